This design comes from an exercise in tuning for small area on the open sky130 flow, not from production work. Where RTL was checked, it was by simulation tests only, not by an equivalence proof against the original. The runs stand in the order in which they began. Some may have run side by side, so a run need not build on the results above it, and the first need not be the original design. The series may have gaps, and a smaller design here may also do less where the tests do not look. Only the layout flow was run in run 2; the RTL was not checked for function there. The clock port is modelled as an ideal driver; clocking choices that lean on that would not hold on a real chip.

[design/flow/run.sh]
#!/bin/bash
# synth_recipe.tcl (not shown) runs the flow's synth.tcl, then flattens the netlist and writes it again
# the make line also repeats each setting of config.mk as NAME=value (left out here)
make -C /OpenROAD-flow-scripts/flow DESIGN_CONFIG=/design/flow/config.mk WORK_HOME=/design/flow/orfs CLKGATE_MAP_FILE= SYNTH_SCRIPT=/design/flow/synth_recipe.tcl finish
[design/flow/config.mk]
export PLATFORM = sky130hd
export DESIGN_NAME = riscvCore
export DESIGN_NICKNAME = riscvCore
export VERILOG_FILES = /design/flow/design.v
export SDC_FILE = /design/flow/constraint.sdc
export NUM_CORES = 4
export LEC_CHECK = 0
export CAP_MARGIN = 20
export CORE_MARGIN = 2
export CORE_UTILIZATION = 40
export SLEW_MARGIN = 20
[design/flow/constraint.sdc]
create_clock -name core_clock -period 10.0 [get_ports {clk}]
set_input_delay 2.0000 -clock core_clock [delete_from_list [all_inputs] [get_ports {clk}]]
set_output_delay 2.0000 -clock core_clock [all_outputs]
set_load 0.01 [all_outputs]
[design/flow/design.v]
package riscvPkg;
    localparam logic [3:0] stClear = 4'd0;
    localparam logic [3:0] stFetch = 4'd1;
    localparam logic [3:0] stWait1 = 4'd2;
    localparam logic [3:0] stRound1 = 4'd3;
    localparam logic [3:0] stRotate = 4'd4;
    localparam logic [3:0] stRound2 = 4'd5;
    localparam logic [3:0] stMemory = 4'd6;
    localparam logic [3:0] stWait2 = 4'd7;
    localparam logic [3:0] stTrapped = 4'd8;
endpackage
module registerFile
(
    input  logic clk,
    input  logic clear,
    input  logic writeEnable,
    input  logic [4:0] writeIndex,
    input  logic writeBit,
    input  logic [4:0] readIndexA,
    input  logic [4:0] readIndexB,
    output logic readBitA,
    output logic readBitB
);
    logic [31:0] head;
    assign head[0] = 1'b0;
    genvar r;
    generate
        for (r = 1; r < 32; r++)
        begin : gen_reg
            logic [31:0] ring;
            logic sel;
            assign sel = clear | (writeEnable & (writeIndex == r));
            always_ff @(posedge clk)
                ring <= {sel ? (writeBit & ~clear) : ring[0], ring[31:1]};
            assign head[r] = ring[0];
        end
    endgenerate
    assign readBitA = head[readIndexA];
    assign readBitB = head[readIndexB];
endmodule
module riscvCore
#(
    parameter logic [31:0] resetAddress = '0
)
(
    input  logic clk,
    input  logic reset,
    output logic trap,
    output logic memEnable,
    output logic memWrite,
    output logic [31:0] memAddress,
    output logic [31:0] memWriteData,
    input  logic [31:0] memReadData,
    input  logic memReady
);
    logic [3:0] state;
    logic [3:0] nextState;
    logic [4:0] cnt;
    logic first;
    logic last;
    logic [31:2] ir;
    logic [31:0] mar;
    logic [31:0] mdr;
    logic carryMain;
    logic carryInc;
    logic equalAcc;
    logic flag;
    assign first = (cnt == 5'd0);
    assign last = (cnt == 5'd31);
    logic [4:0] op;
    logic [2:0] f3;
    logic isBranch, isJal, isJalr, isLoad, isStore, isLui, isAuipc;
    logic isAluOp, isOp, isShift, isSlt, isRight;
    logic legal;
    assign op = ir[6:2];
    assign f3 = ir[14:12];
    assign isBranch = op[4] & ~op[0];
    assign isJal = op[4] & op[1];
    assign isJalr = op[4] & op[0] & ~op[1];
    assign isLoad = ~op[4] & ~op[3] & ~op[2];
    assign isStore = ~op[4] & op[3] & ~op[2];
    assign isLui = ~op[4] & op[2] & op[0] & op[3];
    assign isAuipc = ~op[4] & op[2] & op[0] & ~op[3];
    assign isAluOp = ~op[4] & op[2] & ~op[0];
    assign isOp = isAluOp & op[3];
    assign isShift = isAluOp & (f3[1:0] == 2'b01);
    assign isSlt = isAluOp & (f3[2:1] == 2'b01);
    assign isRight = f3[2];
    always_comb
    begin
        case (memReadData[6:0])
            7'b0000011, 7'b0010011, 7'b0010111, 7'b0100011, 7'b0110011,
            7'b0110111, 7'b1100011, 7'b1100111, 7'b1101111:
                legal = 1'b1;
            default:
                legal = 1'b0;
        endcase
    end
    logic inClear, inFetch, inRound1, inRotate, inRound2, inMemory;
    assign inClear = (state == riscvPkg::stClear);
    assign inFetch = (state == riscvPkg::stFetch);
    assign inRound1 = (state == riscvPkg::stRound1);
    assign inRotate = (state == riscvPkg::stRotate);
    assign inRound2 = (state == riscvPkg::stRound2);
    assign inMemory = (state == riscvPkg::stMemory);
    logic immBit;
    logic immMid;
    logic immLow;
    logic immHigh;
    always_comb
    begin
        immMid = (cnt <= 5'd10) ? ir[6'd20 + {1'b0, cnt}] : ir[31];
        immLow = ir[4'd7 + {1'b0, cnt[2:0]}];
        immHigh = ir[cnt];
        if (isStore)
            immBit = (cnt <= 5'd4) ? immLow : immMid;
        else if (isBranch)
            immBit = first ? 1'b0 : (cnt <= 5'd4) ? immLow : (cnt == 5'd11) ? ir[7] : immMid;
        else if (isLui | isAuipc)
            immBit = (cnt < 5'd12) ? 1'b0 : immHigh;
        else if (isJal)
            immBit = first ? 1'b0 : (cnt <= 5'd10) ? immMid : (cnt == 5'd11) ? ir[20] :
                     (cnt <= 5'd19) ? immHigh : ir[31];
        else
            immBit = immMid;
    end
    logic rs1Bit;
    logic rs2Bit;
    logic regWrite;
    logic regBit;
    registerFile regs
    (
        .clk(clk),
        .clear(inClear),
        .writeEnable(regWrite),
        .writeIndex(ir[11:7]),
        .writeBit(regBit),
        .readIndexA(ir[19:15]),
        .readIndexB(ir[24:20]),
        .readBitA(rs1Bit),
        .readBitB(rs2Bit)
    );
    logic pcBit;
    logic aBit;
    logic bBit;
    logic subMode;
    logic bEff;
    logic carryIn;
    logic sumBit;
    logic carryOut;
    logic aluBit;
    logic equalNow;
    logic lessU;
    logic lessS;
    logic taken;
    assign pcBit = pcRing[0];
    assign aBit = isLui ? 1'b0 : (isAuipc | isJal | (isBranch & inRound2)) ? pcBit : rs1Bit;
    assign bBit = (isOp | (isBranch & inRound1)) ? rs2Bit : immBit;
    assign subMode = isBranch ? inRound1 : (isSlt | (isOp & (f3 == 3'b000) & ir[30]));
    assign bEff = bBit ^ subMode;
    assign carryIn = first ? subMode : carryMain;
    assign sumBit = aBit ^ bEff ^ carryIn;
    assign carryOut = (aBit & bEff) | (aBit & carryIn) | (bEff & carryIn);
    always_comb
    begin
        case (f3)
            3'b100: aluBit = aBit ^ bBit;
            3'b110: aluBit = aBit | bBit;
            3'b111: aluBit = aBit & bBit;
            default: aluBit = sumBit;
        endcase
    end
    assign equalNow = (first | equalAcc) & ~(aBit ^ bBit);
    assign lessU = ~carryOut;
    assign lessS = lessU ^ aBit ^ bBit;
    always_comb
    begin
        case (f3)
            3'b000: taken = equalNow;
            3'b001: taken = ~equalNow;
            3'b100: taken = lessS;
            3'b101: taken = ~lessS;
            3'b110: taken = lessU;
            3'b111: taken = ~lessU;
            default: taken = 1'b0;
        endcase
    end
    logic shiftLess;
    assign shiftLess = ((isRight & inRound2) ? ~cnt : cnt) < ir[29:25];
    logic [31:0] pcRing;
    logic incCarry;
    logic incBit;
    logic jumpNow;
    logic nextPcBit;
    logic pcWrite;
    assign incCarry = (cnt == 5'd2) | carryInc;
    assign incBit = pcBit ^ incCarry;
    assign jumpNow = (inRound1 & (isJal | isJalr)) | (inRound2 & isBranch & flag);
    assign nextPcBit = jumpNow ? (sumBit & ~first) : incBit;
    assign pcWrite = inClear | (inRound1 & ~isBranch) | (inRound2 & isBranch);
    logic marShift;
    logic marIn;
    logic mdrShift;
    logic mdrIn;
    assign regWrite = (inRound1 & ((isAluOp & ~isSlt & ~isShift) | isLui | isAuipc | isJal | isJalr)) |
                      (inRound2 & (isSlt | isShift | isLoad));
    always_comb
    begin
        if (inRound2)
        begin
            if (isLoad)
                regBit = mdr[0];
            else if (isSlt)
                regBit = first & flag;
            else if (isRight)
                regBit = shiftLess ? flag : mdr[0];
            else
                regBit = ~shiftLess & mdr[0];
        end
        else if (isAluOp)
            regBit = aluBit;
        else if (isJal | isJalr)
            regBit = incBit;
        else
            regBit = sumBit;
    end
    assign marShift = inClear | (inRound1 & ~isBranch) | (inRound2 & (isBranch | isLoad | isStore));
    always_comb
    begin
        if (inClear)
            marIn = resetAddress[cnt];
        else if (inRound1 & (isLoad | isStore))
            marIn = sumBit;
        else if (inRound2 & (isLoad | isStore))
            marIn = pcBit;
        else
            marIn = nextPcBit;
    end
    assign mdrShift = (inRound1 & (isStore | isShift)) | (inRotate & shiftLess) |
                      (inRound2 & ((isShift & (isRight | ~shiftLess)) | isLoad));
    assign mdrIn = inRound1 ? (isStore ? rs2Bit : aBit) : mdr[0];
    always_comb
    begin
        nextState = state;
        case (state)
            riscvPkg::stClear:
                if (last)
                    nextState = riscvPkg::stFetch;
            riscvPkg::stFetch:
                if (memReady)
                    nextState = !legal ? riscvPkg::stTrapped : last ? riscvPkg::stRound1 : riscvPkg::stWait1;
            riscvPkg::stWait1:
                if (last)
                    nextState = riscvPkg::stRound1;
            riscvPkg::stRound1:
                if (last)
                begin
                    if (isLoad | isStore)
                        nextState = riscvPkg::stMemory;
                    else if (isShift & isRight)
                        nextState = riscvPkg::stRotate;
                    else if (isBranch | isSlt | isShift)
                        nextState = riscvPkg::stRound2;
                    else
                        nextState = riscvPkg::stFetch;
                end
            riscvPkg::stRotate:
                if (last)
                    nextState = riscvPkg::stRound2;
            riscvPkg::stRound2:
                if (last)
                    nextState = riscvPkg::stFetch;
            riscvPkg::stMemory:
                if (memReady)
                    nextState = last ? riscvPkg::stRound2 : riscvPkg::stWait2;
            riscvPkg::stWait2:
                if (last)
                    nextState = riscvPkg::stRound2;
            default:
                nextState = riscvPkg::stTrapped;
        endcase
    end
    always_ff @(posedge clk)
    begin
        if (reset)
        begin
            state <= riscvPkg::stClear;
            cnt <= 5'd0;
        end
        else
        begin
            state <= nextState;
            cnt <= cnt + 5'd1;
        end
    end
    always_ff @(posedge clk)
    begin
        carryMain <= carryOut;
        carryInc <= pcBit & incCarry & ~last;
        pcRing <= {pcWrite ? (inClear ? resetAddress[cnt] : nextPcBit) : pcBit, pcRing[31:1]};
        equalAcc <= equalNow;
        if (inRound1 & last)
            flag <= isShift ? (aBit & ir[30]) : isBranch ? taken : (f3[0] ? lessU : lessS);
        if (inFetch & memReady)
            ir <= memReadData[31:2];
        else if (inRound1 & isShift & (cnt < 5'd5))
            ir[29:25] <= {bBit, ir[29:26]};
        if (marShift)
            mar <= {marIn, mar[31:1]};
        if (inMemory & memReady)
            mdr <= memReadData;
        else if (mdrShift)
            mdr <= {mdrIn, mdr[31:1]};
    end
    assign trap = (state == riscvPkg::stTrapped);
    assign memEnable = inFetch | inMemory;
    assign memWrite = inMemory & isStore;
    assign memAddress = mar;
    assign memWriteData = mdr;
endmodule
==> results of run 1 <==
## layout make-up
class	count	area, um2	share of cell area
clock buffers	140	2870	0.0864
clock inverters	38	480	0.0145
well taps	931	1160	0.0350
repair buffers	108	1080	0.0326
inverters	22	82.6	0.00248
multi-input cells	483	3970	0.119
flip-flops and latches	1131	23600	0.710
## worst reg2reg max path, stage by stage (launching register included)
cell and delay (ns):
dfxtp_1 0.83, inv_1 0.22, ha_1 0.46, mux4_1 0.32
o21bai_1 0.14, a32oi_1 0.12, a22oi_1 0.32, a31oi_1 0.18
a221oi_4 0.48, or2_2 0.21, inv_1 0.08, xnor2_1 0.15
fa_1 0.59, mux2_2 0.18, o21ai_0 0.12, o21ai_4 0.75
mux2i_1 0.22, a41oi_1 0.23
## layout by cell type (no fill, tap or decap), types with 8 or more instances in the layout
cell type / instances
clkinv_2: 16
mux2_2: 43
nand2_1: 35
mux2i_1: 43
nand2b_1: 14
nor2_1: 39
mux4_2: 23
o21ai_0: 49
clkbuf_8: 20
nand3_1: 8
clkbuf_1: 19
a21oi_1: 27
clkdlybuf4s50_1: 101
nor3_1: 10
a41oi_1: 31
edfxtp_1: 95
ha_1: 14
inv_1: 22
clkbuf_16: 101
dfxtp_1: 1035
## sequential cells by signal (all words and copies together), names as in the netlist, 4 cells and up
| signal | flops |
|---|---|
| cnt | 5 |
| mdr | 32 |
| state | 4 |
| pcRing | 32 |
| mar | 32 |
| regs.gen.ring | 992 |
| ir | 30 |
## metrics by stage
step	worst slack (ns)	std cells	hold slack, ns	cell area [um2]
2_1_floorplan	5.24	1692	0.310	27800
3_3_place_gp	4.00	2674	0.310	29900
3_5_place_dp	4.16	2674	0.312	29900
4_1_cts	4.15	2852	0.298	33200
5_1_grt	3.90	2853	0.300	33200
6_report	4.28	2853	0.299	33200
## final timing paths
| kind | from | endpoint | slack, ns | cells past startpoint |
|---|---|---|---|---|
| setup / recovery | cnt[1] | regs.gen_reg[18].ring[31] | 4.28 | 17 |
| hold / removal | regs.gen_reg[12].ring[7] | regs.gen_reg[12].ring[6] | 0.30 | 0 |
| setup reg to reg | cnt[1] | regs.gen_reg[18].ring[31] | 4.28 | 17 |
| hold reg to reg | regs.gen_reg[12].ring[7] | regs.gen_reg[12].ring[6] | 0.30 | 0 |
## kinds of logic after synthesis
group           synth area share
mux                       0.0543
xor+xnor                 0.00342
compound gates            0.0451
flops                      0.847
fa+ha+maj                0.00701
buf+inv                   0.0116
simple gates              0.0312
## layer usage
metal	wire length, um	share of wire
met1	23100	0.51
met2	18800	0.42
met3	2040	0.045
met4	932	0.021
met5	0	0
==> flow_summary.ini, run 1 <==
[sta]
finalSetupViolations = 0
slew_headroom = 0.256
rsz0062_at_grt = no
worst_slew_pin_slew_ns = 1.12
clock_skew_ns = 0.0286
maxSlewViolCount = 0
tns_ns = 0
hold_viol_final = 0
fmax_mhz = 175
fin_crit_ns = 5.72
fin_crit_sh = 0.572

[global_route]
grt_overflow_total = 0
globalRouteTotalUtil = 0.127
grt_pass1_wl_mm = 70.5
grt_util_met2 = 0.183
top_usage_layer = met1
grt_max_degree = 36
grt_pass1_vias = 12600
antenna_found_initial = 1
met3_usage = 0.0323
gr-usage-met1 = 0.186

[worst_setup_path]
worst_path_max_delay_cell = dfxtp_1
critPathMaxFanout = 31
startpoint_type = flop
crit_family = compound AO/OA/AOI/OAI gates
cp.required_ns = 10.54
crit_chain = inv_1 > ha_1 > mux4_1 > o21bai_1 > a32oi_1 > a22oi_1 > a31oi_1 > a221oi_4 > or2_2 > inv_1 > xnor2_1 > fa_1 > mux2_2 > o21ai_0 > o21ai_4 > mux2i_1 > a41oi_1
criticalPathCategory = flop to flop
max_stage_delay_ns = 0.83
cp_common_cell = inv_1
endpoint_kind = flop
path_buf_inv = 2
cp.arrival_ns = 6.26

[synth]
synthesis.nets = 1742
netlist_instances = 1692
synth_top_cell_area_share = 0.745
synthFlopType = dfxtp_1
yosys_warnings = 2
synth_area_leaders = dfxtp_1 (74%), edfxtp_1 (10%), mux4_2 (1.9%)
synth_seq_cells = 1131
synthTopCellsByCount = dfxtp_1 (1036), edfxtp_1 (95), o21ai_0 (51)
seq_area_frac_synth = 0.847
synth_cell_types = 71
avgSynthCellArea_um2 = 16.5
synth_edf_count = 95
synth_area_leader_cell = dfxtp_1
synth_area_um2 = 27800
yosysMostFrequentCell = dfxtp_1
ys_async_sr_fraction = 0

[detailed_routing]
post_drt_via_cell_ratio = 4.38
wl_per_cell_um = 15.7
drtIter0Drc = 632
firstDrtPassIters = 7
ant_nets = 0
drc = 0
num_vias = 12500
wirelength_mm = 44.9

[finish]
num_antenna_cells = 0
final_util = 0.484
nFillCells = 5889
drive_gt1_frac = 0.133
areaGrowthSynthToFinish_pct = 19.4
final_nets = 1893

[clock_tree]
cts-root-buf = clkbuf_16
max-clock-path-buffers = 3
postCtsSetupBuffers = 0
htreeDepth = 3
clkLatencyLatePin_ns = 0.64
cts_tree = done
clkSlewWorstSetupHoldPaths_ns = 0.07
cts.sinks = 1131
cts_made_buffers = 97
hold_buffers = 0
post_cts_resized = 0

[placed_design]
io_buffers = 101
hpwlAfterDp_mm = 27.8
place_congestion = 0.789

[outcome]
status = complete, no violations

[floorplan]
die_h_um = 268
core-area_um2 = 68700
pin_count = 102
start_util = 0.405
die_w_um = 268
placementRows = 96
die_area_um2 = 71700

[flow_run]
cap_violations = 0

[worst_hold_path]
min_path_type = flop to flop
Power of run 1 is not shown: the default activity estimate is doubtful for this run.
==> run 2, diff against run 1 <==
--- a/design/flow/design.v
+++ b/design/flow/design.v
@@ -9,4 +9,5 @@
     localparam logic [3:0] stWait2 = 4'd7;
     localparam logic [3:0] stTrapped = 4'd8;
+    localparam logic [3:0] stFix = 4'd9;
 endpackage
 module registerFile
@@ -64,4 +65,5 @@
     logic carryMain;
     logic carryInc;
+    logic borrow;
     logic equalAcc;
     logic flag;
@@ -72,4 +74,5 @@
     logic isBranch, isJal, isJalr, isLoad, isStore, isLui, isAuipc;
     logic isAluOp, isOp, isShift, isSlt, isRight;
+    logic rdZero, rs2Zero, tempInMdr, tempInReg;
     logic legal;
     assign op = ir[6:2];
@@ -87,4 +90,8 @@
     assign isSlt = isAluOp & (f3[2:1] == 2'b01);
     assign isRight = f3[2];
+    assign rdZero = (ir[11:7] == 5'd0);
+    assign rs2Zero = (ir[24:20] == 5'd0);
+    assign tempInMdr = isBranch | (isLoad & rdZero) | (isStore & rs2Zero);
+    assign tempInReg = (isLoad & ~rdZero) | (isStore & ~rs2Zero);
     always_comb
     begin
@@ -97,7 +104,8 @@
         endcase
     end
-    logic inClear, inFetch, inRound1, inRotate, inRound2, inMemory;
+    logic inClear, inFetch, inFix, inRound1, inRotate, inRound2, inMemory;
     assign inClear = (state == riscvPkg::stClear);
     assign inFetch = (state == riscvPkg::stFetch);
+    assign inFix = (state == riscvPkg::stFix);
     assign inRound1 = (state == riscvPkg::stRound1);
     assign inRotate = (state == riscvPkg::stRotate);
@@ -134,44 +142,48 @@
         .clear(inClear),
         .writeEnable(regWrite),
-        .writeIndex(ir[11:7]),
+        .writeIndex(isStore ? ir[24:20] : ir[11:7]),
         .writeBit(regBit),
         .readIndexA(ir[19:15]),
-        .readIndexB(ir[24:20]),
+        .readIndexB(isLoad ? ir[11:7] : ir[24:20]),
         .readBitA(rs1Bit),
         .readBitB(rs2Bit)
     );
     logic pcBit;
-    logic aBit;
-    logic bBit;
+    logic regB;
+    logic addA;
     logic subMode;
-    logic bEff;
+    logic addB;
     logic carryIn;
     logic sumBit;
     logic carryOut;
     logic aluBit;
+    logic borrowIn;
+    logic borrowOut;
     logic equalNow;
     logic lessU;
     logic lessS;
     logic taken;
-    assign pcBit = pcRing[0];
-    assign aBit = isLui ? 1'b0 : (isAuipc | isJal | (isBranch & inRound2)) ? pcBit : rs1Bit;
-    assign bBit = (isOp | (isBranch & inRound1)) ? rs2Bit : immBit;
-    assign subMode = isBranch ? inRound1 : (isSlt | (isOp & (f3 == 3'b000) & ir[30]));
-    assign bEff = bBit ^ subMode;
+    assign pcBit = mar[0];
+    assign regB = (isOp | isBranch) ? rs2Bit : immBit;
+    assign addA = isLui ? 1'b0 : (isAuipc | isJal | isBranch) ? pcBit : rs1Bit;
+    assign subMode = isOp & (f3 == 3'b000) & ir[30];
+    assign addB = (isBranch ? immBit : regB) ^ subMode;
     assign carryIn = first ? subMode : carryMain;
-    assign sumBit = aBit ^ bEff ^ carryIn;
-    assign carryOut = (aBit & bEff) | (aBit & carryIn) | (bEff & carryIn);
+    assign sumBit = addA ^ addB ^ carryIn;
+    assign carryOut = (addA & addB) | (addA & carryIn) | (addB & carryIn);
     always_comb
     begin
         case (f3)
-            3'b100: aluBit = aBit ^ bBit;
-            3'b110: aluBit = aBit | bBit;
-            3'b111: aluBit = aBit & bBit;
+            3'b100: aluBit = rs1Bit ^ regB;
+            3'b110: aluBit = rs1Bit | regB;
+            3'b111: aluBit = rs1Bit & regB;
             default: aluBit = sumBit;
         endcase
     end
-    assign equalNow = (first | equalAcc) & ~(aBit ^ bBit);
-    assign lessU = ~carryOut;
-    assign lessS = lessU ^ aBit ^ bBit;
+    assign borrowIn = ~first & borrow;
+    assign borrowOut = (~rs1Bit & regB) | (~(rs1Bit ^ regB) & borrowIn);
+    assign equalNow = (first | equalAcc) & ~(rs1Bit ^ regB);
+    assign lessU = borrowOut;
+    assign lessS = lessU ^ rs1Bit ^ regB;
     always_comb
     begin
@@ -188,29 +200,25 @@
     logic shiftLess;
     assign shiftLess = ((isRight & inRound2) ? ~cnt : cnt) < ir[29:25];
-    logic [31:0] pcRing;
     logic incCarry;
     logic incBit;
-    logic jumpNow;
-    logic nextPcBit;
-    logic pcWrite;
     assign incCarry = (cnt == 5'd2) | carryInc;
     assign incBit = pcBit ^ incCarry;
-    assign jumpNow = (inRound1 & (isJal | isJalr)) | (inRound2 & isBranch & flag);
-    assign nextPcBit = jumpNow ? (sumBit & ~first) : incBit;
-    assign pcWrite = inClear | (inRound1 & ~isBranch) | (inRound2 & isBranch);
     logic marShift;
     logic marIn;
     logic mdrShift;
     logic mdrIn;
-    assign regWrite = (inRound1 & ((isAluOp & ~isSlt & ~isShift) | isLui | isAuipc | isJal | isJalr)) |
-                      (inRound2 & (isSlt | isShift | isLoad));
+    logic parkedBit;
+    assign parkedBit = tempInMdr ? mdr[0] : rs2Bit;
+    assign regWrite = (inRound1 & (isAluOp & ~isShift | isLui | isAuipc | isJal | isJalr | tempInReg)) |
+                      (inRound2 & (isShift | tempInReg)) |
+                      inFix;
     always_comb
     begin
-        if (inRound2)
+        if (inFix)
+            regBit = flag;
+        else if (inRound2)
         begin
-            if (isLoad)
+            if (isLoad | isStore)
                 regBit = mdr[0];
-            else if (isSlt)
-                regBit = first & flag;
             else if (isRight)
                 regBit = shiftLess ? flag : mdr[0];
@@ -219,25 +227,37 @@
         end
         else if (isAluOp)
-            regBit = aluBit;
-        else if (isJal | isJalr)
-            regBit = incBit;
-        else
+            regBit = aluBit & ~isSlt;
+        else if (isLui | isAuipc)
             regBit = sumBit;
+        else
+            regBit = incBit;
     end
-    assign marShift = inClear | (inRound1 & ~isBranch) | (inRound2 & (isBranch | isLoad | isStore));
+    assign marShift = inClear | inRound1 | (inRound2 & (isBranch | isLoad | isStore));
     always_comb
     begin
         if (inClear)
             marIn = resetAddress[cnt];
-        else if (inRound1 & (isLoad | isStore))
+        else if (inRound2)
+            marIn = parkedBit;
+        else if (isLoad | isStore)
             marIn = sumBit;
-        else if (inRound2 & (isLoad | isStore))
-            marIn = pcBit;
+        else if (isJal | isJalr | isBranch)
+            marIn = sumBit & ~first;
+        else
+            marIn = incBit;
+    end
+    assign mdrShift = (inRound1 & (isShift | tempInMdr | isStore)) | (inRotate & shiftLess) |
+                      (inRound2 & ((isShift & (isRight | ~shiftLess)) | isBranch | isLoad | isStore));
+    always_comb
+    begin
+        if (~inRound1)
+            mdrIn = mdr[0];
+        else if (isShift)
+            mdrIn = rs1Bit;
+        else if (tempInMdr)
+            mdrIn = incBit;
         else
-            marIn = nextPcBit;
+            mdrIn = rs2Bit;
     end
-    assign mdrShift = (inRound1 & (isStore | isShift)) | (inRotate & shiftLess) |
-                      (inRound2 & ((isShift & (isRight | ~shiftLess)) | isLoad));
-    assign mdrIn = inRound1 ? (isStore ? rs2Bit : aBit) : mdr[0];
     always_comb
     begin
@@ -260,9 +280,13 @@
                     else if (isShift & isRight)
                         nextState = riscvPkg::stRotate;
-                    else if (isBranch | isSlt | isShift)
+                    else if (isShift | (isBranch & ~taken))
                         nextState = riscvPkg::stRound2;
+                    else if (isSlt)
+                        nextState = riscvPkg::stFix;
                     else
                         nextState = riscvPkg::stFetch;
                 end
+            riscvPkg::stFix:
+                nextState = riscvPkg::stFetch;
             riscvPkg::stRotate:
                 if (last)
@@ -298,15 +322,15 @@
         carryMain <= carryOut;
         carryInc <= pcBit & incCarry & ~last;
-        pcRing <= {pcWrite ? (inClear ? resetAddress[cnt] : nextPcBit) : pcBit, pcRing[31:1]};
+        borrow <= borrowOut;
         equalAcc <= equalNow;
         if (inRound1 & last)
-            flag <= isShift ? (aBit & ir[30]) : isBranch ? taken : (f3[0] ? lessU : lessS);
+            flag <= isShift ? (rs1Bit & ir[30]) : (f3[0] ? lessU : lessS);
         if (inFetch & memReady)
             ir <= memReadData[31:2];
         else if (inRound1 & isShift & (cnt < 5'd5))
-            ir[29:25] <= {bBit, ir[29:26]};
+            ir[29:25] <= {regB, ir[29:26]};
         if (marShift)
             mar <= {marIn, mar[31:1]};
-        if (inMemory & memReady)
+        if (inMemory & memReady & isLoad & ~rdZero)
             mdr <= memReadData;
         else if (mdrShift)
@@ -314,7 +338,7 @@
     end
     assign trap = (state == riscvPkg::stTrapped);
-    assign memEnable = inFetch | inMemory;
+    assign memEnable = inFetch | inFix | inMemory;
     assign memWrite = inMemory & isStore;
     assign memAddress = mar;
-    assign memWriteData = mdr;
+    assign memWriteData = mdr & {32{~rs2Zero}};
 endmodule
--- a/design/flow/config.mk
+++ b/design/flow/config.mk
@@ -8,4 +8,5 @@
 export CAP_MARGIN = 20
 export CORE_MARGIN = 2
-export CORE_UTILIZATION = 40
+export CORE_UTILIZATION = 60
+export CTS_BUF_LIST = sky130_fd_sc_hd__clkbuf_4 sky130_fd_sc_hd__clkbuf_8
 export SLEW_MARGIN = 20
==> run 2 against run 1 <==
Compared with the run above: worst hold slack improved by 0.0086 ns; still clean; area after synthesis down 0.69%; via count grew 6.2%; setup slack better by 0.19 ns; final area down 1.8%; highest routed layer unchanged; final cell count fell by 5.4%.
==> flow_summary.ini, run 2 <==
[global_route]
grt_overflow_total = 0
globalRouteTotalUtil = 0.221
antenna_found_initial = 0
grt_pass1_vias = 14000
grt_max_degree = 34
grt_pass1_wl_mm = 79.1

[finish]
mostFrequentLayoutCells = dfxtp_1 (1005), clkbuf_8 (203), nand2_1 (112), clkdlybuf4s50_1 (101), edfxtp_1 (95)
largest_reg_flops = 992
reg_top3 = regs.gen.ring x992, mar x32, mdr x32
multi_input_area_um2 = 4350
largest-register = regs.gen.ring
num_antenna_cells = 0
final_common_cell = dfxtp_1
drive_gt1_frac = 0.174
regArea_um2 = 23000
areaGrowthSynthToFinish_pct = 18.1
design_area_um2 = 32600
final_util = 0.718
final_nets = 2034
nFillCells = 2776

[detailed_routing]
wl_per_cell_um = 18.7
num_vias = 13300
post_drt_via_cell_ratio = 4.91
drc = 0
wirelength_mm = 50.4
firstDrtPassIters = 5
ant_nets = 0
drtIter0Drc = 906

[sta]
fmax_mhz = 181
finalSetupViolations = 0
tns_ns = 0
clock_skew_ns = 0.0297
fin_crit_sh = 0.553
worst_slew_pin_slew_ns = 0.983
fin_crit_ns = 5.53
hold_viol_final = 0
rsz0062_at_grt = no
slew_headroom = 0.344
maxSlewViolCount = 0

[outcome]
status = complete, no violations

[worst_setup_path]
cp.required_ns = 10.53
r2r_start = cnt[1]
cp_common_cell = nand2_1
max_stage_delay_ns = 0.83
r2r_slack_ns = 4.47
r2r-end = flag
critPathMaxFanout = 17
startpoint_type = flop
cp.arrival_ns = 6.06
crit_chain = ha_1 > mux4_2 > a2111oi_0 > o31ai_1 > o41ai_1 > nor4_1 > o31ai_2 > nand2_1 > o21bai_1 > nand2_1 > ha_1 > a31oi_1 > nor2_1 > a32o_1 > nor3b_2 > nand2_1 > o22a_1
endpoint_kind = flop
worst_path_max_delay_cell = dfxtp_1
rr_worst_depth = 17
criticalPathCategory = flop to flop

[floorplan]
pin_count = 102
placementRows = 78
die_area_um2 = 47800
start_util = 0.608
core-area_um2 = 45500
die_w_um = 219
die_h_um = 219

[worst_hold_path]
whs_path_depth = 0
min_path_type = flop to flop
min_to = regs.gen_reg[16].ring[29]
hold_start = regs.gen_reg[16].ring[30]

[synth]
synthTopCellsByCount = dfxtp_1 (1005), nand2_1 (113), edfxtp_1 (95)
synthXorXnorAreaFrac = 0.00380
synth_comb_area_leader = simple AND/OR/NAND/NOR gates
seq_area_frac_synth = 0.831
ys_async_sr_fraction = 0
synth_seq_cells = 1100
synth_area_um2 = 27700
synth_area_leaders = dfxtp_1 (73%), edfxtp_1 (10%), mux2i_1 (1.8%)
avgSynthCellArea_um2 = 15.6
synth_cell_types = 81
synth_fa_ha_area_frac = 0.00751
synth_edf_count = 95
synthesis.nets = 1824
synthFlopType = dfxtp_1
yosysMostFrequentCell = dfxtp_1
netlist_instances = 1773
yosys_warnings = 2
synth_compound_area_frac = 0.0344
yosys.area_share.simple = 0.0597
synth_top_cell_area_share = 0.728
synth_area_leader_cell = dfxtp_1
synthMuxAreaShare = 0.0515

[clock_tree]
htreeDepth = 4
cts_made_buffers = 153
cts-root-buf = clkbuf_8
hold_buffers = 0
cts_tree = done
postCtsSetupBuffers = 0
cts.sinks = 1100
clkLatencyLatePin_ns = 0.78
post_cts_resized = 0
clkSlewWorstSetupHoldPaths_ns = 0.07
max-clock-path-buffers = 3

[placed_design]
place_congestion = 0.859
io_buffers = 101
dpl-instance-area_um2 = 29200
hpwlAfterDp_mm = 29.9

[flow_run]
cap_violations = 0
## run 2: cell types whose count changed in the layout (fill, tap and decap cells not counted), sizes merged, moves of 6 or more
cell / before / now
a41oi: 31 / 0
and3: 3 / 9
clkbuf: 140 / 239
dfxtp: 1036 / 1005
mux2i: 43 / 51
mux4: 26 / 18
nand2: 35 / 113
nand3: 8 / 30
nand3b: 5 / 13
nand4: 4 / 10
nor2: 39 / 46
nor2b: 7 / 46
o21ai: 56 / 35
or3: 7 / 1
## run 2: cell families (layout without fill, tap and decap cells)
family | count (synthesis) | after routing
adders and majority gates | 16 | 16
muxes | 113 | 113
xor gates and xnor gates | 12 | 12
AOI/OAI and AO/OA | 140 | 140
buffers and inverters | 75 | 402
DFF | 1100 | 1100
and+or+nand+nor | 317 | 317
## run 2: per-layer routing
| metal | GRT usage | vias to the layer above | wire (um) |
|---|---|---|---|
| li1 | - | 6407 | - |
| met1 | 0.289 | 6429 | 22600 |
| met2 | 0.351 | 337 | 24300 |
| met3 | 0.0487 | 97 | 2110 |
| met4 | 0.108 | 0 | 1370 |
| met5 | 0 | - | 0 |
## run 2: how the worst max path moves through the flow
stage	depth (start not counted)	startpoint	end
detailed placement	17	cnt[1]	flag
global route	18	cnt[1]	state[2]
global placement	17	cnt[1]	flag
finish	17	cnt[1]	flag
floorplan	19	cnt[1]	flag
CTS	17	cnt[1]	flag
## run 2: area by class of cell
| type | count | area share |
|---|---|---|
| sequential | 1100 | 0.704 |
| multi-input combinational | 598 | 0.133 |
| clock buffer | 239 | 0.0939 |
| timing repair buffer | 108 | 0.0326 |
| tap | 600 | 0.0230 |
| clock inverter | 33 | 0.0110 |
| inverter | 22 | 0.00253 |
## run 2: critical path, delay by kind of cell, from the launching register on
| family | cells | cell delay [ns] |
|---|---|---|
| multiplexers | 1 | 0.55 |
| AO/OA/AOI/OAI | 8 | 2.17 |
| AND/OR/NAND/NOR | 6 | 0.82 |
| flip-flops | 1 | 0.83 |
| adder cells (fa/ha/maj) | 2 | 0.90 |
## run 2: metrics by stage
stage               worst slack [ns]  std cells  hold WS, ns
finish                          4.47       2700        0.308
global route                    4.05       2700        0.322
CTS                             4.53       2700        0.317
detailed placement              4.55       2428        0.312
global placement                4.65       2428        0.310
floorplan                       5.59       1773        0.310
Power of run 2 is not shown: the default activity estimate is doubtful for this run.
==> run 3, diff against run 2 <==
--- a/design/flow/design.v
+++ b/design/flow/design.v
@@ -24,5 +24,14 @@
 );
     logic [31:0] head;
+    logic [3:0] selHigh;
+    logic [7:0] selLow;
     assign head[0] = 1'b0;
+    always_comb
+    begin
+        for (int h = 0; h < 4; h++)
+            selHigh[h] = clear | (writeEnable & (writeIndex[4:3] == h));
+        for (int l = 0; l < 8; l++)
+            selLow[l] = clear | (writeIndex[2:0] == l);
+    end
     genvar r;
     generate
@@ -31,5 +40,5 @@
             logic [31:0] ring;
             logic sel;
-            assign sel = clear | (writeEnable & (writeIndex == r));
+            assign sel = selHigh[r / 8] & selLow[r % 8];
             always_ff @(posedge clk)
                 ring <= {sel ? (writeBit & ~clear) : ring[0], ring[31:1]};
@@ -113,23 +122,18 @@
     assign inMemory = (state == riscvPkg::stMemory);
     logic immBit;
-    logic immMid;
-    logic immLow;
-    logic immHigh;
     always_comb
     begin
-        immMid = (cnt <= 5'd10) ? ir[6'd20 + {1'b0, cnt}] : ir[31];
-        immLow = ir[4'd7 + {1'b0, cnt[2:0]}];
-        immHigh = ir[cnt];
-        if (isStore)
-            immBit = (cnt <= 5'd4) ? immLow : immMid;
-        else if (isBranch)
-            immBit = first ? 1'b0 : (cnt <= 5'd4) ? immLow : (cnt == 5'd11) ? ir[7] : immMid;
-        else if (isLui | isAuipc)
-            immBit = (cnt < 5'd12) ? 1'b0 : immHigh;
+        if (isLui | isAuipc)
+            immBit = (cnt < 5'd12) ? 1'b0 : mdr[0];
         else if (isJal)
-            immBit = first ? 1'b0 : (cnt <= 5'd10) ? immMid : (cnt == 5'd11) ? ir[20] :
-                     (cnt <= 5'd19) ? immHigh : ir[31];
+            immBit = first ? 1'b0 : (cnt <= 5'd10) ? mdr[20] : (cnt == 5'd11) ? ir[20] :
+                     (cnt <= 5'd19) ? mdr[0] : ir[31];
+        else if (isBranch)
+            immBit = first ? 1'b0 : (cnt <= 5'd4) ? mdr[7] : (cnt <= 5'd10) ? mdr[20] :
+                     (cnt == 5'd11) ? ir[7] : ir[31];
+        else if (isStore)
+            immBit = (cnt <= 5'd4) ? mdr[7] : (cnt <= 5'd10) ? mdr[20] : ir[31];
         else
-            immBit = immMid;
+            immBit = (cnt <= 5'd10) ? mdr[20] : ir[31];
     end
     logic rs1Bit;
@@ -247,5 +251,5 @@
             marIn = incBit;
     end
-    assign mdrShift = (inRound1 & (isShift | tempInMdr | isStore)) | (inRotate & shiftLess) |
+    assign mdrShift = inRound1 | (inRotate & shiftLess) |
                       (inRound2 & ((isShift & (isRight | ~shiftLess)) | isBranch | isLoad | isStore));
     always_comb
@@ -327,10 +331,13 @@
             flag <= isShift ? (rs1Bit & ir[30]) : (f3[0] ? lessU : lessS);
         if (inFetch & memReady)
-            ir <= memReadData[31:2];
-        else if (inRound1 & isShift & (cnt < 5'd5))
+        begin
+            ir[31:30] <= memReadData[31:30];
+            ir[24:2] <= memReadData[24:2];
+        end
+        if (inRound1 & isShift & (cnt < 5'd5))
             ir[29:25] <= {regB, ir[29:26]};
         if (marShift)
             mar <= {marIn, mar[31:1]};
-        if (inMemory & memReady & isLoad & ~rdZero)
+        if ((inFetch | (inMemory & isLoad & ~rdZero)) & memReady)
             mdr <= memReadData;
         else if (mdrShift)
==> design/flow/flow/run.sh (new file) <==
#!/bin/bash
# Own layout flow: the standard flow (standard.sh, unchanged synthesis,
# floorplan, power grid and tap cells) with two changes to how the layout is
# made: the port buffers are the smallest buffer, and the clock tree uses
# small clock buffers with larger sink clusters and no dummy loads.
set -uo pipefail
export BUFFER_PORTS_ARGS="-buffer_cell sky130_fd_sc_hd__buf_1"
export CTS_ARGS="-sink_clustering_enable -repair_clock_nets -dont_use_dummy_load -buf_list sky130_fd_sc_hd__clkbuf_8 -sink_clustering_size 16 -sink_clustering_max_diameter 50"
bash standard.sh > standard.log 2>&1
==> design/flow/standard.sh (new file) <==
#!/bin/bash
# synth_recipe.tcl (not shown) runs the flow's synth.tcl, then flattens the netlist and writes it again
# the make line also repeats each setting of config.mk as NAME=value (left out here)
make -C /OpenROAD-flow-scripts/flow DESIGN_CONFIG=/design/flow/config.mk WORK_HOME=/design/flow/orfs CLKGATE_MAP_FILE= SYNTH_SCRIPT=/design/flow/synth_recipe.tcl "${@:-finish}"
--- a/design/flow/config.mk
+++ b/design/flow/config.mk
@@ -6,7 +6,7 @@
 export NUM_CORES = 4
 export LEC_CHECK = 0
+export ABC_AREA = 1
 export CAP_MARGIN = 20
 export CORE_MARGIN = 2
 export CORE_UTILIZATION = 60
-export CTS_BUF_LIST = sky130_fd_sc_hd__clkbuf_4 sky130_fd_sc_hd__clkbuf_8
 export SLEW_MARGIN = 20
removed: design/flow/run.sh
==> run 3 against run 2 <==
Compared with the run above: die area is 4.1% lower; sequential share of layout area up 9.8 points; critical path depth up 8; still clean; global-route usage decreased by 3.3 points; register-to-register slack better by 0.96 ns; worst hold slack worse by 0.031 ns; final area fell by 12%.
==> flow_summary.ini, run 3 <==
[outcome]
status = complete, no violations

[synth]
synth_seq_cells = 1100
ys_async_sr_fraction = 0
synth_top_cell_area_share = 0.759
synthesis.nets = 1838
synth_area_leader_cell = dfxtp_1
synthFlopType = dfxtp_1
yosysMostFrequentCell = dfxtp_1
synth_area_um2 = 26500
avgSynthCellArea_um2 = 14.8
yosys_warnings = 2
netlist_instances = 1790
seq_area_frac_synth = 0.867
synth_cell_types = 46
synthTopCellsByCount = dfxtp_1 (1005), nand2_1 (190), inv_1 (116)
synth_area_leaders = dfxtp_1 (76%), edfxtp_1 (11%), nand2_1 (2.7%)
synth_edf_count = 95

[sta]
clock_skew_ns = 0.0782
fmax_mhz = 219
rsz0062_at_grt = no
finalSetupViolations = 0
fin_crit_sh = 0.457
worst_slew_pin_slew_ns = 0.933
slew_headroom = 0.373
hold_viol_final = 0
maxSlewViolCount = 0
tns_ns = 0
whs_ns = 0.277
fin_crit_ns = 4.57

[global_route]
antenna_found_initial = 1
globalRouteTotalUtil = 0.188
grt_pass1_vias = 12200
grt_overflow_total = 0
grt_pass1_wl_mm = 66.4
grt_max_degree = 39

[detailed_routing]
drc = 0
firstDrtPassIters = 6
num_vias = 12100
ant_nets = 0
wl_per_cell_um = 16.6
post_drt_via_cell_ratio = 4.73
wirelength_mm = 42.4
drtIter0Drc = 619

[worst_setup_path]
critPathMaxFanout = 31
cp.required_ns = 10.49
cp.arrival_ns = 5.06
max_stage_delay_ns = 0.53
path_buf_inv = 1
cp_common_cell = nand2_1
worst_path_max_delay_cell = fa_1
startpoint_type = flop
endpoint_kind = flop
rr_worst_depth = 25
worst-path-stages = 25
crit_family = simple AND/OR/NAND/NOR gates
criticalPathCategory = flop to flop

[clock_tree]
max-clock-path-buffers = 3
cts_made_buffers = 85
postCtsSetupBuffers = 0
htreeDepth = 3
cts.sinks = 1100
clkSlewWorstSetupHoldPaths_ns = 0.09
post_cts_resized = 0
clkLatencyLatePin_ns = 0.68
cts_tree = done
cts-root-buf = clkbuf_8
hold_buffers = 0

[finish]
mostFrequentLayoutCells = dfxtp_1 (1005), nand2_1 (190), inv_1 (116), buf_1 (101), edfxtp_1 (95)
reg_top3 = regs.gen.ring x992, mar x32, mdr x32
final_nets = 2005
drive_gt1_frac = 0.0747
areaGrowthSynthToFinish_pct = 8.16
largest_reg_flops = 992
stdcell_count = 2547
final_common_cell = dfxtp_1
largest-register = regs.gen.ring
design_area_um2 = 28700
num_antenna_cells = 0

[placed_design]
hpwlAfterDp_mm = 27.5
place_congestion = 0.840
dp_cells = 2462
io_buffers = 101
dpl-instance-area_um2 = 27500

[floorplan]
pin_count = 102
die_area_um2 = 45900
core-area_um2 = 43900
die_w_um = 214
start_util = 0.603
placementRows = 77
die_h_um = 214

[worst_hold_path]
whs_path_depth = 0
min_path_type = flop to flop

[flow_run]
cap_violations = 0
## run 3: kinds of logic after synthesis
group | after synthesis | synth area share
flip-flops | 1100 | 0.867
AND/OR/NAND/NOR | 358 | 0.0593
buffers and inverters | 150 | 0.0241
AO/OA/AOI/OAI | 137 | 0.0302
multiplexers | 27 | 0.0115
adder cells (fa/ha/maj) | 13 | 0.00642
XOR/XNOR | 5 | 0.00165
## run 3: final timing paths
kind | endpoint | slack [ns] | from
max reg2reg | regs.gen_reg[23].ring[31] | 5.43 | ir[6]
min reg2reg | regs.gen_reg[25].ring[30] | 0.28 | regs.gen_reg[25].ring[31]
max | regs.gen_reg[23].ring[31] | 5.43 | ir[6]
min | regs.gen_reg[25].ring[30] | 0.28 | regs.gen_reg[25].ring[31]
## run 3: metal layers
| layer | vias up | global-route usage | share of wire |
|---|---|---|---|
| li1 | 6023 | - | - |
| met1 | 5725 | 0.269 | 0.49 |
| met2 | 220 | 0.282 | 0.44 |
| met3 | 91 | 0.0409 | 0.040 |
| met4 | 0 | 0.0738 | 0.029 |
| met5 | - | 0 | 0 |
## run 3: stage by stage
step                 util  worst slack, ns
finish              0.652             5.43
global route        0.652             4.90
detailed placement  0.626             5.45
floorplan               -             5.88
CTS                 0.652             5.41
global placement    0.626             5.60
## run 3: cell type report
type / count / area, um2
inverter: 122 / 458
fill: 3202 / 15300
timing repair buffer: 108 / 432
multi-input combinational: 540 / 2890
sequential: 1100 / 23000
clock buffer: 85 / 1170
tap: 592 / 741
## run 3: worst register-to-register path: cells and delay by family, from the launching register on
family	cells	cell delay (ns)
AOI/OAI and AO/OA	6	1.02
xor gates and xnor gates	1	0.11
DFF	1	0.46
and+or+nand+nor	16	1.96
adders and majority gates	1	0.53
buffers and inverters	1	0.33
Power of run 3 is not shown: the default activity estimate is doubtful for this run.
==> run 4, diff against run 3 <==
--- a/design/flow/flow/run.sh
+++ b/design/flow/flow/run.sh
@@ -6,4 +6,4 @@
 set -uo pipefail
 export BUFFER_PORTS_ARGS="-buffer_cell sky130_fd_sc_hd__buf_1"
-export CTS_ARGS="-sink_clustering_enable -repair_clock_nets -dont_use_dummy_load -buf_list sky130_fd_sc_hd__clkbuf_8 -sink_clustering_size 16 -sink_clustering_max_diameter 50"
+export CTS_ARGS="-sink_clustering_enable -repair_clock_nets -dont_use_dummy_load -buf_list sky130_fd_sc_hd__clkbuf_8 -sink_clustering_size 20 -sink_clustering_max_diameter 60"
 bash standard.sh > standard.log 2>&1
==> run 4 against run 3 <==
Compared with the run above: still clean on timing, DRC and antenna; sequential cell count stayed put; via count is 0.32% lower; utilization is 0.50 points lower; non-clock buffer count stayed put; worst hold slack worse by 0.016 ns; clock skew is 0.0079 ns higher; die area stayed put; maximum frequency is 1.3% higher; sequential share of layout area is 0.61 points higher; critical path depth stayed put; first-iteration DRC count is 15% higher; largest cell class unchanged; highest routed layer unchanged.
==> flow_summary.ini, run 4 <==
[clock_tree]
max-clock-path-buffers = 3
cts-root-buf = clkbuf_8
htreeDepth = 3
cts_made_buffers = 69
hold_buffers = 0
postCtsSetupBuffers = 0
post_cts_resized = 0
cts_tree = done
clkLatencyLatePin_ns = 0.68
cts.sinks = 1100
clkSlewWorstSetupHoldPaths_ns = 0.11

[worst_setup_path]
critPathMaxFanout = 31
rr_worst_depth = 25
cp.arrival_ns = 4.96
crit_family = simple AND/OR/NAND/NOR gates
startpoint_type = flop
crit_start = ir[6]
path_buf_inv = 1
r2r_start = ir[6]
worst_path_max_delay_cell = fa_1
worst-path-stages = 25
criticalPathCategory = flop to flop
max_stage_delay_ns = 0.53
cp_common_cell = nand2_1
cp.required_ns = 10.45
endpoint_kind = flop

[synth]
synthFlopType = dfxtp_1
synth_edf_count = 95
avgSynthCellArea_um2 = 14.8
synth_area_leader_cell = dfxtp_1
yosysMostFrequentCell = dfxtp_1
synth_cell_types = 46
netlist_instances = 1790
synthesis.nets = 1838
synthTopCellsByCount = dfxtp_1 (1005), nand2_1 (190), inv_1 (116)
ys_async_sr_fraction = 0
synth_seq_cells = 1100
synth_area_leaders = dfxtp_1 (76%), edfxtp_1 (11%), nand2_1 (2.7%)
synth_area_um2 = 26500
synth_top_cell_area_share = 0.759
seq_area_frac_synth = 0.867
yosys_warnings = 2

[finish]
largest-register = regs.gen.ring
drive_gt1_frac = 0.0670
final_common_cell = dfxtp_1
reg_top3 = regs.gen.ring x992, mar x32, mdr x32
mostFrequentLayoutCells = dfxtp_1 (1005), nand2_1 (190), inv_1 (116), buf_1 (101), edfxtp_1 (95)
largest_reg_flops = 992
final_nets = 1989
areaGrowthSynthToFinish_pct = 7.34
nFillCells = 3219
stdcell_count = 2532

[placed_design]
io_buffers = 101
place_congestion = 0.840
hpwlAfterDp_mm = 27.5
dp_cells = 2462

[sta]
hold_viol_final = 0
worst_slew_pin_slew_ns = 0.990
fin_crit_sh = 0.451
slew_headroom = 0.335
fmax_mhz = 222
finalSetupViolations = 0
rsz0062_at_grt = no
tns_ns = 0
fin_crit_ns = 4.51
maxSlewViolCount = 0
clock_skew_ns = 0.0861

[detailed_routing]
wl_per_cell_um = 16.5
ant_nets = 0
firstDrtPassIters = 5
post_drt_via_cell_ratio = 4.75
num_vias = 12000
drtIter0Drc = 710
wirelength_mm = 41.7
drc = 0

[floorplan]
core-area_um2 = 43900
pin_count = 102
placementRows = 77
die_w_um = 214
die_h_um = 214
start_util = 0.603
die_area_um2 = 45900

[worst_hold_path]
min_path_type = flop to flop
whs_path_depth = 0
hold_start = regs.gen_reg[25].ring[31]

[global_route]
antenna_found_initial = 2
grt_max_degree = 39
globalRouteTotalUtil = 0.185
grt_pass1_vias = 11900
grt_pass1_wl_mm = 65.2
grt_overflow_total = 0

[outcome]
status = complete, no violations

[flow_run]
cap_violations = 0
-- run 4: cell counts after synthesis --
Identical to the previous run, type by type.
-- run 4: worst paths after layout --
| path | endpoint | slack, ns |
|---|---|---|
| worst max register to register | regs.gen_reg[25].ring[31] | 5.49 |
| worst min register to register | regs.gen_reg[25].ring[30] | 0.26 |
| worst max-delay path | regs.gen_reg[25].ring[31] | 5.49 |
| worst min-delay path | regs.gen_reg[25].ring[30] | 0.26 |
-- run 4: final cells by class --
cell class              instances  area [um2]  area share
diodes                          1        2.50   0.0000880
clock buffers                  69         950      0.0334
well taps                     592         741      0.0260
multi-input cells             540        2890       0.102
flip-flops and latches       1100       23000       0.808
repair buffers                108         432      0.0152
inverters                     122         458      0.0161
-- run 4: per-layer routing --
layer	wire (um)	vias up	share of wire	GRT usage
li1	-	5994	-	-
met1	20800	5694	0.50	0.268
met2	18100	244	0.43	0.276
met3	1650	88	0.040	0.0386
met4	1220	0	0.029	0.0688
met5	0	-	0	0
-- run 4: metrics by stage --
stage               hold slack, ns  utilization  area [um2]  setup slack [ns]
global route                 0.265        0.648       28400              4.91
global placement             0.310        0.626       27500              5.60
floorplan                    0.310            -       26500              5.88
finish                       0.261        0.648       28400              5.49
detailed placement           0.312        0.626       27500              5.45
CTS                          0.260        0.647       28400              5.43
-- run 4: kinds of logic (layout without fill, tap and decap cells) --
kind of cell / count (synthesis) / in the layout / synth area share
compound gates: 137 / 137 / 0.0302
xor+xnor: 5 / 5 / 0.00165
fa+ha+maj: 13 / 13 / 0.00642
buf+inv: 150 / 299 / 0.0241
flops: 1100 / 1100 / 0.867
mux: 27 / 27 / 0.0115
other cells: 0 / 1 / 0
simple gates: 358 / 358 / 0.0593
Power of run 4 is not shown: the default activity estimate is doubtful for this run.
==> run 5, diff against run 4 <==
--- a/design/flow/flow/run.sh
+++ b/design/flow/flow/run.sh
@@ -6,4 +6,4 @@
 set -uo pipefail
 export BUFFER_PORTS_ARGS="-buffer_cell sky130_fd_sc_hd__buf_1"
-export CTS_ARGS="-sink_clustering_enable -repair_clock_nets -dont_use_dummy_load -buf_list sky130_fd_sc_hd__clkbuf_8 -sink_clustering_size 20 -sink_clustering_max_diameter 60"
+export CTS_ARGS="-sink_clustering_enable -repair_clock_nets -dont_use_dummy_load -buf_list sky130_fd_sc_hd__clkbuf_8 -sink_clustering_size 22 -sink_clustering_max_diameter 45"
 bash standard.sh > standard.log 2>&1
==> run 5 against run 4 <==
Compared with the run above: final area rose by 0.23%; via count barely moved; sequential share of layout area fell by 0.19 points; critical path type unchanged; area after synthesis did not move; routed wire length fell by 0.45%; non-clock buffer count did not move; register-to-register slack got worse by 0.04 ns.
==> flow_summary.ini, run 5 <==
[detailed_routing]
num_vias = 12000
drc = 0
ant_nets = 0
met2RoutedLength_mm = 18.0
m1WireLength_mm = 20.6
highest_layer = met4
wirelength_mm = 41.6
wl_per_cell_um = 16.4
dr_wl_met3_mm = 1.75
drtIter0Drc = 688
firstDrtPassIters = 5
post_drt_via_cell_ratio = 4.74

[worst_setup_path]
critPathMaxFanout = 31
r2r_start = ir[6]
cp.arrival_ns = 4.99
crit_start = ir[6]
r2r-end = regs.gen_reg[5].ring[31]
criticalPathCategory = flop to flop
crit_family = simple AND/OR/NAND/NOR gates
worst_path_max_delay_cell = fa_1
path_buf_inv = 1
endpoint_kind = flop
cp_common_cell = nand2_1
rr_worst_depth = 25
startpoint_type = flop
cp.required_ns = 10.45
max_stage_delay_ns = 0.53
worst-path-stages = 25
crit_path_end = regs.gen_reg[5].ring[31]
r2r_slack_ns = 5.45

[synth]
avgSynthCellArea_um2 = 14.8
synthesis.nets = 1838
synthTopCellsByCount = dfxtp_1 (1005), nand2_1 (190), inv_1 (116)
synthFlopType = dfxtp_1
synth_top_cell_area_share = 0.759
synth_area_leaders = dfxtp_1 (76%), edfxtp_1 (11%), nand2_1 (2.7%)
synth_cell_types = 46
netlist_instances = 1790
synth_area_leader_cell = dfxtp_1
synth_area_um2 = 26500
synth_edf_count = 95
yosys_warnings = 2
yosysMostFrequentCell = dfxtp_1
ys_async_sr_fraction = 0
synth_seq_cells = 1100
seq_area_frac_synth = 0.867

[sta]
fin_crit_sh = 0.455
finalSetupViolations = 0
worst_slew_pin_slew_ns = 0.934
tns_ns = 0
rsz0062_at_grt = no
hold_viol_final = 0
fin_crit_ns = 4.55
slew_headroom = 0.372
fmax_mhz = 220
worst_slack_ns = 5.45
maxSlewViolCount = 0
clock_skew_ns = 0.0965

[clock_tree]
hold_buffers = 0
clkLatencyLatePin_ns = 0.67
cts-root-buf = clkbuf_8
post_cts_resized = 0
postCtsSetupBuffers = 0
cts_tree = done
cts_made_buffers = 74
max-clock-path-buffers = 3
htreeDepth = 3
clkSlewWorstSetupHoldPaths_ns = 0.11
cts.sinks = 1100

[global_route]
grt_max_degree = 39
grt_pass1_wl_mm = 65.5
antenna_found_initial = 1
grt_pass1_vias = 12000
globalRouteTotalUtil = 0.185
grt_overflow_total = 0

[floorplan]
start_util = 0.603
pin_count = 102
core-area_um2 = 43900
placementRows = 77
die_w_um = 214
die_area_um2 = 45900
die_h_um = 214

[finish]
largest-register = regs.gen.ring
drive_gt1_frac = 0.0694
num_antenna_cells = 0
design_area_um2 = 28500
reg_top3 = regs.gen.ring x992, mar x32, mdr x32
mostFrequentLayoutCells = dfxtp_1 (1005), nand2_1 (190), inv_1 (116), buf_1 (101), edfxtp_1 (95)
largest_reg_flops = 992
areaGrowthSynthToFinish_pct = 7.59
final_common_cell = dfxtp_1
stdcell_count = 2536
final_nets = 1994

[placed_design]
dpl-instance-area_um2 = 27500
io_buffers = 101
hpwlAfterDp_mm = 27.5
place_ws_ns = 5.45
place_congestion = 0.840
dp_cells = 2462

[outcome]
status = complete, no violations

[worst_hold_path]
min_path_type = flop to flop

[flow_run]
cap_violations = 0
run 5: cell counts after synthesis:
Identical to the previous run, type by type.
run 5: through the flow:
stage	hold slack, ns	util
after floorplan	0.310	-
after global placement	0.310	0.626
after detailed placement	0.312	0.626
after CTS	0.251	0.649
after global routing	0.243	0.649
final	0.252	0.649
run 5: layout make-up:
cell class / instances / area [um2]
clock buffer: 74 / 1020
fill: 3206 / 15400
inverter: 122 / 458
multi-input combinational: 540 / 2890
sequential: 1100 / 23000
tap: 592 / 741
timing repair buffer: 108 / 432
run 5: cell families after synthesis:
kind of cell             share of synthesized area
XOR/XNOR                                   0.00165
buffers and inverters                       0.0241
AND/OR/NAND/NOR                             0.0593
AO/OA/AOI/OAI                               0.0302
adder cells (fa/ha/maj)                    0.00642
multiplexers                                0.0115
flip-flops                                   0.867
run 5: metal layers:
layer  track usage  up-vias
li1              -     5997
met1         0.268     5716
met2         0.276      227
met3        0.0342       72
met4        0.0764        0
met5             0        -
run 5: worst min path at each step:
stage                              startpoint                         to  cells after the start
floorplan            regs.gen_reg[10].ring[1]   regs.gen_reg[10].ring[0]                      0
global placement     regs.gen_reg[7].ring[11]   regs.gen_reg[7].ring[10]                      0
detailed placement  regs.gen_reg[11].ring[23]  regs.gen_reg[11].ring[22]                      0
CTS                 regs.gen_reg[20].ring[24]  regs.gen_reg[20].ring[23]                      0
global route        regs.gen_reg[20].ring[24]  regs.gen_reg[20].ring[23]                      0
finish              regs.gen_reg[20].ring[24]  regs.gen_reg[20].ring[23]                      0
Power of run 5 is not shown: the default activity estimate is doubtful for this run.
==> run 6, diff against run 5 <==
==> design/flow/design.v (replaced) <==
package riscvPkg;
    localparam logic [3:0] stClear = 4'd0;
    localparam logic [3:0] stFetch = 4'd1;
    localparam logic [3:0] stWait1 = 4'd2;
    localparam logic [3:0] stRound0 = 4'd3;
    localparam logic [3:0] stRound1 = 4'd4;
    localparam logic [3:0] stRound1b = 4'd5;
    localparam logic [3:0] stRotate = 4'd6;
    localparam logic [3:0] stRound2 = 4'd7;
    localparam logic [3:0] stMemory = 4'd8;
    localparam logic [3:0] stWait2 = 4'd9;
    localparam logic [3:0] stTrapped = 4'd10;
endpackage
module registerFile
(
    input  logic clk,
    input  logic clear,
    input  logic writeEnable,
    input  logic [4:0] writeIndex,
    input  logic [1:0] writeBits,
    input  logic [4:0] readIndex,
    output logic [1:0] readBits
);
    logic [31:0] headEven;
    logic [31:0] headOdd;
    logic [3:0] selHigh;
    logic [7:0] selLow;
    logic [1:0] writeData;
    assign headEven[0] = 1'b0;
    assign headOdd[0] = 1'b0;
    assign writeData = writeBits & {2{~clear}};
    always_comb
    begin
        for (int h = 0; h < 4; h++)
            selHigh[h] = clear | (writeEnable & (writeIndex[4:3] == h));
        for (int l = 0; l < 8; l++)
            selLow[l] = clear | (writeIndex[2:0] == l);
    end
    genvar r;
    generate
        for (r = 1; r < 32; r++)
        begin : gen_reg
            logic [15:0] even;
            logic [15:0] odd;
            logic sel;
            assign sel = selHigh[r / 8] & selLow[r % 8];
            always_ff @(posedge clk)
            begin
                even <= {sel ? writeData[0] : even[0], even[15:1]};
                odd <= {sel ? writeData[1] : odd[0], odd[15:1]};
            end
            assign headEven[r] = even[0];
            assign headOdd[r] = odd[0];
        end
    endgenerate
    assign readBits = {headOdd[readIndex], headEven[readIndex]};
endmodule
module riscvCore
#(
    parameter logic [31:0] resetAddress = '0
)
(
    input  logic clk,
    input  logic reset,
    output logic trap,
    output logic memEnable,
    output logic memWrite,
    output logic [31:0] memAddress,
    output logic [31:0] memWriteData,
    input  logic [31:0] memReadData,
    input  logic memReady
);
    logic [3:0] state;
    logic [3:0] nextState;
    logic [3:0] cnt;
    logic first;
    logic last;
    logic [31:2] ir;
    logic [31:0] mar;
    logic [31:0] mdr;
    logic carryMain;
    logic carryInc;
    logic pairAcc;
    logic flag;
    assign first = (cnt == 4'd0);
    assign last = (cnt == 4'd15);
    logic [4:0] op;
    logic [2:0] f3;
    logic isBranch, isJal, isJalr, isLoad, isStore, isLui, isAuipc;
    logic isAluOp, isOp, isShift, isSlt, isRight;
    logic rdZero, rs2Zero, tempInMdr;
    logic [3:0] shiftPairs;
    logic shiftOdd;
    logic legal;
    assign op = ir[6:2];
    assign f3 = ir[14:12];
    assign isBranch = op[4] & ~op[0];
    assign isJal = op[4] & op[1];
    assign isJalr = op[4] & op[0] & ~op[1];
    assign isLoad = ~op[4] & ~op[3] & ~op[2];
    assign isStore = ~op[4] & op[3] & ~op[2];
    assign isLui = ~op[4] & op[2] & op[0] & op[3];
    assign isAuipc = ~op[4] & op[2] & op[0] & ~op[3];
    assign isAluOp = ~op[4] & op[2] & ~op[0];
    assign isOp = isAluOp & op[3];
    assign isShift = isAluOp & (f3[1:0] == 2'b01);
    assign isSlt = isAluOp & (f3[2:1] == 2'b01);
    assign isRight = f3[2];
    assign rdZero = (ir[11:7] == 5'd0);
    assign rs2Zero = (ir[24:20] == 5'd0);
    assign tempInMdr = (isLoad & rdZero) | ((isStore | isBranch) & rs2Zero);
    assign shiftPairs = ir[24:21];
    assign shiftOdd = ir[20];
    always_comb
    begin
        case (memReadData[6:0])
            7'b0000011, 7'b0010011, 7'b0010111, 7'b0100011, 7'b0110011,
            7'b0110111, 7'b1100011, 7'b1100111, 7'b1101111:
                legal = 1'b1;
            default:
                legal = 1'b0;
        endcase
    end
    logic inClear, inFetch, inRound0, inRound1, inRound1b, inRotate, inRound2, inMemory;
    assign inClear = (state == riscvPkg::stClear);
    assign inFetch = (state == riscvPkg::stFetch);
    assign inRound0 = (state == riscvPkg::stRound0);
    assign inRound1 = (state == riscvPkg::stRound1);
    assign inRound1b = (state == riscvPkg::stRound1b);
    assign inRotate = (state == riscvPkg::stRotate);
    assign inRound2 = (state == riscvPkg::stRound2);
    assign inMemory = (state == riscvPkg::stMemory);
    logic [1:0] immBits;
    logic [1:0] signBits;
    assign signBits = {2{ir[31]}};
    always_comb
    begin
        if (isLui | isAuipc)
            immBits = (cnt < 4'd6) ? 2'b00 : mdr[1:0];
        else if (isJal)
            immBits = first ? {mdr[21], 1'b0} : (cnt <= 4'd4) ? mdr[21:20] :
                      (cnt == 4'd5) ? {ir[20], mdr[20]} : (cnt <= 4'd9) ? mdr[1:0] : signBits;
        else if (isBranch)
            immBits = first ? {mdr[8], 1'b0} : (cnt == 4'd1) ? mdr[8:7] :
                      (cnt == 4'd2) ? {mdr[21], mdr[7]} : (cnt <= 4'd4) ? mdr[21:20] :
                      (cnt == 4'd5) ? {ir[7], mdr[20]} : signBits;
        else if (isStore)
            immBits = (cnt <= 4'd1) ? mdr[8:7] : (cnt == 4'd2) ? {mdr[21], mdr[7]} :
                      (cnt <= 4'd5) ? mdr[21:20] : signBits;
        else
            immBits = (cnt <= 4'd5) ? mdr[21:20] : signBits;
    end
    logic [1:0] portBits;
    logic regWrite;
    logic [1:0] regBits;
    registerFile regs
    (
        .clk(clk),
        .clear(inClear),
        .writeEnable(regWrite),
        .writeIndex((isStore | isBranch) ? ir[24:20] : ir[11:7]),
        .writeBits(regBits),
        .readIndex(inRound1 ? ir[19:15] : isLoad ? ir[11:7] : ir[24:20]),
        .readBits(portBits)
    );
    logic [1:0] pcBits;
    logic [1:0] aBits;
    logic [1:0] bBits;
    logic subMode;
    logic [1:0] bEff;
    logic carry0;
    logic carry1;
    logic carry2;
    logic [1:0] sumBits;
    logic [1:0] aluBits;
    logic equalNow;
    logic lessU;
    logic lessS;
    logic taken;
    assign pcBits = mar[1:0];
    assign aBits = isLui ? 2'b00 : (isAuipc | isJal | (isBranch & inRound0)) ? pcBits :
                   (isBranch & (ir[19:15] == ir[24:20])) ? mdr[1:0] & {2{~rs2Zero}} : portBits;
    assign bBits = isOp ? mdr[1:0] : (isBranch & inRound1) ? (mdr[1:0] & {2{~rs2Zero}}) : immBits;
    assign subMode = isSlt | (isOp & (f3 == 3'b000) & ir[30]) | (isBranch & inRound1);
    assign bEff = bBits ^ {2{subMode}};
    assign carry0 = first ? subMode : carryMain;
    assign sumBits[0] = aBits[0] ^ bEff[0] ^ carry0;
    assign carry1 = (aBits[0] & bEff[0]) | (aBits[0] & carry0) | (bEff[0] & carry0);
    assign sumBits[1] = aBits[1] ^ bEff[1] ^ carry1;
    assign carry2 = (aBits[1] & bEff[1]) | (aBits[1] & carry1) | (bEff[1] & carry1);
    always_comb
    begin
        case (f3)
            3'b100: aluBits = aBits ^ bBits;
            3'b110: aluBits = aBits | bBits;
            3'b111: aluBits = aBits & bBits;
            default: aluBits = sumBits;
        endcase
    end
    assign equalNow = (first | pairAcc) & (aBits == bBits);
    assign lessU = ~carry2;
    assign lessS = lessU ^ aBits[1] ^ bBits[1];
    always_comb
    begin
        case (f3)
            3'b000: taken = equalNow;
            3'b001: taken = ~equalNow;
            3'b100: taken = lessS;
            3'b101: taken = ~lessS;
            3'b110: taken = lessU;
            3'b111: taken = ~lessU;
            default: taken = 1'b0;
        endcase
    end
    logic incCarry0;
    logic incCarry1;
    logic [1:0] incBits;
    assign incCarry0 = (cnt == 4'd1) | carryInc;
    assign incBits[0] = pcBits[0] ^ incCarry0;
    assign incCarry1 = pcBits[0] & incCarry0;
    assign incBits[1] = pcBits[1] ^ incCarry1;
    logic [3:0] shiftCount;
    logic shiftLess;
    logic shiftEqual;
    logic [1:0] shiftBits;
    logic lowValid;
    logic highValid;
    assign shiftCount = (isRight & inRound2) ? ~cnt : cnt;
    assign shiftLess = shiftCount < shiftPairs;
    assign shiftEqual = shiftCount == shiftPairs;
    assign lowValid = ~shiftLess;
    assign highValid = ~shiftLess & ~(shiftOdd & shiftEqual);
    always_comb
    begin
        if (isRight)
        begin
            shiftBits[0] = lowValid ? (shiftOdd ? mdr[1] : mdr[0]) : flag;
            shiftBits[1] = highValid ? (shiftOdd ? mdr[2] : mdr[1]) : flag;
        end
        else if (shiftLess)
            shiftBits = 2'b00;
        else if (shiftOdd)
            shiftBits = {mdr[0], ~first & pairAcc};
        else
            shiftBits = mdr[1:0];
    end
    logic marShift;
    logic [1:0] marIn;
    logic [1:0] parkedBits;
    logic mdrShift;
    logic [1:0] mdrIn;
    assign parkedBits = tempInMdr ? mdr[1:0] : portBits;
    assign regWrite = (inRound0 & isBranch) |
                      (inRound1 & ((isAluOp & ~isShift & ~isSlt) | isLui | isAuipc | isJal | isJalr | isLoad)) |
                      (inRound1b & isStore) |
                      (inRound2 & (isLoad | isStore | isBranch | isSlt | isShift));
    always_comb
    begin
        if (inRound2)
        begin
            if (isLoad | isStore | isBranch)
                regBits = mdr[1:0];
            else if (isSlt)
                regBits = {1'b0, first & flag};
            else
                regBits = shiftBits;
        end
        else if (inRound1b)
            regBits = mdr[1:0];
        else if (inRound1 & isAluOp)
            regBits = aluBits;
        else if (inRound1 & (isLui | isAuipc))
            regBits = sumBits;
        else
            regBits = incBits;
    end
    assign marShift = inClear | (inRound0 & isBranch) | (inRound1 & ~isBranch) |
                      (inRound2 & ((isBranch & ~flag) | isLoad | isStore));
    always_comb
    begin
        if (inClear)
            marIn = {resetAddress[{cnt, 1'b1}], resetAddress[{cnt, 1'b0}]};
        else if (inRound2)
            marIn = parkedBits;
        else if (isLoad | isStore)
            marIn = sumBits;
        else if (isJal | isJalr | isBranch)
            marIn = {sumBits[1], sumBits[0] & ~first};
        else
            marIn = incBits;
    end
    assign mdrShift = inRound0 | inRound1 | inRound1b | (inRotate & shiftLess) |
                      (inRound2 & ((isShift & (isRight | ~shiftLess)) | isLoad | isStore | isBranch));
    always_comb
    begin
        if (inRound0)
            mdrIn = tempInMdr ? incBits : portBits;
        else if (inRound1 & isShift)
            mdrIn = portBits;
        else if (inRound1 & (isLoad | isStore))
            mdrIn = incBits;
        else if (inRound1b & ~rs2Zero)
            mdrIn = portBits;
        else
            mdrIn = mdr[1:0];
    end
    always_comb
    begin
        nextState = state;
        case (state)
            riscvPkg::stClear:
                if (last)
                    nextState = riscvPkg::stFetch;
            riscvPkg::stFetch:
                if (memReady)
                    nextState = legal ? riscvPkg::stWait1 : riscvPkg::stTrapped;
            riscvPkg::stWait1:
                if (last)
                    nextState = (isOp | isBranch) ? riscvPkg::stRound0 : riscvPkg::stRound1;
            riscvPkg::stRound0:
                if (last)
                    nextState = riscvPkg::stRound1;
            riscvPkg::stRound1:
                if (last)
                begin
                    if (isStore)
                        nextState = riscvPkg::stRound1b;
                    else if (isLoad)
                        nextState = riscvPkg::stMemory;
                    else if (isShift & isRight)
                        nextState = riscvPkg::stRotate;
                    else if (isShift | isSlt | (isBranch & ~(taken & rs2Zero)))
                        nextState = riscvPkg::stRound2;
                    else
                        nextState = riscvPkg::stFetch;
                end
            riscvPkg::stRound1b:
                if (last)
                    nextState = riscvPkg::stMemory;
            riscvPkg::stRotate:
                if (last)
                    nextState = riscvPkg::stRound2;
            riscvPkg::stRound2:
                if (last)
                    nextState = riscvPkg::stFetch;
            riscvPkg::stMemory:
                if (memReady)
                    nextState = riscvPkg::stWait2;
            riscvPkg::stWait2:
                if (last)
                    nextState = riscvPkg::stRound2;
            default:
                nextState = riscvPkg::stTrapped;
        endcase
    end
    always_ff @(posedge clk)
    begin
        if (reset)
        begin
            state <= riscvPkg::stClear;
            cnt <= 4'd0;
        end
        else
        begin
            state <= nextState;
            cnt <= cnt + 4'd1;
        end
    end
    always_ff @(posedge clk)
    begin
        carryMain <= carry2;
        carryInc <= pcBits[1] & incCarry1 & ~last;
        if (inRound2)
            pairAcc <= ~shiftLess & mdr[1];
        else
            pairAcc <= equalNow;
        if (inRound1 & last)
            flag <= isShift ? (portBits[1] & ir[30]) : isBranch ? taken : (f3[0] ? lessU : lessS);
        if (inFetch & memReady)
        begin
            ir[31:30] <= memReadData[31:30];
            ir[24:2] <= memReadData[24:2];
        end
        else if (inRound1 & first & isOp & isShift)
            ir[24:20] <= mdr[4:0];
        if (marShift)
            mar <= {marIn, mar[31:2]};
        if ((inFetch | (inMemory & isLoad & ~rdZero)) & memReady)
            mdr <= memReadData;
        else if (mdrShift)
            mdr <= {mdrIn, mdr[31:2]};
    end
    assign trap = (state == riscvPkg::stTrapped);
    assign memEnable = inFetch | inMemory;
    assign memWrite = inMemory & isStore;
    assign memAddress = mar;
    assign memWriteData = mdr & {32{~rs2Zero}};
endmodule
--- a/design/flow/flow/run.sh
+++ b/design/flow/flow/run.sh
@@ -6,4 +6,4 @@
 set -uo pipefail
 export BUFFER_PORTS_ARGS="-buffer_cell sky130_fd_sc_hd__buf_1"
-export CTS_ARGS="-sink_clustering_enable -repair_clock_nets -dont_use_dummy_load -buf_list sky130_fd_sc_hd__clkbuf_8 -sink_clustering_size 22 -sink_clustering_max_diameter 45"
+export CTS_ARGS="-sink_clustering_enable -repair_clock_nets -dont_use_dummy_load -buf_list sky130_fd_sc_hd__clkbuf_8 -sink_clustering_size 20 -sink_clustering_max_diameter 60"
 bash standard.sh > standard.log 2>&1
==> run 6 against run 5 <==
Compared with the run above: register-to-register slack got worse by 0.49 ns; routed wire length rose by 24%; final area rose by 3.0%; sequential share of layout area fell by 3.0 points; area after synthesis rose by 3.3%; setup slack got worse by 0.49 ns; critical path type unchanged; critical endpoint is now state[2]; utilization rose by 0.11 points; non-clock buffer count rose by 2; worst hold slack improved by 0.0066 ns.
==> flow_summary.ini, run 6 <==
[outcome]
status = complete, no violations

[clock_tree]
htreeDepth = 3
clkLatencyLatePin_ns = 0.66
hold_buffers = 0
cts_tree = done
cts_made_buffers = 68
postCtsSetupBuffers = 0
max-clock-path-buffers = 3
clkSlewWorstSetupHoldPaths_ns = 0.10
post_cts_resized = 0
cts-root-buf = clkbuf_8
cts.sinks = 1093

[placed_design]
hpwlAfterDp_mm = 35.8
place_congestion = 0.910
dp_cells = 2748
io_buffers = 101

[synth]
yosysMostFrequentCell = dfxtp_1
synthFlopType = dfxtp_1
netlist_instances = 2068
yosys_warnings = 2
synth_area_leaders = dfxtp_1 (73%), edfxtp_1 (9.9%), nand2_1 (4.8%)
synth_edf_count = 90
synth_top_cell_area_share = 0.733
ys_async_sr_fraction = 0
synth_compound_area_frac = 0.0455
synth_comb_area_leader = simple AND/OR/NAND/NOR gates
synth_area_leader_cell = dfxtp_1
synth_cell_types = 52
seq_area_frac_synth = 0.832
avgSynthCellArea_um2 = 13.2
synthTopCellsByCount = dfxtp_1 (1003), nand2_1 (349), inv_1 (166)
yosys.area_share.simple = 0.0822
synthesis.nets = 2119
synth_area_um2 = 27400
synthXorXnorAreaFrac = 0.00320
synth_fa_ha_area_frac = 0.00786
synthMuxAreaShare = 0
synth_seq_cells = 1093

[sta]
rsz0062_at_grt = no
maxSlewViolCount = 0
fin_crit_ns = 5.04
tns_ns = 0
hold_viol_final = 0
finalSetupViolations = 0
clock_skew_ns = 0.0880
fmax_mhz = 198
worst_slew_pin_slew_ns = 0.990
slew_headroom = 0.323
fin_crit_sh = 0.504

[finish]
areaGrowthSynthToFinish_pct = 7.28
stdcell_count = 2816
final_nets = 2269
num_antenna_cells = 0
drive_gt1_frac = 0.0487
final_util = 0.650
final_common_cell = dfxtp_1
reg_top3 = regs.gen.even x496, regs.gen.odd x496
mostFrequentLayoutCells = dfxtp_1 (1003), nand2_1 (349), inv_1 (166), o21ai_0 (125), buf_1 (101)

[floorplan]
placementRows = 78
die_h_um = 218
core-area_um2 = 45200
die_area_um2 = 47400
pin_count = 102
start_util = 0.606
die_w_um = 218

[flow_run]
cap_violations = 0

[detailed_routing]
ant_nets = 0
firstDrtPassIters = 5
wirelength_mm = 51.7
drtIter0Drc = 894
drc = 0
post_drt_via_cell_ratio = 4.93
num_vias = 13900
wl_per_cell_um = 18.4

[worst_setup_path]
endpoint_kind = flop
startpoint_type = flop
max_stage_delay_ns = 0.45
cp.required_ns = 10.55
critPathMaxFanout = 21
worst_path_max_delay_cell = fa_1
criticalPathCategory = flop to flop
cp.arrival_ns = 5.59
cp_common_cell = nand2_1

[global_route]
grt_overflow_total = 0
grt_max_degree = 35
globalRouteTotalUtil = 0.223
antenna_found_initial = 2
grt_pass1_wl_mm = 78.4
grt_pass1_vias = 13600

[worst_hold_path]
min_path_type = flop to flop
[run 6: final timing paths]
path	from	end	slack, ns	depth (start not counted)
setup / recovery	ir[5]	state[2]	4.96	28
hold / removal	regs.gen_reg[4].even[9]	regs.gen_reg[4].even[8]	0.26	0
hold reg to reg	regs.gen_reg[4].even[9]	regs.gen_reg[4].even[8]	0.26	0
setup reg to reg	ir[5]	state[2]	4.96	28
[run 6: final cells by class]
type / count / area [um2]
Tap cell: 600 / 751
Timing Repair Buffer: 110 / 444
Fill cell: 3234 / 15800
Clock buffer: 68 / 936
Inverter: 170 / 641
Sequential cell: 1093 / 22800
Multi-Input combinational cell: 775 / 3820
[run 6: stage by stage]
step,hold slack (ns),worst slack [ns],cell area [um2]
5_1_grt,0.255,4.53,29400
2_1_floorplan,0.310,4.92,27400
4_1_cts,0.260,5.07,29400
3_3_place_gp,0.309,5.22,28400
3_5_place_dp,0.312,5.05,28400
6_report,0.258,4.96,29400
[run 6: critical path: cells and delay by family (launching register included)]
kind                       cells  cell delay, ns
buffers and inverters          4            0.57
and+or+nand+nor               16            2.13
AOI/OAI and AO/OA              6            0.99
adders and majority gates      2            0.89
DFF                            1            0.42
[run 6: cell families (layout without fill, tap and decap cells)]
logic type,after synthesis,count (layout)
and+or+nand+nor,534,534
AOI/OAI and AO/OA,215,215
xor gates and xnor gates,10,10
buffers and inverters,200,348
adders and majority gates,16,16
DFF,1093,1093
[run 6: per-layer routing]
layer	GRT usage	up-vias	part of all wire
li1	-	6829	-
met1	0.304	6650	0.46
met2	0.364	300	0.47
met3	0.0396	96	0.040
met4	0.0779	0	0.029
met5	0	-	0
Power of run 6 is not shown: the default activity estimate is doubtful for this run.
==> run 7, diff against run 6 <==
--- a/design/flow/flow/run.sh
+++ b/design/flow/flow/run.sh
@@ -6,4 +6,4 @@
 set -uo pipefail
 export BUFFER_PORTS_ARGS="-buffer_cell sky130_fd_sc_hd__buf_1"
-export CTS_ARGS="-sink_clustering_enable -repair_clock_nets -dont_use_dummy_load -buf_list sky130_fd_sc_hd__clkbuf_8 -sink_clustering_size 20 -sink_clustering_max_diameter 60"
+export CTS_ARGS="-sink_clustering_enable -repair_clock_nets -dont_use_dummy_load -buf_list sky130_fd_sc_hd__clkbuf_16 -sink_clustering_size 36 -sink_clustering_max_diameter 40"
 bash standard.sh > standard.log 2>&1
==> run 7 against run 6 <==
Compared with the run above: first-iteration DRC count increased by 18%; critical path depth is the same; global-route usage up 2.3 points; final area increased by 4.5%; routed wire length rose by 10%; non-clock buffer count stayed put; sequential share of layout area decreased by 3.3 points; synthesized cell count unchanged; worst hold slack better by 0.013 ns; die area did not move; area after synthesis unchanged; final cell count is 0.82% higher; critical path type unchanged.
==> flow_summary.ini, run 7 <==
[finish]
final_util = 0.679
final_common_cell = dfxtp_1
final_nets = 2291
reg_top3 = regs.gen.even x496, regs.gen.odd x496
nFillCells = 2978
drive_gt1_frac = 0.0581
mostFrequentLayoutCells = dfxtp_1 (1003), nand2_1 (349), inv_1 (166), o21ai_0 (125), buf_1 (101)
areaGrowthSynthToFinish_pct = 12.1

[detailed_routing]
num_vias = 14300
firstDrtPassIters = 5
drc = 0
drtIter0Drc = 1057
ant_nets = 0
wirelength_mm = 57.0
post_drt_via_cell_ratio = 5.03
wl_per_cell_um = 20.1

[clock_tree]
cts-root-buf = clkbuf_16
hold_buffers = 0
htreeDepth = 3
cts_made_buffers = 90
max-clock-path-buffers = 3
clkSlewWorstSetupHoldPaths_ns = 0.05
cts_tree = done
post_cts_resized = 0
clkLatencyLatePin_ns = 0.65
postCtsSetupBuffers = 0
cts.sinks = 1093

[sta]
clock_skew_ns = 0.0971
rsz0062_at_grt = no
fmax_mhz = 198
slew_headroom = 0.286
fin_crit_sh = 0.505
worst_slew_pin_slew_ns = 1.04
hold_viol_final = 0
finalSetupViolations = 0
tns_ns = 0
maxSlewViolCount = 0
fin_crit_ns = 5.05
whs_ns = 0.271

[synth]
seq_area_frac_synth = 0.832
ys_async_sr_fraction = 0
synth_edf_count = 90
synth_area_um2 = 27400
avgSynthCellArea_um2 = 13.2
synth_cell_types = 52
synth_area_leaders = dfxtp_1 (73%), edfxtp_1 (9.9%), nand2_1 (4.8%)
synthesis.nets = 2119
synthTopCellsByCount = dfxtp_1 (1003), nand2_1 (349), inv_1 (166)
yosysMostFrequentCell = dfxtp_1
synth_seq_cells = 1093
yosys_warnings = 2
synth_area_leader_cell = dfxtp_1
netlist_instances = 2068
synthFlopType = dfxtp_1
synth_top_cell_area_share = 0.733

[worst_hold_path]
min_path_type = flop to flop

[floorplan]
core-area_um2 = 45200
placementRows = 78
die_h_um = 218
die_area_um2 = 47400
die_w_um = 218
pin_count = 102
start_util = 0.606

[worst_setup_path]
path_buf_inv = 3
cp.required_ns = 10.49
critPathMaxFanout = 21
cp_common_cell = nand2_1
crit_family = simple AND/OR/NAND/NOR gates
endpoint_kind = flop
worst_path_max_delay_cell = edfxtp_1
startpoint_type = flop
cp.arrival_ns = 5.54
criticalPathCategory = flop to flop
max_stage_delay_ns = 0.47

[global_route]
globalRouteTotalUtil = 0.246
grt_pass1_wl_mm = 86.6
grt_overflow_total = 0
grt_pass1_vias = 14700
antenna_found_initial = 5
grt_max_degree = 35

[placed_design]
place_congestion = 0.910
io_buffers = 101
hpwlAfterDp_mm = 35.8

[flow_run]
cap_violations = 0

[outcome]
status = complete, no violations
==> run 7: cell type report <==
type	count	area, um2	share of cell area
Antenna cell	1	2.50	0.0000815
Clock buffer	90	2250	0.0734
Inverter	170	641	0.0209
Multi-Input combinational cell	775	3820	0.125
Sequential cell	1093	22800	0.742
Tap cell	600	751	0.0245
Timing Repair Buffer	110	444	0.0145
==> run 7: cells by family after synthesis <==
| logic type | share of synthesized area |
|---|---|
| adder cells (fa/ha/maj) | 0.00786 |
| buffers and inverters | 0.0293 |
| flip-flops | 0.832 |
| AND/OR/NAND/NOR | 0.0822 |
| XOR/XNOR | 0.00320 |
| AO/OA/AOI/OAI | 0.0455 |
==> run 7: metal layers <==
layer | vias to the layer above | track usage | routed length, um
met5 | - | 0 | 34
met4 | 4 | 0.0879 | 1490
met3 | 107 | 0.0437 | 2770
met2 | 346 | 0.410 | 27600
met1 | 6950 | 0.326 | 25100
li1 | 6887 | - | -
==> run 7: metrics by stage <==
stage	setup slack, ns	cells	area (um2)
2_1_floorplan	4.92	2068	27400
3_3_place_gp	5.22	2747	28400
3_5_place_dp	5.05	2748	28400
4_1_cts	5.03	2838	30700
5_1_grt	4.48	2838	30700
6_report	4.95	2839	30700
==> run 7: path summary, 6_finish.rpt <==
path | from | to | slack [ns] | cells after the start
worst max register to register | ir[6] | state[2] | 4.95 | 28
worst max-delay path | ir[6] | state[2] | 4.95 | 28
worst min register to register | regs.gen_reg[24].odd[7] | regs.gen_reg[24].odd[6] | 0.27 | 0
worst min-delay path | regs.gen_reg[24].odd[7] | regs.gen_reg[24].odd[6] | 0.27 | 0
Power of run 7 is not shown: the default activity estimate is doubtful for this run.
==> run 8, diff against run 7 <==
--- a/design/flow/flow/run.sh
+++ b/design/flow/flow/run.sh
@@ -6,4 +6,4 @@
 set -uo pipefail
 export BUFFER_PORTS_ARGS="-buffer_cell sky130_fd_sc_hd__buf_1"
-export CTS_ARGS="-sink_clustering_enable -repair_clock_nets -dont_use_dummy_load -buf_list sky130_fd_sc_hd__clkbuf_16 -sink_clustering_size 36 -sink_clustering_max_diameter 40"
+export CTS_ARGS="-sink_clustering_enable -repair_clock_nets -dont_use_dummy_load -buf_list sky130_fd_sc_hd__clkbuf_8 -sink_clustering_size 20 -sink_clustering_max_diameter 60"
 bash standard.sh > standard.log 2>&1
--- a/design/flow/config.mk
+++ b/design/flow/config.mk
@@ -10,3 +10,5 @@
 export CORE_MARGIN = 2
 export CORE_UTILIZATION = 60
+export GPL_ROUTABILITY_DRIVEN = 0
+export GPL_TIMING_DRIVEN = 0
 export SLEW_MARGIN = 20
==> run 8 against run 7 <==
Compared with the run above: synthesized cell count unchanged; setup slack lost 0.71 ns; global-route usage fell by 5.0 points; maximum frequency down 12%.
==> flow_summary.ini, run 8 <==
[synth]
synth_edf_count = 90
ys_async_sr_fraction = 0
synth_area_leader_cell = dfxtp_1
synth_area_leaders = dfxtp_1 (73%), edfxtp_1 (9.9%), nand2_1 (4.8%)
avgSynthCellArea_um2 = 13.2
seq_area_frac_synth = 0.832
synthTopCellsByCount = dfxtp_1 (1003), nand2_1 (349), inv_1 (166)
yosys_warnings = 2
yosysMostFrequentCell = dfxtp_1
netlist_instances = 2068
synth_area_um2 = 27400
synthesis.nets = 2119
synth_seq_cells = 1093
synth_cell_types = 52
synthFlopType = dfxtp_1
synth_top_cell_area_share = 0.733

[clock_tree]
post_cts_resized = 0
clkSlewWorstSetupHoldPaths_ns = 0.11
cts-root-buf = clkbuf_8
cts_made_buffers = 68
clkLatencyLatePin_ns = 0.68
hold_buffers = 0
cts.sinks = 1093
postCtsSetupBuffers = 0
htreeDepth = 3
max-clock-path-buffers = 3
cts_tree = done

[detailed_routing]
wirelength_mm = 45.7
post_drt_via_cell_ratio = 4.91
num_vias = 14000
drtIter0Drc = 1216
wl_per_cell_um = 16.1
drc = 0
firstDrtPassIters = 5
ant_nets = 0

[global_route]
grt_overflow_total = 0
globalRouteTotalUtil = 0.196
grt_pass1_vias = 12900
antenna_found_initial = 1
grt_pass1_wl_mm = 69.8
grt_max_degree = 28

[sta]
fin_crit_ns = 5.77
maxSlewViolCount = 0
fmax_mhz = 173
fin_crit_sh = 0.577
hold_viol_final = 0
slew_headroom = 0.315
tns_ns = 0
clock_skew_ns = 0.0822
worst_slew_pin_slew_ns = 1.00
finalSetupViolations = 0
rsz0062_at_grt = no

[placed_design]
io_buffers = 101
hpwlAfterDp_mm = 32.2

[worst_setup_path]
criticalPathCategory = flop to flop
cp.required_ns = 10.51
rr_worst_depth = 24
cp.arrival_ns = 6.28
startpoint_type = flop
endpoint_kind = flop
critPathMaxFanout = 10

[worst_hold_path]
whs_path_depth = 0
min_path_type = flop to flop

[flow_run]
cap_violations = 0

[finish]
nFillCells = 3427
final_common_cell = dfxtp_1
areaGrowthSynthToFinish_pct = 7.94
drive_gt1_frac = 0.0500
final_nets = 2292
reg_top3 = regs.gen.even x496, regs.gen.odd x496
mostFrequentLayoutCells = dfxtp_1 (1003), nand2_1 (349), inv_1 (166), o21ai_0 (125), buf_1 (101)

[outcome]
status = complete, no violations

[floorplan]
die_w_um = 218
placementRows = 78
start_util = 0.606
die_h_um = 218
pin_count = 102
core-area_um2 = 45200
die_area_um2 = 47400
## run 8: cell counts after synthesis
No cell type changed its count.
## run 8: logic make-up after synthesis
| kind of cell | after synthesis | synth area share |
|---|---|---|
| flops | 1093 | 0.832 |
| simple gates | 534 | 0.0822 |
| compound gates | 215 | 0.0455 |
| buf+inv | 200 | 0.0293 |
| xor+xnor | 10 | 0.00320 |
| fa+ha+maj | 16 | 0.00786 |
## run 8: final timing paths
| path | slack (ns) | startpoint | end |
|---|---|---|---|
| worst max register to register | 4.23 | ir[5] | regs.gen_reg[3].odd[15] |
| worst max-delay path | 4.23 | ir[5] | regs.gen_reg[3].odd[15] |
| worst min register to register | 0.27 | regs.gen_reg[14].even[1] | regs.gen_reg[14].even[0] |
| worst min-delay path | 0.27 | regs.gen_reg[14].even[1] | regs.gen_reg[14].even[0] |
## run 8: layout make-up
class / count / area (um2) / area share
Clock buffer: 68 / 936 / 0.0317
Multi-Input combinational cell: 775 / 3850 / 0.130
Sequential cell: 1093 / 22800 / 0.771
Tap cell: 600 / 751 / 0.0254
Inverter: 170 / 641 / 0.0217
Buffer: 30 / 163 / 0.00550
Antenna cell: 2 / 5.00 / 0.000169
Timing Repair Buffer: 103 / 434 / 0.0147
## run 8: per-layer routing
metal | global-route usage | vias to the layer above | wire length [um]
met5 | 0 | - | 0
met4 | 0.0852 | 0 | 1650
met3 | 0.0462 | 134 | 2950
met1 | 0.276 | 6494 | 21400
li1 | - | 6880 | -
met2 | 0.292 | 443 | 19700
## run 8: per-stage QoR
step / hold WS (ns) / utilization / std cells / setup slack (ns) / instance area, um2
2_1_floorplan: 0.310 / - / 2068 / 4.92 / 27400
3_3_place_gp: 0.309 / 0.631 / 2769 / 3.31 / 28500
3_5_place_dp: 0.312 / 0.633 / 2771 / 4.40 / 28600
4_1_cts: 0.271 / 0.654 / 2839 / 4.43 / 29500
5_1_grt: 0.271 / 0.654 / 2839 / 3.87 / 29600
6_report: 0.270 / 0.654 / 2841 / 4.23 / 29600
## run 8: critical path: stages (launching register included)
cell	delay [ns]
edfxtp_1	0.48
inv_1	0.30
nand3_1	0.11
nand2_1	0.15
nand2_1	0.06
nand2_1	0.11
buf_4	0.19
buf_2	0.24
nand3_1	0.12
a21oi_1	0.23
o211ai_1	0.13
and2_1	0.19
inv_1	0.15
o21ai_0	0.10
nand3_1	0.13
inv_1	0.09
fa_1	0.46
fa_1	0.60
nor2_1	0.07
a31oi_1	0.19
a21oi_1	0.14
o211ai_1	0.18
nand3_1	0.24
clkbuf_1	0.33
o21ai_0	0.63
Power of run 8 is not shown: the default activity estimate is doubtful for this run.
==> run 9, diff against run 8 <==
--- a/design/flow/flow/run.sh
+++ b/design/flow/flow/run.sh
@@ -6,4 +6,4 @@
 set -uo pipefail
 export BUFFER_PORTS_ARGS="-buffer_cell sky130_fd_sc_hd__buf_1"
-export CTS_ARGS="-sink_clustering_enable -repair_clock_nets -dont_use_dummy_load -buf_list sky130_fd_sc_hd__clkbuf_8 -sink_clustering_size 20 -sink_clustering_max_diameter 60"
+export CTS_ARGS="-sink_clustering_enable -repair_clock_nets -dont_use_dummy_load -buf_list sky130_fd_sc_hd__clkbuf_16 -sink_clustering_size 36 -sink_clustering_max_diameter 60"
 bash standard.sh > standard.log 2>&1
--- a/design/flow/config.mk
+++ b/design/flow/config.mk
@@ -10,5 +10,3 @@
 export CORE_MARGIN = 2
 export CORE_UTILIZATION = 60
-export GPL_ROUTABILITY_DRIVEN = 0
-export GPL_TIMING_DRIVEN = 0
 export SLEW_MARGIN = 20
==> run 9 against run 8 <==
Compared with the run above: still clean; final cell count down 1.8%; sequential cell count is the same; setup slack improved by 0.74 ns; register-to-register slack gained 0.74 ns; die area is the same; final area is 0.14% lower; sequential share of layout area rose by 0.10 points; largest cell class unchanged; highest routed layer unchanged.
==> flow_summary.ini, run 9 <==
[floorplan]
pin_count = 102
die_area_um2 = 47400
start_util = 0.606
die_w_um = 218
placementRows = 78
core-area_um2 = 45200
die_h_um = 218

[detailed_routing]
wl_per_cell_um = 18.9
ant_nets = 0
drtIter0Drc = 1072
wirelength_mm = 52.6
drc = 0
num_vias = 13700
post_drt_via_cell_ratio = 4.93
firstDrtPassIters = 6

[finish]
areaGrowthSynthToFinish_pct = 7.79
reg_top3 = regs.gen.even x496, regs.gen.odd x496
final_nets = 2244
final_common_cell = dfxtp_1
drive_gt1_frac = 0.0379
nFillCells = 3204
num_antenna_cells = 0
mostFrequentLayoutCells = dfxtp_1 (1003), nand2_1 (349), inv_1 (166), o21ai_0 (125), buf_1 (101)

[synth]
synth_fa_ha_area_frac = 0.00786
synth_comb_area_leader = simple AND/OR/NAND/NOR gates
synth_area_um2 = 27400
synth_area_leader_cell = dfxtp_1
synthMuxAreaShare = 0
ys_async_sr_fraction = 0
synthTopCellsByCount = dfxtp_1 (1003), nand2_1 (349), inv_1 (166)
synth_top_cell_area_share = 0.733
yosys.area_share.simple = 0.0822
yosysMostFrequentCell = dfxtp_1
yosys_warnings = 2
seq_area_frac_synth = 0.832
synth_compound_area_frac = 0.0455
netlist_instances = 2068
synthesis.nets = 2119
synth_edf_count = 90
synth_cell_types = 52
synth_area_leaders = dfxtp_1 (73%), edfxtp_1 (9.9%), nand2_1 (4.8%)
synthXorXnorAreaFrac = 0.00320
avgSynthCellArea_um2 = 13.2
synthFlopType = dfxtp_1
synth_seq_cells = 1093

[global_route]
globalRouteTotalUtil = 0.224
grt_max_degree = 37
grt_pass1_vias = 13600
antenna_found_initial = 2
grt_pass1_wl_mm = 79.4
grt_overflow_total = 0

[flow_run]
cap_violations = 0

[clock_tree]
cts-root-buf = clkbuf_16
cts_made_buffers = 43
clkLatencyLatePin_ns = 0.62
hold_buffers = 0
postCtsSetupBuffers = 0
htreeDepth = 2
cts_tree = done
cts.sinks = 1093
post_cts_resized = 0
max-clock-path-buffers = 3
clkSlewWorstSetupHoldPaths_ns = 0.11

[sta]
slew_headroom = 0.267
tns_ns = 0
fin_crit_ns = 5.03
hold_viol_final = 0
maxSlewViolCount = 0
rsz0062_at_grt = no
clock_skew_ns = 0.101
finalSetupViolations = 0
fin_crit_sh = 0.503
fmax_mhz = 199
worst_slew_pin_slew_ns = 1.07

[worst_hold_path]
hold_start = regs.gen_reg[16].odd[5]
min_path_type = flop to flop
whs_path_depth = 0
min_to = regs.gen_reg[16].odd[4]

[worst_setup_path]
rr_worst_depth = 28
startpoint_type = flop
worst-path-stages = 28
endpoint_kind = flop
worst_path_max_delay_cell = edfxtp_1
r2r_start = ir[6]
crit_family = simple AND/OR/NAND/NOR gates
criticalPathCategory = flop to flop
cp.arrival_ns = 5.48
cp_common_cell = nand2_1
r2r_slack_ns = 4.97
critPathMaxFanout = 21
cp.required_ns = 10.45
path_buf_inv = 3
r2r-end = state[2]
max_stage_delay_ns = 0.47

[placed_design]
place_congestion = 0.910
io_buffers = 101
hpwlAfterDp_mm = 35.8

[outcome]
status = complete, no violations
[run 9: cell counts after synthesis]
Identical to the previous run, type by type.
[run 9: cells by family (layout without fill, tap and decap cells)]
family          Yosys count  count (layout)
buf+inv                 200             323
xor+xnor                 10              10
fa+ha+maj                16              16
simple gates            534             534
flops                  1093            1093
compound gates          215             215
[run 9: layout make-up]
type                       count  area (um2)  share of cell area
inverter                     170         641              0.0217
multi-input combinational    775        3820               0.130
sequential                  1093       22800               0.772
clock buffer                  43        1080              0.0365
tap                          600         751              0.0254
timing repair buffer         110         444              0.0150
[run 9: routing by layer]
metal | global-route usage | share of wire | up-vias
met5 | 0 | 0 | -
met3 | 0.0287 | 0.037 | 91
met4 | 0.0708 | 0.028 | 0
li1 | - | - | 6789
met2 | 0.370 | 0.47 | 303
met1 | 0.311 | 0.46 | 6563
[run 9: worst max path at each step]
stage,startpoint,endpoint,slack [ns]
2_1_floorplan,memReady,mdr[0],4.92
3_3_place_gp,ir[6],state[2],5.22
3_5_place_dp,ir[6],regs.gen_reg[16].odd[15],5.05
4_1_cts,ir[6],state[2],5.06
5_1_grt,ir[6],regs.gen_reg[16].odd[15],4.55
6_report,ir[6],state[2],4.97
[run 9: stage by stage]
| stage | cells | utilization | hold slack [ns] | area, um2 | setup slack, ns |
|---|---|---|---|---|---|
| after floorplan | 2068 | - | 0.310 | 27400 | 4.92 |
| after global placement | 2747 | 0.629 | 0.309 | 28400 | 5.22 |
| after detailed placement | 2748 | 0.629 | 0.312 | 28400 | 5.05 |
| after CTS | 2791 | 0.653 | 0.290 | 29500 | 5.06 |
| after global routing | 2791 | 0.653 | 0.293 | 29500 | 4.55 |
| final | 2791 | 0.653 | 0.288 | 29500 | 4.97 |
[run 9: worst reg2reg max path, delay by kind of cell, from the launching register on]
family	cells	cell delay (ns)
compound gates	6	0.99
fa+ha+maj	2	0.88
buf+inv	3	0.28
flops	1	0.47
simple gates	17	2.36
Power of run 9 is not shown: the default activity estimate is doubtful for this run.
==> run 10, diff against run 9 <==
--- a/design/flow/flow/run.sh
+++ b/design/flow/flow/run.sh
@@ -6,4 +6,4 @@
 set -uo pipefail
 export BUFFER_PORTS_ARGS="-buffer_cell sky130_fd_sc_hd__buf_1"
-export CTS_ARGS="-sink_clustering_enable -repair_clock_nets -dont_use_dummy_load -buf_list sky130_fd_sc_hd__clkbuf_16 -sink_clustering_size 36 -sink_clustering_max_diameter 60"
+export CTS_ARGS="-sink_clustering_enable -repair_clock_nets -dont_use_dummy_load -buf_list sky130_fd_sc_hd__clkbuf_8 -sink_clustering_size 20 -sink_clustering_max_diameter 80"
 bash standard.sh > standard.log 2>&1
==> run 10 against run 9 <==
Compared with the run above: register-to-register slack about the same; clock-buffer cell count grew 23; critical endpoint unchanged; clock skew down 0.022 ns; largest cell class unchanged; highest routed layer unchanged.
==> flow_summary.ini, run 10 <==
[worst_setup_path]
critPathMaxFanout = 21
cp.arrival_ns = 5.61
path_buf_inv = 4
criticalPathCategory = flop to flop
crit_family = simple AND/OR/NAND/NOR gates
startpoint_type = flop
worst_path_max_delay_cell = fa_1
max_stage_delay_ns = 0.45
cp.required_ns = 10.57
cp_common_cell = nand2_1
endpoint_kind = flop
r2r_slack_ns = 4.96

[sta]
rsz0062_at_grt = no
maxSlewViolCount = 0
hold_viol_final = 0
fmax_mhz = 199
fin_crit_ns = 5.04
finalSetupViolations = 0
tns_ns = 0
slew_headroom = 0.299
fin_crit_sh = 0.504
worst_slew_pin_slew_ns = 1.02
clock_skew_ns = 0.0789

[floorplan]
core-area_um2 = 45200
die_w_um = 218
start_util = 0.606
die_area_um2 = 47400
placementRows = 78
pin_count = 102
die_h_um = 218

[synth]
synth_area_leader_cell = dfxtp_1
yosys_warnings = 2
ys_async_sr_fraction = 0
synth_seq_cells = 1093
synth_top_cell_area_share = 0.733
avgSynthCellArea_um2 = 13.2
synth_area_um2 = 27400
synthFlopType = dfxtp_1
synth_cell_types = 52
synth_edf_count = 90
synthesis.nets = 2119
seq_area_frac_synth = 0.832
netlist_instances = 2068
synthTopCellsByCount = dfxtp_1 (1003), nand2_1 (349), inv_1 (166)
yosysMostFrequentCell = dfxtp_1
synth_area_leaders = dfxtp_1 (73%), edfxtp_1 (9.9%), nand2_1 (4.8%)

[finish]
reg_top3 = regs.gen.even x496, regs.gen.odd x496
num_antenna_cells = 0
drive_gt1_frac = 0.0479
final_common_cell = dfxtp_1
mostFrequentLayoutCells = dfxtp_1 (1003), nand2_1 (349), inv_1 (166), o21ai_0 (125), buf_1 (101)
final_nets = 2267
areaGrowthSynthToFinish_pct = 7.18

[placed_design]
hpwlAfterDp_mm = 35.8
place_congestion = 0.910
io_buffers = 101

[global_route]
antenna_found_initial = 2
grt_max_degree = 35
grt_pass1_wl_mm = 76.4
grt_overflow_total = 0
globalRouteTotalUtil = 0.216
grt_pass1_vias = 13400

[detailed_routing]
ant_nets = 0
wl_per_cell_um = 17.8
firstDrtPassIters = 5
drc = 0
drtIter0Drc = 918
num_vias = 13700
post_drt_via_cell_ratio = 4.88
wirelength_mm = 50.1

[clock_tree]
cts-root-buf = clkbuf_8
max-clock-path-buffers = 3
cts_tree = done
cts_made_buffers = 66
htreeDepth = 3
hold_buffers = 0
postCtsSetupBuffers = 0
cts.sinks = 1093
post_cts_resized = 0
clkSlewWorstSetupHoldPaths_ns = 0.11
clkLatencyLatePin_ns = 0.66

[flow_run]
cap_violations = 0

[worst_hold_path]
min_path_type = flop to flop

[outcome]
status = complete, no violations
-- run 10: cell counts after synthesis --
No cell type changed its count.
-- run 10: cells by family after synthesis --
logic type,Yosys count,share of synthesized area
buffers and inverters,200,0.0293
adder cells (fa/ha/maj),16,0.00786
XOR/XNOR,10,0.00320
AO/OA/AOI/OAI,215,0.0455
flip-flops,1093,0.832
AND/OR/NAND/NOR,534,0.0822
-- run 10: worst register-to-register path, delay by kind of cell (launching register included) --
kind | cells | cell delay, ns
fa+ha+maj | 2 | 0.89
flops | 1 | 0.43
buf+inv | 4 | 0.55
compound gates | 6 | 1.01
simple gates | 16 | 2.11
-- run 10: path summary, 6_finish.rpt --
kind / cells past startpoint / from / endpoint
min reg2reg: 0 / regs.gen_reg[4].even[9] / regs.gen_reg[4].even[8]
max: 28 / ir[5] / state[2]
max reg2reg: 28 / ir[5] / state[2]
min: 0 / regs.gen_reg[4].even[9] / regs.gen_reg[4].even[8]
-- run 10: cell type report --
cell class / count / area (um2)
clock buffers: 66 / 908
repair buffers: 110 / 444
well taps: 600 / 751
inverters: 170 / 641
flip-flops and latches: 1093 / 22800
fillers: 3266 / 15800
multi-input cells: 775 / 3820
-- run 10: layer usage --
layer  vias up  global-route usage  wire, um
met4         0              0.0724      1490
met1      6541               0.300     23600
met5         -                   0         0
met3        94              0.0381      2050
li1       6824                   -         -
met2       263               0.347     23000
-- run 10: through the flow --
step	hold slack (ns)	std cells	cell area, um2	setup WS, ns	utilization
after floorplan	0.310	2068	27400	4.92	-
after global placement	0.309	2747	28400	5.22	0.629
after detailed placement	0.312	2748	28400	5.05	0.629
after CTS	0.260	2814	29400	5.07	0.650
after global routing	0.255	2814	29400	4.50	0.650
final	0.258	2814	29400	4.96	0.650
Power of run 10 is not shown: the default activity estimate is doubtful for this run.

afterwards: timing with drivers on the ports:
The results above use ideal ports. As a check the final layouts listed here were re-extracted and re-timed, cells and wires unchanged.
Step 1, drivers: a clkbuf_16 drives clk and a buf_2 each remaining input, both assumed.
Step 2 also shifts input and output timing later by t, the mid clock arrival at the registers, as if the neighbouring blocks saw the same clock.
Three values: no drivers, after step 1, after step 2; two values: the first two.
run	shift t [ns]	setup slack, ns	latest minus earliest clock arrival (ns)	pins driven straight from the clock port
run 1	0.686	4.278 / 4.278 / 4.278	0.032 / 0.033	1
run 2	0.820	4.471 / 4.471 / 4.471	0.033 / 0.032	1
run 3	0.698	5.430 / 5.430 / 5.430	0.078 / 0.078	1
run 4	0.693	5.487 / 5.487 / 5.487	0.086 / 0.086	1
run 5	0.674	5.452 / 5.452 / 5.452	0.097 / 0.098	1
run 6	0.684	4.958 / 4.958 / 4.958	0.111 / 0.111	1
run 7	0.659	4.947 / 4.947 / 4.947	0.107 / 0.106	1
run 8	0.700	4.234 / 4.234 / 4.234	0.082 / 0.082	1
run 9	0.623	4.970 / 4.970 / 4.970	0.104 / 0.104	1
run 10	0.677	4.964 / 4.964 / 4.964	0.084 / 0.084	1
After both steps setup and hold are still met in every run listed.
